Source: an optimization exercise on an open RTL-to-GDS flow (aim: a short achievable clock period and few clock cycles per item). Production flows keep margins and buffers that such runs may drop.
The RTL was checked by simulation tests, not by an equivalence proof against the original design.
Order is by start time. A run may have started before the one above it ended, and the first run may already hold edits.
The series may have gaps, and a smaller design here may also do less where the tests do not look.
Power and IR drop assume default switching activity.

==> design.v <==
package lbpt_pkg;
    localparam int TAG_W  = 24;
    localparam int SLOT_W = 6;
    typedef enum logic [1:0] {
        ACT_ACCESS,
        ACT_DIRTY,
        ACT_FREE,
        ACT_FLUSH
    } action_t;
    typedef enum logic [2:0] {
        ST_HIT,
        ST_MISS_FREE,
        ST_MISS_EVICT,
        ST_DIRTY_SET,
        ST_FREED,
        ST_NOT_RES,
        ST_FLUSH_ENTRY,
        ST_FLUSH_EMPTY
    } status_t;
    typedef enum logic [3:0] {
        S_IDLE,
        S_SCAN,
        S_DEC,
        S_WSTK,
        S_WVIC,
        S_EMIT,
        S_FSRCH,
        S_FRD,
        S_FEMIT
    } fsm_t;
endpackage
module lbpt_ram #(
    parameter int W = 8,
    parameter int D = 16
) (
    input  logic                 clk,
    input  logic                 we,
    input  logic [$clog2(D)-1:0] waddr,
    input  logic [W-1:0]         wdata,
    input  logic [$clog2(D)-1:0] raddr,
    output logic [W-1:0]         rdata
);
    logic [W-1:0] mem_reg [D];
    logic [W-1:0] rdata_reg;
    always_ff @(posedge clk)
    begin
        if (we)
        begin
            mem_reg[waddr] <= wdata;
        end
        rdata_reg <= mem_reg[raddr];
    end
    assign rdata = rdata_reg;
endmodule
module lru_buffer_pool_tags_core #(
    parameter int SLOTS = 16
) (
    input  logic              clk,
    input  logic              rst_n,
    input  logic              in_valid,
    output logic              in_ready,
    input  logic [1:0]        action,
    input  logic [lbpt_pkg::TAG_W-1:0]  block_number,
    output logic              out_valid,
    input  logic              out_ready,
    output logic [2:0]        status,
    output logic [lbpt_pkg::SLOT_W-1:0] slot,
    output logic [lbpt_pkg::TAG_W-1:0]  resident_block,
    output logic [lbpt_pkg::TAG_W-1:0]  evicted_block,
    output logic              write_back,
    output logic              last
);
    localparam int SW = $clog2(SLOTS);
    localparam int CW = $clog2(SLOTS + 1);
    localparam int TW = lbpt_pkg::TAG_W;
    localparam int RW = 3 + SW + TW + TW + 2;
    logic              s0_v;
    logic [1:0]        s0_act;
    logic [TW-1:0]     s0_blk;
    logic [SLOTS-1:0]  eq_reg;
    logic [SLOTS-1:0]  wrote_reg;
    logic              same_reg;
    logic [SLOTS-1:0]            valid_reg;
    logic [SLOTS-1:0]            dirty_reg;
    logic [SLOTS-1:0][TW-1:0]    tag_reg;
    logic [SLOTS-1:0][SLOTS-1:0] ord_reg;
    logic [SLOTS-1:0][SLOTS-1:0] stk_reg;
    logic [CW-1:0]               fcnt_reg;
    logic              fl_busy;
    logic [SLOTS-1:0]  rem_reg;
    logic [CW-1:0]     left_reg;
    logic              o_v, k_v;
    logic [RW-1:0]     o_r, k_r;
    logic [SLOTS-1:0]  hit_v;
    logic              any_hit;
    logic [SW-1:0]     hit_bin;
    logic              pool_full, pool_empty;
    logic [SLOTS-1:0]  top_oh;
    logic [SW-1:0]     top_bin;
    logic [SLOTS-1:0]  vic_oh;
    logic [SW-1:0]     vic_bin;
    logic [TW-1:0]     vic_tag;
    logic              vic_dirty;
    logic [SLOTS-1:0]  msel;
    logic [SLOTS-1:0]  rem_eff;
    logic [SLOTS-1:0]  nxt_oh;
    logic [SW-1:0]     nxt_bin;
    logic [TW-1:0]     nxt_tag;
    logic              fl_last;
    logic              go;
    logic              done;
    logic              is_acc, is_flu;
    logic              upd_acc;
    logic [SLOTS-1:0]  sel;
    logic [SLOTS-1:0]  tag_we;
    logic [SLOTS-1:0]  eq_in, eq_hold;
    logic              same_in, same_hold;
    logic [RW-1:0]     res;
    logic [2:0]        r_st;
    logic [SW-1:0]     r_sl;
    logic [TW-1:0]     r_res;
    logic [TW-1:0]     r_evc;
    logic              r_wb;
    logic              r_last;
    assign pool_full  = &valid_reg;
    assign pool_empty = ~|valid_reg;
    always_comb
    begin
        for (int i = 0; i < SLOTS; i++)
        begin
            hit_v[i] = valid_reg[i] && (wrote_reg[i] ? same_reg : eq_reg[i]);
        end
    end
    assign any_hit = |hit_v;
    always_comb
    begin
        for (int i = 0; i < SLOTS; i++)
        begin
            vic_oh[i] = 1'b1;
            for (int j = 0; j < SLOTS; j++)
            begin
                if (j != i && ord_reg[i][j]) vic_oh[i] = 1'b0;
            end
        end
    end
    assign rem_eff = fl_busy ? rem_reg : valid_reg;
    always_comb
    begin
        for (int i = 0; i < SLOTS; i++)
        begin
            nxt_oh[i] = rem_eff[i];
            for (int j = 0; j < SLOTS; j++)
            begin
                if (j != i && rem_eff[j] && !ord_reg[i][j]) nxt_oh[i] = 1'b0;
            end
        end
    end
    assign fl_last = fl_busy ? (left_reg == CW'(1)) : (fcnt_reg == CW'(SLOTS - 1));
    assign top_oh = stk_reg[0];
    always_comb
    begin
        hit_bin   = '0;
        top_bin   = '0;
        vic_bin   = '0;
        nxt_bin   = '0;
        vic_tag   = '0;
        nxt_tag   = '0;
        vic_dirty = 1'b0;
        for (int i = 0; i < SLOTS; i++)
        begin
            if (hit_v[i])  hit_bin = hit_bin | SW'(i);
            if (top_oh[i]) top_bin = top_bin | SW'(i);
            if (vic_oh[i]) vic_bin = vic_bin | SW'(i);
            if (nxt_oh[i]) nxt_bin = nxt_bin | SW'(i);
            if (vic_oh[i]) vic_tag = vic_tag | tag_reg[i];
            if (nxt_oh[i]) nxt_tag = nxt_tag | tag_reg[i];
            if (vic_oh[i]) vic_dirty = vic_dirty | dirty_reg[i];
        end
    end
    assign is_acc = (s0_act == 2'd0);
    assign is_flu = (s0_act == 2'd3);
    assign go       = s0_v && !k_v;
    assign done     = go && (!is_flu || pool_empty || fl_last);
    assign in_ready = !s0_v || done;
    assign upd_acc  = go && is_acc;
    assign msel = pool_full ? vic_oh : top_oh;
    assign sel  = any_hit ? hit_v : msel;
    assign tag_we = (upd_acc && !any_hit) ? msel : '0;
    always_comb
    begin
        r_st   = 3'd0;
        r_sl   = '0;
        r_res  = '0;
        r_evc  = '0;
        r_wb   = 1'b0;
        r_last = 1'b1;
        case (s0_act)
            2'd0:
            begin
                r_res = s0_blk;
                if (any_hit)
                begin
                    r_st = 3'd0;
                    r_sl = hit_bin;
                end
                else if (!pool_full)
                begin
                    r_st = 3'd1;
                    r_sl = top_bin;
                end
                else
                begin
                    r_st  = 3'd2;
                    r_sl  = vic_bin;
                    r_evc = vic_tag;
                    r_wb  = vic_dirty;
                end
            end
            2'd1, 2'd2:
            begin
                if (any_hit)
                begin
                    r_st  = (s0_act == 2'd1) ? 3'd3 : 3'd4;
                    r_sl  = hit_bin;
                    r_res = s0_blk;
                end
                else
                begin
                    r_st = 3'd5;
                end
            end
            default:
            begin
                if (pool_empty)
                begin
                    r_st = 3'd7;
                end
                else
                begin
                    r_st   = 3'd6;
                    r_sl   = nxt_bin;
                    r_res  = nxt_tag;
                    r_wb   = 1'b1;
                    r_last = fl_last;
                end
            end
        endcase
    end
    assign res = {r_st, r_sl, r_res, r_evc, r_wb, r_last};
    always_comb
    begin
        for (int i = 0; i < SLOTS; i++)
        begin
            eq_in[i]   = (tag_reg[i] == block_number);
            eq_hold[i] = (tag_reg[i] == s0_blk);
        end
    end
    assign same_in   = (block_number == s0_blk);
    assign same_hold = 1'b1;
    always_ff @(posedge clk or negedge rst_n)
    begin
        if (!rst_n)
        begin
            s0_v <= 1'b0;
        end
        else if (in_ready)
        begin
            s0_v <= in_valid;
        end
    end
    always_ff @(posedge clk)
    begin
        if (in_ready)
        begin
            s0_act   <= action;
            s0_blk   <= block_number;
            eq_reg   <= eq_in;
            same_reg <= same_in;
        end
        else
        begin
            eq_reg   <= eq_hold;
            same_reg <= same_hold;
        end
    end
    always_ff @(posedge clk or negedge rst_n)
    begin
        if (!rst_n)
        begin
            wrote_reg <= '0;
        end
        else
        begin
            wrote_reg <= tag_we;
        end
    end
    always_ff @(posedge clk or negedge rst_n)
    begin
        if (!rst_n)
        begin
            valid_reg <= '0;
            dirty_reg <= '0;
            fcnt_reg  <= CW'(SLOTS);
            for (int i = 0; i < SLOTS; i++)
            begin
                stk_reg[i] <= SLOTS'(1) << (SLOTS - 1 - i);
            end
            ord_reg   <= '0;
            fl_busy   <= 1'b0;
            rem_reg   <= '0;
            left_reg  <= '0;
        end
        else if (go)
        begin
            case (s0_act)
                2'd0:
                begin
                    for (int i = 0; i < SLOTS; i++)
                    begin
                        for (int j = 0; j < SLOTS; j++)
                        begin
                            if (j != i)
                            begin
                                if (sel[i])      ord_reg[i][j] <= 1'b1;
                                else if (sel[j]) ord_reg[i][j] <= 1'b0;
                            end
                        end
                    end
                    if (!any_hit)
                    begin
                        valid_reg <= valid_reg | msel;
                        dirty_reg <= dirty_reg & ~msel;
                        if (!pool_full)
                        begin
                            fcnt_reg <= fcnt_reg - CW'(1);
                            for (int i = 0; i < SLOTS - 1; i++)
                            begin
                                stk_reg[i] <= stk_reg[i + 1];
                            end
                        end
                    end
                end
                2'd1:
                begin
                    dirty_reg <= dirty_reg | hit_v;
                end
                2'd2:
                begin
                    if (any_hit)
                    begin
                        valid_reg <= valid_reg & ~hit_v;
                        dirty_reg <= dirty_reg & ~hit_v;
                        stk_reg[0] <= hit_v;
                        for (int i = 1; i < SLOTS; i++)
                        begin
                            stk_reg[i] <= stk_reg[i - 1];
                        end
                        fcnt_reg <= fcnt_reg + CW'(1);
                    end
                end
                default:
                begin
                    if (!pool_empty)
                    begin
                        fl_busy  <= !fl_last;
                        rem_reg  <= rem_eff & ~nxt_oh;
                        left_reg <= (fl_busy ? left_reg : (CW'(SLOTS) - fcnt_reg)) - CW'(1);
                    end
                end
            endcase
        end
    end
    always_ff @(posedge clk)
    begin
        for (int i = 0; i < SLOTS; i++)
        begin
            if (tag_we[i]) tag_reg[i] <= s0_blk;
        end
    end
    always_ff @(posedge clk or negedge rst_n)
    begin
        if (!rst_n)
        begin
            o_v <= 1'b0;
            k_v <= 1'b0;
        end
        else
        begin
            if (!o_v || out_ready)
            begin
                o_v <= k_v || go;
                k_v <= 1'b0;
            end
            else if (go)
            begin
                k_v <= 1'b1;
            end
        end
    end
    always_ff @(posedge clk)
    begin
        if (!o_v || out_ready)
        begin
            o_r <= k_v ? k_r : res;
        end
        if (!k_v)
        begin
            k_r <= res;
        end
    end
    assign out_valid = o_v;
    assign {status, slot, resident_block, evicted_block, write_back, last} =
        {o_r[RW-1 -: 3], 2'b00, o_r[RW-4 -: SW], o_r[2*TW+1:0]};
endmodule
==> run.sh <==
#!/bin/bash
# synth_recipe.tcl (not shown) runs the flow's synth.tcl, then flattens the netlist and writes it again
# the make line also repeats each setting of config.mk as NAME=value (left out here)
make -C /OpenROAD-flow-scripts/flow DESIGN_CONFIG=/design/flow/config.mk WORK_HOME=/design/flow/orfs CLKGATE_MAP_FILE= SYNTH_SCRIPT=/design/flow/synth_recipe.tcl finish
==> config.mk <==
export PLATFORM = sky130hd
export DESIGN_NAME = lru_buffer_pool_tags_core
export DESIGN_NICKNAME = lru_buffer_pool_tags_core
export VERILOG_FILES = /design/flow/design.v
export SDC_FILE = /design/flow/constraint.sdc
export NUM_CORES = 4
export LEC_CHECK = 0
export ABC_CLOCK_PERIOD_IN_PS = 2500
export CAP_MARGIN = 20
export CORE_MARGIN = 2
export CORE_UTILIZATION = 40
export SETUP_SLACK_MARGIN = 2.5
export SLEW_MARGIN = 20
==> constraint.sdc <==
create_clock -name core_clock -period 5.0 [get_ports {clk}]
set_input_delay 1.0000 -clock core_clock [delete_from_list [all_inputs] [get_ports {clk}]]
set_output_delay 1.0000 -clock core_clock [all_outputs]
set_load 0.01 [all_outputs]
==> results of run 1 <==
-- cells in the mapped netlist, drive strengths merged (39+ instances only) --
cell type / number / area share (%)
nand2: 836 / 5.9
dfrtp: 557 / 26
edfxtp: 467 / 26
o21ai: 354 / 3.3
xor2: 352 / 5.8
mux2i: 285 / 5.5
a22oi: 227 / 3.2
clkbuf: 219 / 1.5
nand4: 152 / 1.8
buf: 121 / 1.4
o22ai: 110 / 1.3
nor2: 109 / 0.77
nor4: 101 / 1.4
nand3: 85 / 0.80
a22o: 79 / 1.3
dfxtp: 74 / 2.8
nor3: 70 / 1.2
xnor2: 67 / 1.1
a21oi: 64 / 0.60
and4: 56 / 0.98
inv: 56 / 0.39
a221oi: 39 / 0.64
-- worst max-delay path, stage by stage (launching register included) --
cell and delay, ns:
dfrtp_2 0.46, buf_4 0.15, buf_6 0.13, buf_6 0.11, buf_6 0.12, buf_12 0.12
nand4_1 0.15, nor4_4 0.05, buf_6 0.15, buf_6 0.13, buf_16 0.13, nor4_1 0.51
nand4b_1 0.27, nand3_1 0.25, nand3_1 0.32, a22oi_2 0.25, o21ai_2 0.08
-- metrics by stage --
step,area [µm²],std cells,setup slack [ns],util [%]
after CTS,78100,7481,1.55,59.3
after global placement,57700,6587,0.397,43.7
after floorplan,54100,4833,2.07,-
final,83200,7635,1.31,63.2
after global routing,83200,7623,1.43,63.1
after detailed placement,57700,6587,0.371,43.8
-- power by group through the flow --
stage	clock [mW]	combinational [mW]	sequential [mW]
after floorplan	0	1.20	10.0
after global placement	0	2.03	10.1
after detailed placement	0	2.03	10.1
after CTS	9.33	2.86	9.93
after global routing	9.78	3.28	9.94
final	9.45	3.24	9.94
-- kinds of logic after synthesis --
kind of cell,synth area share (%)
fa+ha+maj,0.296
flops,56.1
xor+xnor,6.89
simple gates,14.6
compound gates,12.8
mux,6.02
buf+inv,3.32
other cells,0.00704
-- per-layer routing --
metal	share of wire (%)	vias to the layer above
met2	38	6000
met5	0.47	-
li1	-	19707
met3	18	2122
met1	34	27122
met4	9.7	53
-- timing repair --
item | in CTS | in global routing
setup endpoints to repair | 1167 | 1081
endpoints found under the hold margin | 0 | 0
pin swaps | 439 | 357
resized for setup | 1828 | 851
gates cloned | 187 | 9
setup buffers | 484 | 128
-- final cells by class --
class | instances | area [µm²] | share of cell area (%)
Multi-Input combinational cell | 3323 | 29800 | 35.9
Clock inverter | 51 | 676 | 0.812
Clock buffer | 172 | 3380 | 4.06
Inverter | 57 | 218 | 0.262
Sequential cell | 1115 | 29900 | 36.0
Tap cell | 1755 | 2200 | 2.64
Timing Repair Buffer | 1145 | 16900 | 20.4
Antenna cell | 17 | 42.5 | 0.0511
-- placed cells by master, fill, tap and decap left out, types with 200 or more instances in the layout --
master,Yosys,routed
xor2_1,352,279
buf_4,21,356
a22oi_1,227,207
nand2_2,0,322
o21ai_2,1,223
dfrtp_1,557,536
edfxtp_1,467,467
buf_12,1,224
mux2i_1,270,242
buf_6,13,211
nand2_1,836,243
nand2_4,0,269
buf_16,0,200
-- worst paths after layout --
check | cells past startpoint | endpoint
min in group core_clock | 2 | k_r[17]$_DFF_P_
hold / removal | 1 | stk_reg[212]$_DFFE_PN0P_
setup reg to reg | 16 | o_r[51]$_DFFE_PN_
setup / recovery | 16 | o_r[51]$_DFFE_PN_
max in group asynchronous | 2 | ord_reg[89]$_DFFE_PN0P_
hold reg to reg | 2 | k_r[17]$_DFF_P_
==> impl_metrics.toml, run 1 <==
[timing]
setup_violations = 0
fmax_mhz = 271
skew_ns = 0.0812
post-route-period-util_pct = 73.7
hold_slack_ns = 0.234
rsz0062_at_grt = "true"
fin_tns_setup_ns = 0
hold_viol = 0
max-slew-margin-rel_pct = 18.5
drv_slew = 0
post-route-min-period_ns = 3.69
worst_slew_pin_slew_ns = 1.22

[finish]
num-fill-cells = 9076
drive_gt1_share_pct = 46.0
syn_to_final_growth_pct = 56.2
largest_register_ffs = 384
final_nets = 5803

[flow_run]
maxCapViolations = 0

[logic_synthesis]
synthCells = 4832
synth_area_um2 = 53300
synth.distinct_cells = 75
synth-main-ff-cell = "dfrtp_1"
syn_area_per_cell_um2 = 11.0
yosysWarnings = 1
ys_seq_area_share_pct = 56.1
synth_async_sr_flop_share_pct = 51.5
synth_edf_count = 467
ys_seq_elements = 1115

[global_routing]
grt_use_met1_pct = 53.2
grtUsageTotal_pct = 43.5
grt_antenna_before_repair = 22
grt_pass1_wl_um = 413000
grt.met2_usage_pct = 58.0
grt_pass1_vias = 50473
grtUsageMet3_pct = 24.2
busiest_layer = "met2"
grt_max_degree = 103
overflow = 0

[placement]
hpwl_um = 159000
port_buffers = 88
place_congestion = 1.15

[setup_path]
startpoint = "valid_reg[1]$_DFFE_PN0P_"
crit_path_end_kind = "flip-flop"
worstPathMaxFanout = 6
reg2reg_from = "valid_reg[1]$_DFFE_PN0P_"
cp.required_ns = 5.52
crit_type = "reg2reg"
reg2reg_slack_ns = 1.31
crit_arrival_ns = 4.21
start_kind = "flip-flop"

[die]
start_util_pct = 40.4
die_y_um = 369
ios = 91
core_um2 = 132000
row_count = 133
die_w_um = 369
dieArea_um2 = 136000

[drt]
drtIter0Drc = 11583
firstDrtPassIters = 17
dr_total_vias = 55004
drc = 0
ant_nets = 0
wl_um = 318000
avgViaCountPerCell = 7.20
wire_per_inst_um = 41.7

[cts]
clk_pin_slew_ns = 0.07
cts.sinks = 1115
worst_skew_pair.late_latency_ns = 0.83
h-tree-depth = 3
cts_hold_buf = 0
numCtsBuffers = 119
cts_tree = "done"
clock_path_buffers = 3
cts_root_buf = "clkbuf_16"

[power_and_ir_drop]
seqPwrFrac_pct = 43.9
power_leakage_nw = 34.1
p_total_mw = 22.6
p_sw_mw = 6.32
power_frac_comb_pct = 14.3
power_density_nw_per_um2 = 272
intPower_mw = 16.3
clkPwrFrac_pct = 41.7
swShare_pct = 27.9
peakVddDrop_mv = 0.347

[worst_hold_path]
hold_class = "in2async"

[status]
status = "timing/DRC/antenna clean"
Testbench counts, summed over its fixed seeds: cycles 15,240, items 12,000.
==> run 2, diff against run 1 <==
==> design.v (replaced) <==
package lbpt_pkg;
    localparam int TAG_W  = 24;
    localparam int SLOT_W = 6;
    typedef enum logic [1:0] {
        ACT_ACCESS,
        ACT_DIRTY,
        ACT_FREE,
        ACT_FLUSH
    } action_t;
    typedef enum logic [2:0] {
        ST_HIT,
        ST_MISS_FREE,
        ST_MISS_EVICT,
        ST_DIRTY_SET,
        ST_FREED,
        ST_NOT_RES,
        ST_FLUSH_ENTRY,
        ST_FLUSH_EMPTY
    } status_t;
    typedef enum logic [3:0] {
        S_IDLE,
        S_SCAN,
        S_DEC,
        S_WSTK,
        S_WVIC,
        S_EMIT,
        S_FSRCH,
        S_FRD,
        S_FEMIT
    } fsm_t;
endpackage
module lbpt_ram #(
    parameter int W = 8,
    parameter int D = 16
) (
    input  logic                 clk,
    input  logic                 we,
    input  logic [$clog2(D)-1:0] waddr,
    input  logic [W-1:0]         wdata,
    input  logic [$clog2(D)-1:0] raddr,
    output logic [W-1:0]         rdata
);
    logic [W-1:0] mem_reg [D];
    logic [W-1:0] rdata_reg;
    always_ff @(posedge clk)
    begin
        if (we)
        begin
            mem_reg[waddr] <= wdata;
        end
        rdata_reg <= mem_reg[raddr];
    end
    assign rdata = rdata_reg;
endmodule
module lru_buffer_pool_tags_core #(
    parameter int SLOTS = 16
) (
    input  logic              clk,
    input  logic              rst_n,
    input  logic              in_valid,
    output logic              in_ready,
    input  logic [1:0]        action,
    input  logic [lbpt_pkg::TAG_W-1:0]  block_number,
    output logic              out_valid,
    input  logic              out_ready,
    output logic [2:0]        status,
    output logic [lbpt_pkg::SLOT_W-1:0] slot,
    output logic [lbpt_pkg::TAG_W-1:0]  resident_block,
    output logic [lbpt_pkg::TAG_W-1:0]  evicted_block,
    output logic              write_back,
    output logic              last
);
    localparam int SW = $clog2(SLOTS);
    localparam int CW = $clog2(SLOTS + 1);
    localparam int TW = lbpt_pkg::TAG_W;
    localparam int RW = 3 + SW + TW + TW + 2;
    logic              s0_v;
    logic [1:0]        s0_act;
    logic [TW-1:0]     s0_blk;
    logic [SLOTS-1:0]  hit_v;
    logic              any_hit;
    logic              nrdy_reg;
    logic [SLOTS-1:0]            valid_reg;
    logic [SLOTS-1:0]            dirty_reg;
    logic [SLOTS-1:0][TW-1:0]    tag_reg;
    logic [SLOTS-1:0][SLOTS-1:0] ord_reg;
    logic [SLOTS-1:0][SLOTS-1:0] ord;
    logic [SLOTS-1:0][SW-1:0]    stk_reg;
    logic [CW-1:0]               nv_reg;
    logic                        full_reg, empty_reg, one_reg;
    logic              fl_busy;
    logic [SLOTS-1:0]  rem_reg;
    logic [CW-1:0]     left_reg;
    logic              fldone_reg;
    logic              f_v;
    logic [2:0]        f_st;
    logic [SW-1:0]     f_sl;
    logic [TW-1:0]     f_res;
    logic              f_fl;
    logic [SLOTS-1:0]  f_oh;
    logic [TW-1:0]     f_evc;
    logic              f_wb;
    logic              f_last;
    logic [TW-1:0]     f_tag;
    logic              f_enc;
    logic              f_ev;
    logic [SW-1:0]     f_bin;
    logic              f_go;
    logic              f_v_next;
    logic              o_v, k_v;
    logic [RW-1:0]     o_r, k_r;
    logic [SW-1:0]     hit_bin;
    logic [SLOTS-1:0]  top_oh;
    logic [SW-1:0]     top_bin;
    logic [SLOTS-1:0]  vic_oh;
    logic [TW-1:0]     vic_tag;
    logic              vic_dirty;
    logic [SLOTS-1:0]  msel;
    logic [SLOTS-1:0]  nxt_oh;
    logic              fl_last;
    logic              go;
    logic              done;
    logic              is_acc, is_drt, is_fre, is_flu;
    logic              upd_acc, inc, dec;
    logic [SLOTS-1:0]  sel;
    logic [SLOTS-1:0]  tag_we;
    logic [SLOTS-1:0]  valid_next;
    logic [CW-1:0]     nv_next;
    logic              full_next, empty_next, one_next;
    logic              busy_next;
    logic [CW-1:0]     left_next;
    logic              fldone_next;
    logic [SLOTS-1:0]  eq_in;
    logic              same_in;
    logic [SLOTS-1:0]  hit_next;
    logic              s0_v_next;
    logic              flu_next;
    logic              k_v_next;
    logic [RW-1:0]     res;
    logic [2:0]        r_st;
    logic [SW-1:0]     r_sl;
    logic [TW-1:0]     r_res;
    logic              r_wb;
    logic              r_last;
    assign is_acc = (s0_act == 2'd0);
    assign is_drt = (s0_act == 2'd1);
    assign is_fre = (s0_act == 2'd2);
    assign is_flu = (s0_act == 2'd3);
    always_comb
    begin
        for (int i = 0; i < SLOTS; i++)
        begin
            for (int j = 0; j < SLOTS; j++)
            begin
                if (i < j)      ord[i][j] = ord_reg[i][j];
                else if (i > j) ord[i][j] = !ord_reg[j][i];
                else            ord[i][j] = 1'b0;
            end
        end
    end
    always_comb
    begin
        for (int i = 0; i < SLOTS; i++)
        begin
            vic_oh[i] = 1'b1;
            for (int j = 0; j < SLOTS; j++)
            begin
                if (j != i && ord[i][j]) vic_oh[i] = 1'b0;
            end
        end
    end
    always_comb
    begin
        for (int i = 0; i < SLOTS; i++)
        begin
            nxt_oh[i] = rem_reg[i];
            for (int j = 0; j < SLOTS; j++)
            begin
                if (j != i && rem_reg[j] && !ord[i][j]) nxt_oh[i] = 1'b0;
            end
        end
    end
    assign fl_last = fl_busy ? (left_reg == CW'(1)) : one_reg;
    assign top_bin = stk_reg[0];
    always_comb
    begin
        for (int i = 0; i < SLOTS; i++)
        begin
            top_oh[i] = (top_bin == SW'(i));
        end
    end
    always_comb
    begin
        hit_bin   = '0;
        vic_tag   = '0;
        vic_dirty = 1'b0;
        for (int i = 0; i < SLOTS; i++)
        begin
            if (hit_v[i])  hit_bin = hit_bin | SW'(i);
            if (vic_oh[i]) vic_tag = vic_tag | tag_reg[i];
            if (vic_oh[i]) vic_dirty = vic_dirty | dirty_reg[i];
        end
    end
    assign any_hit  = |hit_v;
    assign go       = s0_v && (!f_v || !k_v);
    assign f_go     = f_v && !k_v;
    assign done     = go && (!is_flu || fldone_reg);
    assign in_ready = !nrdy_reg;
    assign upd_acc  = go && is_acc;
    assign inc      = upd_acc && !any_hit && !full_reg;
    assign dec      = go && is_fre && any_hit;
    assign msel   = full_reg ? vic_oh : top_oh;
    assign sel    = any_hit ? hit_v : msel;
    assign tag_we = (upd_acc && !any_hit) ? msel : '0;
    always_comb
    begin
        r_st   = 3'd0;
        r_sl   = '0;
        r_res  = '0;
        r_wb   = 1'b0;
        r_last = 1'b1;
        case (s0_act)
            2'd0:
            begin
                r_res = s0_blk;
                if (any_hit)
                begin
                    r_st = 3'd0;
                    r_sl = hit_bin;
                end
                else if (!full_reg)
                begin
                    r_st = 3'd1;
                    r_sl = top_bin;
                end
                else
                begin
                    r_st  = 3'd2;
                    r_wb  = vic_dirty;
                end
            end
            2'd1, 2'd2:
            begin
                if (any_hit)
                begin
                    r_st  = is_drt ? 3'd3 : 3'd4;
                    r_sl  = hit_bin;
                    r_res = s0_blk;
                end
                else
                begin
                    r_st = 3'd5;
                end
            end
            default:
            begin
                if (empty_reg)
                begin
                    r_st = 3'd7;
                end
                else
                begin
                    r_st   = 3'd6;
                    r_wb   = 1'b1;
                    r_last = fl_last;
                end
            end
        endcase
    end
    always_comb
    begin
        valid_next = valid_reg;
        if (upd_acc && !any_hit) valid_next = valid_reg | msel;
        if (dec) valid_next = valid_reg & ~hit_v;
        nv_next    = nv_reg;
        full_next  = full_reg;
        empty_next = empty_reg;
        one_next   = one_reg;
        if (inc)
        begin
            nv_next    = nv_reg + CW'(1);
            full_next  = (nv_reg == CW'(SLOTS - 1));
            empty_next = 1'b0;
            one_next   = (nv_reg == CW'(0));
        end
        else if (dec)
        begin
            nv_next    = nv_reg - CW'(1);
            full_next  = 1'b0;
            empty_next = (nv_reg == CW'(1));
            one_next   = (nv_reg == CW'(2));
        end
    end
    always_comb
    begin
        busy_next = fl_busy;
        left_next = left_reg;
        if (go && is_flu && !empty_reg)
        begin
            busy_next = !fl_last;
            left_next = (fl_busy ? left_reg : nv_reg) - CW'(1);
        end
        fldone_next = busy_next ? (left_next == CW'(1)) : (empty_next || one_next);
    end
    always_comb
    begin
        for (int i = 0; i < SLOTS; i++)
        begin
            eq_in[i] = (tag_reg[i] == block_number);
        end
    end
    assign same_in = (block_number == s0_blk);
    always_comb
    begin
        for (int i = 0; i < SLOTS; i++)
        begin
            hit_next[i] = valid_next[i] && (tag_we[i] ? same_in : eq_in[i]);
        end
    end
    assign s0_v_next = in_ready ? in_valid : (s0_v && !done);
    assign flu_next  = in_ready ? (action == 2'd3) : is_flu;
    assign f_v_next  = go || (f_v && k_v);
    assign k_v_next  = (!o_v || out_ready) ? 1'b0 : (k_v || f_go);
    always_ff @(posedge clk or negedge rst_n)
    begin
        if (!rst_n)
        begin
            s0_v     <= 1'b0;
            nrdy_reg <= 1'b0;
        end
        else
        begin
            s0_v     <= s0_v_next;
            nrdy_reg <= s0_v_next && !((!f_v_next || !k_v_next) && (!flu_next || fldone_next));
        end
    end
    always_ff @(posedge clk)
    begin
        if (in_ready)
        begin
            s0_act  <= action;
            s0_blk  <= block_number;
            hit_v   <= hit_next;
        end
    end
    always_ff @(posedge clk or negedge rst_n)
    begin
        if (!rst_n)
        begin
            valid_reg  <= '0;
            nv_reg     <= '0;
            full_reg   <= 1'b0;
            empty_reg  <= 1'b1;
            one_reg    <= 1'b0;
            fl_busy    <= 1'b0;
            left_reg   <= '0;
            rem_reg    <= '0;
            fldone_reg <= 1'b1;
        end
        else
        begin
            valid_reg  <= valid_next;
            nv_reg     <= nv_next;
            full_reg   <= full_next;
            empty_reg  <= empty_next;
            one_reg    <= one_next;
            fl_busy    <= busy_next;
            left_reg   <= left_next;
            rem_reg    <= busy_next ? (go ? (rem_reg & ~nxt_oh) : rem_reg) : valid_next;
            fldone_reg <= fldone_next;
        end
    end
    always_ff @(posedge clk or negedge rst_n)
    begin
        if (!rst_n)
        begin
            dirty_reg <= '0;
            for (int i = 0; i < SLOTS; i++)
            begin
                stk_reg[i] <= SW'(SLOTS - 1 - i);
            end
            ord_reg   <= '0;
        end
        else if (go)
        begin
            case (s0_act)
                2'd0:
                begin
                    for (int i = 0; i < SLOTS; i++)
                    begin
                        for (int j = 0; j < SLOTS; j++)
                        begin
                            if (i < j)
                            begin
                                if (sel[i])      ord_reg[i][j] <= 1'b1;
                                else if (sel[j]) ord_reg[i][j] <= 1'b0;
                            end
                        end
                    end
                    if (!any_hit)
                    begin
                        dirty_reg <= dirty_reg & ~msel;
                        if (!full_reg)
                        begin
                            for (int i = 0; i < SLOTS - 1; i++)
                            begin
                                stk_reg[i] <= stk_reg[i + 1];
                            end
                        end
                    end
                end
                2'd1:
                begin
                    dirty_reg <= dirty_reg | hit_v;
                end
                2'd2:
                begin
                    if (any_hit)
                    begin
                        dirty_reg <= dirty_reg & ~hit_v;
                        stk_reg[0] <= hit_bin;
                        for (int i = 1; i < SLOTS; i++)
                        begin
                            stk_reg[i] <= stk_reg[i - 1];
                        end
                    end
                end
                default:
                begin
                end
            endcase
        end
    end
    always_ff @(posedge clk)
    begin
        for (int i = 0; i < SLOTS; i++)
        begin
            if (tag_we[i]) tag_reg[i] <= s0_blk;
        end
    end
    always_ff @(posedge clk or negedge rst_n)
    begin
        if (!rst_n)
        begin
            f_v <= 1'b0;
        end
        else
        begin
            f_v <= f_v_next;
        end
    end
    always_ff @(posedge clk)
    begin
        if (go)
        begin
            f_st   <= r_st;
            f_sl   <= r_sl;
            f_res  <= r_res;
            f_fl   <= is_flu && !empty_reg;
            f_enc  <= (is_flu && !empty_reg) || (is_acc && !any_hit && full_reg);
            f_ev   <= is_acc && !any_hit && full_reg;
            f_oh   <= is_flu ? nxt_oh : vic_oh;
            f_evc  <= vic_tag;
            f_wb   <= r_wb;
            f_last <= r_last;
        end
    end
    always_comb
    begin
        f_tag = '0;
        f_bin = '0;
        for (int i = 0; i < SLOTS; i++)
        begin
            if (f_oh[i]) f_tag = f_tag | tag_reg[i];
            if (f_oh[i]) f_bin = f_bin | SW'(i);
        end
    end
    assign res = {f_st, f_enc ? f_bin : f_sl, f_fl ? f_tag : f_res,
                  f_ev ? f_evc : TW'(0), f_wb, f_last};
    always_ff @(posedge clk or negedge rst_n)
    begin
        if (!rst_n)
        begin
            o_v <= 1'b0;
            k_v <= 1'b0;
        end
        else
        begin
            o_v <= (!o_v || out_ready) ? (k_v || f_go) : 1'b1;
            k_v <= k_v_next;
        end
    end
    always_ff @(posedge clk)
    begin
        if (!o_v || out_ready)
        begin
            o_r <= k_v ? k_r : res;
        end
        if (!k_v)
        begin
            k_r <= res;
        end
    end
    assign out_valid = o_v;
    assign {status, slot, resident_block, evicted_block, write_back, last} =
        {o_r[RW-1 -: 3], 2'b00, o_r[RW-4 -: SW], o_r[2*TW+1:0]};
endmodule
--- a/config.mk
+++ b/config.mk
@@ -5,9 +5,9 @@
 export SDC_FILE = /design/flow/constraint.sdc
 export NUM_CORES = 4
 export LEC_CHECK = 0
-export ABC_CLOCK_PERIOD_IN_PS = 2500
+export ABC_CLOCK_PERIOD_IN_PS = 1500
 export CAP_MARGIN = 20
 export CORE_MARGIN = 2
 export CORE_UTILIZATION = 40
-export SETUP_SLACK_MARGIN = 2.5
+export SETUP_SLACK_MARGIN = 3.0
 export SLEW_MARGIN = 20
==> run 2 against run 1 <==
Flip-flop and latch count decreased by 247. Still clean on timing, DRC and antenna. Power up 26%. Highest routed layer unchanged. Fmax is 28% higher. Non-clock buffer count decreased by 387. Worst hold slack gained 0.026 ns. Critical path type is now in2reg. Sequential share of layout area increased by 4.8 points. Synthesized area fell by 22%. Setup slack gained 0.80 ns. Clock power shrank 26%. Cell count shrank 27%. Count of clock-buffer cells in the layout is 47 lower. Die area fell by 22%.
==> impl_metrics.toml, run 2 <==
[cts]
cts_root_buf = "clkbuf_16"
cts.sinks = 868
cts_tree = "done"
clk_pin_slew_ns = 0.07
worst_skew_pair.late_latency_ns = 0.72
numCtsBuffers = 89
h-tree-depth = 3
clock_path_buffers = 3

[drt]
dr_total_vias = 40432
wire_per_inst_um = 42.7
avgViaCountPerCell = 7.30
wl_um = 237000
drc = 0
drtIter0Drc = 9422
ant_nets = 0
firstDrtPassIters = 22

[power_and_ir_drop]
p_sw_mw = 10.9
peakVddDrop_mv = 0.288
power_frac_comb_pct = 35.9
clkPwrFrac_pct = 24.4
p_total_mw = 28.6
power_density_nw_per_um2 = 478
swShare_pct = 38.1
power_leakage_nw = 22.4
intPower_mw = 17.7
seqPwrFrac_pct = 39.7

[die]
core_um2 = 103000
start_util_pct = 40.2
row_count = 118
die_y_um = 326
die_w_um = 326
ios = 91
dieArea_um2 = 106000

[timing]
skew_ns = 0.0510
max-slew-margin-rel_pct = 17.5
worst_slew_pin_slew_ns = 1.23
drv_slew = 0
fin_tns_setup_ns = 0
setup_violations = 0
rsz0062_at_grt = "true"
post-route-period-util_pct = 57.7
hold_viol = 0
post-route-min-period_ns = 2.88
fmax_mhz = 347

[setup_path]
cp.required_ns = 5.56
critPathTopFamily = "simple AND/OR/NAND/NOR gates"
crit_type = "in2reg"
cpPeakStageDelay_ns = 0.72
critical_path.most_common_cell = "buf_12"
start_kind = "input port"
worstPathMaxFanout = 8
path_cells = "clkdlybuf4s15_2 > buf_12 > buf_12 > xnor2_1 > nand4_1 > nor3_2 > nand3_2 > o21ai_2"
cp_num_buf_inv = 3
cp_slowest_cell = "nor3_2"
crit_path_end_kind = "flip-flop"
crit_arrival_ns = 3.45

[logic_synthesis]
synth_largest_area_cell = "edfxtp_1"
synth.distinct_cells = 88
syn_area_per_cell_um2 = 12.1
synth.top_cells.by_count = "edfxtp_1, nand2_1, xor2_1, dfrtp_1, a22oi_1"
yosysWarnings = 1
synth-main-ff-cell = "edfxtp_1"
ys_seq_elements = 868
synth_area_leaders = "edfxtp_1, dfrtp_1, xor2_1"
synth_edf_count = 559
synth.most_common_cell = "edfxtp_1"
synthCells = 3417
synth_top_area_share_pct = 40.5
ys_seq_area_share_pct = 58.6
synth_area_um2 = 41400
synth_async_sr_flop_share_pct = 29.0

[global_routing]
grt.met2_usage_pct = 53.9
grtUsageMet3_pct = 24.7
overflow = 0
grt_antenna_before_repair = 29
busiest_layer = "met2"
grt_use_met1_pct = 50.9
grt_pass1_wl_um = 306000
grtUsageTotal_pct = 41.6
grt_pass1_vias = 36085
grt_max_degree = 103

[flow_run]
maxCapViolations = 0

[finish]
drive_gt1_share_pct = 39.8
final_common_cell = "edfxtp_1"
final_nets = 4097
largest_register_ffs = 384
fin_cells = 5538
utilization_pct = 58.0
syn_to_final_growth_pct = 44.4
layout_common_cells = "edfxtp_1, buf_4, xor2_1, nand2_1, a22oi_1"

[placement]
dpl.cell_count = 4745
port_buffers = 88
place_congestion = 1.07
hpwl_um = 124000

[status]
status = "timing/DRC/antenna clean"

[worst_hold_path]
hold_class = "in2async"
run 2: changes by cell type in the layout (fill, tap and decap cells not counted), moves of 79 or more:
cell      before  now
dfrtp_1      536  129
nand2_2      322   40
nand2_4      269   45
mux2i_1      242   74
buf_16       200   65
o21ai_2      223   93
buf_4        356  260
xnor2_1       54  148
edfxtp_1     467  559
a21o_1        19   98
run 2: area by class of cell:
type                       count  area, µm²
clock inverter                43        398
timing repair buffer         758      10000
multi-input combinational   2272      19900
tap                         1380       1730
sequential                   868      24400
inverter                      50        367
clock buffer                 125       2610
fill                        7860      43200
antenna                       25       62.6
timing repair inverter        17        363
run 2: kinds of logic after synthesis:
kind of cell | Yosys count | share of synthesized area [%]
flops | 868 | 58.6
mux | 85 | 2.08
xor+xnor | 413 | 8.73
compound gates | 885 | 15.8
buf+inv | 289 | 2.82
simple gates | 865 | 11.6
other cells | 1 | 0.00905
fa+ha+maj | 11 | 0.332
run 2: worst paths after layout:
path	start	endpoint	slack [ns]	depth (start not counted)
max	block_number[9]	hit_v[8]$_DFFE_PN_	2.12	8
min	rst_n	ord[54]$_DFFE_PN0P_	0.26	1
max reg2reg	ord[37]$_DFFE_PN0P_	f_evc[18]$_DFFE_PP_	2.22	6
min reg2reg	k_r[43]$_DFF_P_	k_r[43]$_DFF_P_	0.45	2
max in group asynchronous	rst_n	full_reg$_DFFE_PN0P_	3.72	2
min in group core_clock	k_r[43]$_DFF_P_	k_r[43]$_DFF_P_	0.45	2
run 2: routing by layer:
metal	vias to the layer above	wire length [µm]	share of wire (%)
met2	4695	87700	37
met3	1576	44700	19
met1	19592	79900	34
li1	14535	-	-
met5	-	1030	0.44
met4	34	23300	9.8
run 2: metrics by stage:
step           hold WS [ns]  setup WS [ns]  instance area, µm²
4_1_cts               0.276           2.41               56600
6_report              0.260           2.12               59800
3_3_place_gp          0.448          0.875               44200
3_5_place_dp          0.455          0.924               44200
2_1_floorplan         0.431           2.72               42300
5_1_grt               0.294           2.32               59800
run 2: power groups by stage:
stage / sequential [mW] / clock (mW) / combinational (mW)
floorplan: 10.4 / 0 / 3.66
global placement: 11.5 / 0 / 5.44
detailed placement: 11.4 / 0 / 5.48
CTS: 11.1 / 6.95 / 8.33
global route: 11.4 / 7.25 / 10.4
finish: 11.4 / 6.99 / 10.3
run 2: what timing repair did:
| item | in CTS | in global routing |
|---|---|---|
| endpoints found under the setup margin | 939 | 885 |
| gates cloned | 93 | 11 |
| hold buffers | 0 | 0 |
| setup buffers | 367 | 129 |
| gates resized for setup | 1431 | 429 |
| pin swaps | 307 | 215 |
Testbench counts for the RTL of run 2, summed over its fixed seeds: cycles 15,248, items 12,000.
==> run 3, diff against run 2 <==
--- a/design.v
+++ b/design.v
@@ -211,7 +211,7 @@
     assign dec      = go && is_fre && any_hit;
     assign msel   = full_reg ? vic_oh : top_oh;
     assign sel    = any_hit ? hit_v : msel;
-    assign tag_we = (upd_acc && !any_hit) ? msel : '0;
+    assign tag_we = !upd_acc ? '0 : (!full_reg ? top_oh : (any_hit ? '0 : vic_oh));
     always_comb
     begin
         r_st   = 3'd0;
==> run 3 against run 2 <==
Synthesized area decreased by 0.30%. Die area shrank 0.29%. Sequential share of layout area shrank 0.16 points. Largest cell class unchanged. Power rose by 6.9%. Via count decreased by 2.3%. Sequential power is 6% higher. Still clean on timing, DRC and antenna.
==> impl_metrics.toml, run 3 <==
[logic_synthesis]
yosysWarnings = 1
synthCells = 3422
synth_async_sr_flop_share_pct = 29.0
synth_area_um2 = 41300
ys_seq_area_share_pct = 58.8
synth-main-ff-cell = "edfxtp_1"
syn_area_per_cell_um2 = 12.1
synth_edf_count = 559
synth.distinct_cells = 77
synth_area_leaders = "edfxtp_1, dfrtp_1, xor2_1"
synth.top_cells.by_count = "edfxtp_1, nand2_1, xor2_1, dfrtp_1, clkbuf_1"
synth.most_common_cell = "edfxtp_1"
synth_largest_area_cell = "edfxtp_1"
synth_top_area_share_pct = 40.6
ys_seq_elements = 868

[placement]
hpwl_um = 130000
port_buffers = 88
dpl.cell_count = 4765
pre_cts_slack_ns = 0.816
place_congestion = 1.13
placed_cell_area_um2 = 44500

[cts]
clk_pin_slew_ns = 0.07
cts_root_buf = "clkbuf_16"
cts_tree = "done"
clock_path_buffers = 3
cts.sinks = 868
numCtsBuffers = 93
cts_hold_buf = 0
worst_skew_pair.late_latency_ns = 0.71
h-tree-depth = 3

[finish]
multi_input_area_um2 = 20000
largest_register_ffs = 384
final_area_um2 = 60000
final_common_cell = "edfxtp_1"
syn_to_final_growth_pct = 45.4
drive_gt1_share_pct = 41.4
final_nets = 4146
num-fill-cells = 7692
utilization_pct = 58.8
seq_area_um2 = 24400
layout_common_cells = "edfxtp_1, buf_4, xor2_1, nand2_1, buf_6"
fin_cells = 5561

[timing]
rsz0062_at_grt = "true"
fmax_mhz = 358
hold_viol = 0
final.setup.worst_slack_ns = 2.21
setup_violations = 0
drv_slew = 0
fin_tns_setup_ns = 0
hold_slack_ns = 0.278
post-route-min-period_ns = 2.79
worst_slew_pin_slew_ns = 1.04
max-slew-margin-rel_pct = 30.6
skew_ns = 0.0384
post-route-period-util_pct = 55.8

[flow_run]
maxCapViolations = 0

[setup_path]
crit_path_end_kind = "flip-flop"
start_kind = "flip-flop"
crit_arrival_ns = 3.05
worstRegToRegCells = 8
worstPathMaxFanout = 13
crit_type = "reg2reg"
cp.required_ns = 5.26

[die]
core_um2 = 102000
row_count = 117
start_util_pct = 40.5
die_y_um = 325
die_w_um = 325
dieArea_um2 = 106000
ios = 91

[global_routing]
grtUsageMet3_pct = 20.6
grt_antenna_before_repair = 27
grt_max_degree = 92
grt_use_met1_pct = 53.1
grtUsageTotal_pct = 41.4
grt_pass1_vias = 36272
grt.met2_usage_pct = 55.3
grt_pass1_wl_um = 306000
busiest_layer = "met2"
overflow = 0

[drt]
firstDrtPassIters = 11
wire_per_inst_um = 41.4
dr_total_vias = 39510
avgViaCountPerCell = 7.10
drtIter0Drc = 7752
ant_nets = 0
drc = 0
wl_um = 230000

[worst_hold_path]
hold_class = "in2async"

[power_and_ir_drop]
power_density_nw_per_um2 = 509
peakVddDrop_mv = 0.322
p_total_mw = 30.6
power_leakage_nw = 22.6

[status]
status = "timing/DRC/antenna clean"
[run 3: cell type report]
| class | count | share of cell area [%] |
|---|---|---|
| clock buffer | 132 | 4.46 |
| timing repair buffer | 811 | 17.5 |
| antenna | 8 | 0.0333 |
| clock inverter | 43 | 0.990 |
| tap | 1368 | 2.85 |
| inverter | 43 | 0.319 |
| sequential | 868 | 40.6 |
| timing repair inverter | 2 | 0.0292 |
| multi-input combinational | 2286 | 33.2 |
[run 3: path summary, 6_finish.rpt]
| check | end | slack (ns) | from |
|---|---|---|---|
| worst max register to register | f_evc[7]$_DFFE_PP_ | 2.21 | ord[175]$_DFFE_PN0P_ |
| max in group asynchronous | ord[59]$_DFFE_PN0P_ | 3.63 | rst_n |
| min in group core_clock | k_r[40]$_DFF_P_ | 0.45 | k_r[40]$_DFF_P_ |
| worst max-delay path | f_evc[7]$_DFFE_PP_ | 2.21 | ord[175]$_DFFE_PN0P_ |
| worst min-delay path | ord[62]$_DFFE_PN0P_ | 0.28 | rst_n |
| worst min register to register | k_r[40]$_DFF_P_ | 0.45 | k_r[40]$_DFF_P_ |
[run 3: timing repair]
item / 4_1_cts / 5_1_grt
resized for setup: 1457 / 341
endpoints found under the setup margin: 894 / 866
hold endpoints to repair: 0 / 0
pin swaps: 352 / 235
setup buffers: 423 / 101
cloned: 85 / 4
[run 3: worst max-delay path: stages (launching register included)]
cell	delay, ns
dfrtp_2	0.48
nand4b_1	0.19
nor4_4	0.07
buf_6	0.13
buf_16	0.16
a222oi_1	0.36
nand2_1	0.16
a221oi_2	0.30
nand4_1	0.46
[run 3: kinds of logic after synthesis]
kind of cell	after synthesis	synth area share (%)
other cells	1	0.00908
fa+ha+maj	11	0.333
compound gates	895	16.1
buf+inv	287	2.70
simple gates	864	11.2
mux	83	2.08
xor+xnor	413	8.76
flops	868	58.8
[run 3: power breakdown]
group          internal [mW]  total [mW]  switching (mW)  leakage, nW
clock network           4.39        7.51            3.12         1.58
logic                   4.89        11.0            6.12         12.4
registers               9.66        12.1            2.41         8.58
total                   18.9        30.6            11.6         22.6
[run 3: routing by layer]
metal	vias up	part of all wire [%]
met5	-	0.25
met4	40	8.3
met3	1307	18
met2	4226	38
met1	19298	35
li1	14639	-
Testbench counts for the RTL of run 3, summed over its fixed seeds: cycles 15,248, items 12,000.
==> run 4, diff against run 3 <==
--- a/design.v
+++ b/design.v
@@ -75,7 +75,7 @@
     localparam int TW = lbpt_pkg::TAG_W;
     localparam int RW = 3 + SW + TW + TW + 2;
     logic              s0_v;
-    logic [1:0]        s0_act;
+    logic              s0_acc, s0_drt, s0_fre, s0_flu;
     logic [TW-1:0]     s0_blk;
     logic [SLOTS-1:0]  hit_v;
     logic              any_hit;
@@ -105,10 +105,11 @@
     logic              f_enc;
     logic              f_ev;
     logic [SW-1:0]     f_bin;
-    logic              f_go;
-    logic              f_v_next;
-    logic              o_v, k_v;
-    logic [RW-1:0]     o_r, k_r;
+    logic              o_v, k1_v, k2_v;
+    logic [RW-1:0]     o_r, k1_r, k2_r;
+    logic              pop;
+    logic [1:0]        q_cnt, q_next;
+    logic              room_reg;
     logic [SW-1:0]     hit_bin;
     logic [SLOTS-1:0]  top_oh;
     logic [SW-1:0]     top_bin;
@@ -135,17 +136,16 @@
     logic [SLOTS-1:0]  hit_next;
     logic              s0_v_next;
     logic              flu_next;
-    logic              k_v_next;
     logic [RW-1:0]     res;
     logic [2:0]        r_st;
     logic [SW-1:0]     r_sl;
     logic [TW-1:0]     r_res;
     logic              r_wb;
     logic              r_last;
-    assign is_acc = (s0_act == 2'd0);
-    assign is_drt = (s0_act == 2'd1);
-    assign is_fre = (s0_act == 2'd2);
-    assign is_flu = (s0_act == 2'd3);
+    assign is_acc = s0_acc;
+    assign is_drt = s0_drt;
+    assign is_fre = s0_fre;
+    assign is_flu = s0_flu;
     always_comb
     begin
         for (int i = 0; i < SLOTS; i++)
@@ -201,11 +201,10 @@
             if (vic_oh[i]) vic_dirty = vic_dirty | dirty_reg[i];
         end
     end
-    assign any_hit  = |hit_v;
-    assign go       = s0_v && (!f_v || !k_v);
-    assign f_go     = f_v && !k_v;
+    assign go       = s0_v && room_reg;
     assign done     = go && (!is_flu || fldone_reg);
     assign in_ready = !nrdy_reg;
+    assign any_hit  = |hit_v;
     assign upd_acc  = go && is_acc;
     assign inc      = upd_acc && !any_hit && !full_reg;
     assign dec      = go && is_fre && any_hit;
@@ -219,9 +218,8 @@
         r_res  = '0;
         r_wb   = 1'b0;
         r_last = 1'b1;
-        case (s0_act)
-            2'd0:
-            begin
+        if (is_acc)
+        begin
                 r_res = s0_blk;
                 if (any_hit)
                 begin
@@ -238,9 +236,9 @@
                     r_st  = 3'd2;
                     r_wb  = vic_dirty;
                 end
-            end
-            2'd1, 2'd2:
-            begin
+        end
+        else if (is_drt || is_fre)
+        begin
                 if (any_hit)
                 begin
                     r_st  = is_drt ? 3'd3 : 3'd4;
@@ -251,9 +249,9 @@
                 begin
                     r_st = 3'd5;
                 end
-            end
-            default:
-            begin
+        end
+        else
+        begin
                 if (empty_reg)
                 begin
                     r_st = 3'd7;
@@ -264,8 +262,7 @@
                     r_wb   = 1'b1;
                     r_last = fl_last;
                 end
-            end
-        endcase
+        end
     end
     always_comb
     begin
@@ -319,8 +316,9 @@
     end
     assign s0_v_next = in_ready ? in_valid : (s0_v && !done);
     assign flu_next  = in_ready ? (action == 2'd3) : is_flu;
-    assign f_v_next  = go || (f_v && k_v);
-    assign k_v_next  = (!o_v || out_ready) ? 1'b0 : (k_v || f_go);
+    assign pop    = o_v && out_ready;
+    assign q_cnt  = {1'b0, o_v} + {1'b0, k1_v} + {1'b0, k2_v};
+    assign q_next = q_cnt - {1'b0, pop} + {1'b0, f_v};
     always_ff @(posedge clk or negedge rst_n)
     begin
         if (!rst_n)
@@ -331,14 +329,17 @@
         else
         begin
             s0_v     <= s0_v_next;
-            nrdy_reg <= s0_v_next && !((!f_v_next || !k_v_next) && (!flu_next || fldone_next));
+            nrdy_reg <= s0_v_next && !((q_next + {1'b0, go} <= 2'd2) && (!flu_next || fldone_next));
         end
     end
     always_ff @(posedge clk)
     begin
         if (in_ready)
         begin
-            s0_act  <= action;
+            s0_acc  <= (action == 2'd0);
+            s0_drt  <= (action == 2'd1);
+            s0_fre  <= (action == 2'd2);
+            s0_flu  <= (action == 2'd3);
             s0_blk  <= block_number;
             hit_v   <= hit_next;
         end
@@ -383,8 +384,7 @@
         end
         else if (go)
         begin
-            case (s0_act)
-                2'd0:
+            if (is_acc)
                 begin
                     for (int i = 0; i < SLOTS; i++)
                     begin
@@ -409,11 +409,11 @@
                         end
                     end
                 end
-                2'd1:
+            else if (is_drt)
                 begin
                     dirty_reg <= dirty_reg | hit_v;
                 end
-                2'd2:
+            else if (is_fre)
                 begin
                     if (any_hit)
                     begin
@@ -425,10 +425,6 @@
                         end
                     end
                 end
-                default:
-                begin
-                end
-            endcase
         end
     end
     always_ff @(posedge clk)
@@ -446,24 +442,21 @@
         end
         else
         begin
-            f_v <= f_v_next;
+            f_v <= go;
         end
     end
     always_ff @(posedge clk)
     begin
-        if (go)
-        begin
-            f_st   <= r_st;
-            f_sl   <= r_sl;
-            f_res  <= r_res;
-            f_fl   <= is_flu && !empty_reg;
-            f_enc  <= (is_flu && !empty_reg) || (is_acc && !any_hit && full_reg);
-            f_ev   <= is_acc && !any_hit && full_reg;
-            f_oh   <= is_flu ? nxt_oh : vic_oh;
-            f_evc  <= vic_tag;
-            f_wb   <= r_wb;
-            f_last <= r_last;
-        end
+        f_st   <= r_st;
+        f_sl   <= r_sl;
+        f_res  <= r_res;
+        f_fl   <= is_flu && !empty_reg;
+        f_enc  <= (is_flu && !empty_reg) || (is_acc && !any_hit && full_reg);
+        f_ev   <= is_acc && !any_hit && full_reg;
+        f_oh   <= is_flu ? nxt_oh : vic_oh;
+        f_evc  <= vic_tag;
+        f_wb   <= r_wb;
+        f_last <= r_last;
     end
     always_comb
     begin
@@ -481,24 +474,32 @@
     begin
         if (!rst_n)
         begin
-            o_v <= 1'b0;
-            k_v <= 1'b0;
+            o_v      <= 1'b0;
+            k1_v     <= 1'b0;
+            k2_v     <= 1'b0;
+            room_reg <= 1'b1;
         end
         else
         begin
-            o_v <= (!o_v || out_ready) ? (k_v || f_go) : 1'b1;
-            k_v <= k_v_next;
+            o_v      <= (q_next >= 2'd1);
+            k1_v     <= (q_next >= 2'd2);
+            k2_v     <= (q_next >= 2'd3);
+            room_reg <= (q_next + {1'b0, go} <= 2'd2);
         end
     end
     always_ff @(posedge clk)
     begin
-        if (!o_v || out_ready)
+        if (pop)
         begin
-            o_r <= k_v ? k_r : res;
+            o_r  <= k1_v ? k1_r : res;
+            k1_r <= k2_v ? k2_r : res;
+            k2_r <= res;
         end
-        if (!k_v)
+        else
         begin
-            k_r <= res;
+            if (!o_v)       o_r  <= res;
+            else if (!k1_v) k1_r <= res;
+            else if (!k2_v) k2_r <= res;
         end
     end
     assign out_valid = o_v;
==> run 4 against run 3 <==
Power is 4.3% higher. Flip-flop and latch count is 61 higher. Setup slack gained 0.11 ns. Register-to-register slack better by 0.11 ns. Cell area increased by 7.9%. Die area up 9.7%. Clock skew shrank 0.0011 ns. First-iteration DRC count fell by 3.2%. Clock power is 6.7% higher. Routed wire length is 6.3% higher. Synthesized area grew 9.9%. Highest routed layer unchanged.
==> impl_metrics.toml, run 4 <==
[die]
ios = 91
row_count = 123
dieArea_um2 = 116000
die_y_um = 341
start_util_pct = 40.3
die_w_um = 341
core_um2 = 112000

[logic_synthesis]
synth_area_um2 = 45400
synth_edf_count = 598
synthCells = 3890
synth_async_sr_flop_share_pct = 27.3
yosysWarnings = 1
synth.distinct_cells = 78
synth_largest_area_cell = "edfxtp_1"
synth.top_cells.by_count = "edfxtp_1, nand2_1, xor2_1, dfrtp_1, clkbuf_1"
synth_top_area_share_pct = 39.6
synth_area_leaders = "edfxtp_1, dfrtp_1, xor2_1"
ys_seq_area_share_pct = 57.1
synth.most_common_cell = "edfxtp_1"
ys_seq_elements = 929
syn_area_per_cell_um2 = 11.7
synth-main-ff-cell = "edfxtp_1"

[power_and_ir_drop]
intPower_mw = 19.9
power_density_nw_per_um2 = 493
clkPwrFrac_pct = 25.1
swShare_pct = 37.6
power_leakage_nw = 24.1
p_sw_mw = 12.0
seqPwrFrac_pct = 39.9
p_total_mw = 31.9
peakVddDrop_mv = 0.418
power_frac_comb_pct = 34.9

[setup_path]
path_cells = "nor4_4 > and4_1 > buf_6 > o21ai_4 > buf_12 > buf_16 > nor2_4 > buf_6 > buf_6 > or4_4 > a21oi_2"
crit_arrival_ns = 3.25
cp.required_ns = 5.57
critical_path.most_common_cell = "buf_6"
cp_slowest_cell = "edfxtp_1"
worstPathMaxFanout = 6
start_kind = "flip-flop"
crit_type = "reg2reg"
cpPeakStageDelay_ns = 0.56
crit_path_end_kind = "flip-flop"

[drt]
drtIter0Drc = 7503
dr_total_vias = 42545
drc = 0
wl_um = 245000
firstDrtPassIters = 11
ant_nets = 0
wire_per_inst_um = 40.1
avgViaCountPerCell = 6.96

[finish]
final_common_cell = "edfxtp_1"
layout_common_cells = "edfxtp_1, nand2_1, xor2_1, buf_4, a22o_1"
syn_to_final_growth_pct = 42.8
largest_register_ffs = 384
drive_gt1_share_pct = 38.9
final_nets = 4552

[global_routing]
grtUsageTotal_pct = 39.4
grt_pass1_vias = 38837
overflow = 0
grt_pass1_wl_um = 321000
grt_antenna_before_repair = 17
grt_max_degree = 82

[status]
status = "timing/DRC/antenna clean"

[cts]
cts_root_buf = "clkbuf_16"
numCtsBuffers = 100
clk_pin_slew_ns = 0.07
worst_skew_pair.late_latency_ns = 0.73
h-tree-depth = 3
clock_path_buffers = 3
cts.sinks = 929
cts_tree = "done"

[timing]
fmax_mhz = 373
post-route-period-util_pct = 53.6
setup_violations = 0
fin_tns_setup_ns = 0
max-slew-margin-rel_pct = 30.5
worst_slew_pin_slew_ns = 1.04
hold_viol = 0
skew_ns = 0.0373
rsz0062_at_grt = "true"
post-route-min-period_ns = 2.68
drv_slew = 0

[worst_hold_path]
hold_class = "in2async"

[flow_run]
maxCapViolations = 0

[placement]
port_buffers = 88
place_congestion = 1.07
hpwl_um = 139000
-- run 4: cell count changes after synthesis, sizes merged, moves of 48 or more --
cell,previous run,this run
a211oi,1,54
a22o,124,172
a22oi,152,95
a221oi,121,170
nand2,284,407
o21ai,95,143
-- run 4: kinds of logic (layout without fill, tap and decap cells) --
logic type	after synthesis	after routing	share of synthesized area [%]
AO/OA/AOI/OAI	1024	1036	16.4
XOR/XNOR	417	417	8.05
adder cells (fa/ha/maj)	10	10	0.292
buffers and inverters	340	1030	2.99
flip-flops	929	929	57.1
multiplexers	167	167	3.86
other	1	11	0.00827
AND/OR/NAND/NOR	1002	1009	11.3
-- run 4: metal layers --
| metal | up-vias | global-route usage (%) | part of all wire, % |
|---|---|---|---|
| met3 | 1433 | 19.2 | 16 |
| met1 | 20667 | 49.6 | 35 |
| met4 | 22 | 23.1 | 8.6 |
| li1 | 16134 | - | - |
| met5 | - | 0 | 0.22 |
| met2 | 4289 | 54.5 | 39 |
-- run 4: repair_timing --
item,in CTS,in global routing
setup endpoints to repair,1070,902
setup buffers,366,111
cloned,79,16
hold buffers,0,0
pin swaps,360,209
gates resized for setup,1334,454
-- run 4: area by class of cell --
cell class                      count  area (µm²)
Clock buffer                      130        2850
Inverter                           63         280
Timing Repair inverter              1        5.00
Timing Repair Buffer              776       10400
Sequential cell                   929       26100
Fill cell                        8745       47700
Tap cell                         1500        1880
Clock inverter                     60         662
Antenna cell                        9        22.5
Multi-Input combinational cell   2641       22600
-- run 4: power groups by stage --
stage / clock, mW / combinational [mW] / sequential, mW
3_3_place_gp: 0 / 6.48 / 12.8
6_report: 8.01 / 11.1 / 12.7
4_1_cts: 8.00 / 9.37 / 12.5
2_1_floorplan: 0 / 4.44 / 11.6
5_1_grt: 8.32 / 11.5 / 12.8
3_5_place_dp: 0 / 6.55 / 12.8
-- run 4: path summary, 6_finish.rpt --
| kind | cells after the start | end | startpoint | slack (ns) |
|---|---|---|---|---|
| min in group core_clock | 0 | tag_reg[67]$_DFFE_PP_ | s0_blk[19]$_DFFE_PN_ | 0.45 |
| max in group asynchronous | 2 | nrdy_reg$_DFF_PN0_ | rst_n | 3.54 |
| setup reg to reg | 11 | hit_v[4]$_DFFE_PN_ | hit_v[13]$_DFFE_PN_ | 2.32 |
| setup / recovery | 11 | hit_v[4]$_DFFE_PN_ | hit_v[13]$_DFFE_PN_ | 2.32 |
| hold / removal | 1 | ord[78]$_DFFE_PN0P_ | rst_n | 0.29 |
| hold reg to reg | 0 | tag_reg[67]$_DFFE_PP_ | s0_blk[19]$_DFFE_PN_ | 0.45 |
-- run 4: worst max-delay path, delay by kind of cell (launching register included) --
kind	cells	cell delay, ns
compound gates	2	0.37
buf+inv	5	0.72
flops	1	0.56
simple gates	4	0.86
-- run 4: stage by stage --
stage          hold slack (ns)  instance area (µm²)  util [%]  setup slack (ns)  std cells
2_1_floorplan            0.447                46400         -              2.15       3891
3_3_place_gp             0.431                48700      43.3             0.883       5338
3_5_place_dp             0.433                48700      43.3             0.895       5338
4_1_cts                  0.286                61500      54.7              2.38       5973
5_1_grt                  0.319                64800      57.6              2.33       6101
6_report                 0.288                64800      57.6              2.32       6109
Testbench counts for the RTL of run 4, summed over its fixed seeds: cycles 15,248, items 12,000.
==> run 5, diff against run 4 <==
--- a/config.mk
+++ b/config.mk
@@ -9,5 +9,5 @@
 export CAP_MARGIN = 20
 export CORE_MARGIN = 2
 export CORE_UTILIZATION = 40
-export SETUP_SLACK_MARGIN = 3.0
+export SETUP_SLACK_MARGIN = 2.3
 export SLEW_MARGIN = 20
==> run 5 against run 4 <==
Still clean. Sequential power about the same. Synthesized area unchanged. Non-clock buffer count decreased by 480. Global-route usage decreased by 5.1 points. Flip-flop and latch count unchanged. Count of clock-buffer cells in the layout increased by 15. Clock power decreased by 3.6%. Cell area decreased by 18%. Critical path type unchanged. Largest cell class unchanged. Largest power group unchanged.
==> impl_metrics.toml, run 5 <==
[timing]
drv_slew = 0
final.setup.worst_slack_ns = 2.22
rsz0062_at_grt = "true"
skew_ns = 0.0376
fin_tns_setup_ns = 0
post-route-period-util_pct = 55.7
hold_viol = 0
fmax_mhz = 359
max-slew-margin-rel_pct = 23.8
worst_slew_pin_slew_ns = 1.13
post-route-min-period_ns = 2.78
setup_violations = 0
hold_slack_ns = 0.291

[global_routing]
grt_antenna_before_repair = 15
grt_max_degree = 121
overflow = 0
grtUsageTotal_pct = 34.3
grt_pass1_wl_um = 281000
grt_pass1_vias = 34533

[die]
start_util_pct = 40.3
die_y_um = 341
die_w_um = 341
ios = 91
dieArea_um2 = 116000
row_count = 123
core_um2 = 112000

[drt]
avgViaCountPerCell = 6.57
wl_um = 204000
ant_nets = 0
met3_length_um = 28100
drc = 0
drtIter0Drc = 6443
dr_total_vias = 36866
wire_per_inst_um = 36.4
firstDrtPassIters = 10
dr_wl_met2_um = 82900
wl_met1_um = 82100
dr.max_layer_used = "met5"

[power_and_ir_drop]
power_frac_comb_pct = 25.7
power_density_nw_per_um2 = 515
clkPwrFrac_pct = 28.1
seqPwrFrac_pct = 46.2
p_total_mw = 27.5
peakVddDrop_mv = 0.395
power_leakage_nw = 19.2
p_sw_mw = 9.80
swShare_pct = 35.7
intPower_mw = 17.7

[finish]
final_common_cell = "edfxtp_1"
syn_to_final_growth_pct = 17.4
final_nets = 4054
fin_cells = 5607
num-fill-cells = 10122
largest_register_ffs = 384
drive_gt1_share_pct = 15.6
layout_common_cells = "edfxtp_1, nand2_1, xor2_1, dfrtp_1, a22o_1"

[setup_path]
crit_arrival_ns = 3.13
crit_type = "reg2reg"
crit_path_end_kind = "flip-flop"
start_kind = "flip-flop"
cp.required_ns = 5.34
worstPathMaxFanout = 14
cp_slowest_cell = "nand4_1"
path_cells = "nor4_1 > and4_2 > buf_4 > a22o_1 > a221oi_1 > nand4_1"
cpPeakStageDelay_ns = 0.56

[flow_run]
maxCapViolations = 0

[logic_synthesis]
synth_async_sr_flop_share_pct = 27.3
synth.top_cells.by_count = "edfxtp_1, nand2_1, xor2_1, dfrtp_1, clkbuf_1"
synth-main-ff-cell = "edfxtp_1"
ys_seq_elements = 929
synth_largest_area_cell = "edfxtp_1"
yosysWarnings = 1
synth.distinct_cells = 78
synth_edf_count = 598
synth_area_leaders = "edfxtp_1, dfrtp_1, xor2_1"
synthCells = 3890
synth_area_um2 = 45400
synth_top_area_share_pct = 39.6
ys_seq_area_share_pct = 57.1
synth.most_common_cell = "edfxtp_1"
syn_area_per_cell_um2 = 11.7

[status]
status = "timing/DRC/antenna clean"

[cts]
cts.sinks = 929
h-tree-depth = 3
cts_root_buf = "clkbuf_16"
cts_tree = "done"
cts_hold_buf = 0
numCtsBuffers = 101
worst_skew_pair.late_latency_ns = 0.70
clk_pin_slew_ns = 0.06
clock_path_buffers = 3

[placement]
port_buffers = 88
place_congestion = 1.04
dpl.cell_count = 5337
pre_cts_slack_ns = 0.709
hpwl_um = 140000

[worst_hold_path]
hold_class = "in2async"
run 5: cells by family (layout without fill, tap and decap cells):
logic type | after synthesis | count (layout) | synth area share, %
flops | 929 | 929 | 57.1
simple gates | 1002 | 1002 | 11.3
xor+xnor | 417 | 417 | 8.05
buf+inv | 340 | 548 | 2.99
mux | 167 | 167 | 3.86
compound gates | 1024 | 1024 | 16.4
other cells | 1 | 10 | 0.00827
fa+ha+maj | 10 | 10 | 0.292
run 5: power by group through the flow:
stage                     Combinational, mW  Clock [mW]  Sequential (mW)
after floorplan                        4.25           0             11.6
after global placement                 6.44           0             12.7
after detailed placement               6.51           0             12.7
after CTS                              6.82        7.83             12.5
after global routing                   7.57        8.12             12.8
final                                  7.05        7.72             12.7
run 5: area by class of cell:
class / count / area (µm²) / share of cell area [%]
Sequential cell: 929 / 26000 / 48.7
Multi-Input combinational cell: 2622 / 18900 / 35.4
Timing Repair Buffer: 296 / 2920 / 5.47
Clock buffer: 145 / 2830 / 5.32
Tap cell: 1500 / 1880 / 3.52
Clock inverter: 43 / 551 / 1.03
Inverter: 63 / 251 / 0.472
Antenna cell: 8 / 20.0 / 0.0376
Timing Repair inverter: 1 / 5.00 / 0.00939
run 5: critical path: cells and delay by family (launching register included):
family                 cells  cell delay, ns
buffers and inverters      1            0.27
flip-flops                 1            0.55
AO/OA/AOI/OAI              2            0.58
AND/OR/NAND/NOR            3            0.99
run 5: stage by stage:
stage          area [µm²]  utilization, %
2_1_floorplan       45600               -
3_3_place_gp        48400            43.0
3_5_place_dp        48400            43.1
4_1_cts             52900            47.0
5_1_grt             53300            47.3
6_report            53300            47.4
run 5: what timing repair did:
action / CTS / global route
resized for setup: 141 / 91
gates cloned: 0 / 2
pin swaps: 26 / 12
setup endpoints to repair: 736 / 246
setup buffers: 58 / 14
endpoints found under the hold margin: 0 / 0
run 5: worst paths after layout:
check	start	end	slack (ns)	cells after the start
setup reg to reg	ord[57]$_DFFE_PN0P_	f_evc[14]$_DFF_P_	2.22	6
min in group core_clock	stk_reg[37]$_DFFE_PN1P_	stk_reg[37]$_DFFE_PN1P_	0.48	2
setup / recovery	ord[57]$_DFFE_PN0P_	f_evc[14]$_DFF_P_	2.22	6
hold reg to reg	stk_reg[37]$_DFFE_PN1P_	stk_reg[37]$_DFFE_PN1P_	0.48	2
max in group asynchronous	rst_n	o_v$_DFF_PN0_	3.61	2
hold / removal	rst_n	ord[19]$_DFFE_PN0P_	0.29	1
run 5: routing by layer:
metal | vias up | track usage [%]
met5 | - | 0.123
met4 | 22 | 14.7
met3 | 669 | 12.7
met2 | 2887 | 47.9
met1 | 18243 | 47.6
li1 | 15045 | -
==> run 6, diff against run 5 <==
--- a/design.v
+++ b/design.v
@@ -86,6 +86,8 @@
     logic [SLOTS-1:0][SLOTS-1:0] ord_reg;
     logic [SLOTS-1:0][SLOTS-1:0] ord;
     logic [SLOTS-1:0][SW-1:0]    stk_reg;
+    logic [SW-1:0]               stk_top;
+    logic [SW-1:0]               stk_below;
     logic [CW-1:0]               nv_reg;
     logic                        full_reg, empty_reg, one_reg;
     logic              fl_busy;
@@ -181,7 +183,8 @@
         end
     end
     assign fl_last = fl_busy ? (left_reg == CW'(1)) : one_reg;
-    assign top_bin = stk_reg[0];
+    assign top_bin   = stk_top;
+    assign stk_below = stk_reg[SW'(CW'(SLOTS - 2) - nv_reg)];
     always_comb
     begin
         for (int i = 0; i < SLOTS; i++)
@@ -378,8 +381,9 @@
             dirty_reg <= '0;
             for (int i = 0; i < SLOTS; i++)
             begin
-                stk_reg[i] <= SW'(SLOTS - 1 - i);
+                stk_reg[i] <= SW'(i);
             end
+            stk_top   <= SW'(SLOTS - 1);
             ord_reg   <= '0;
         end
         else if (go)
@@ -402,10 +406,7 @@
                         dirty_reg <= dirty_reg & ~msel;
                         if (!full_reg)
                         begin
-                            for (int i = 0; i < SLOTS - 1; i++)
-                            begin
-                                stk_reg[i] <= stk_reg[i + 1];
-                            end
+                            stk_top <= stk_below;
                         end
                     end
                 end
@@ -418,10 +419,10 @@
                     if (any_hit)
                     begin
                         dirty_reg <= dirty_reg & ~hit_v;
-                        stk_reg[0] <= hit_bin;
-                        for (int i = 1; i < SLOTS; i++)
+                        stk_top <= hit_bin;
+                        if (!full_reg)
                         begin
-                            stk_reg[i] <= stk_reg[i - 1];
+                            stk_reg[SW'(CW'(SLOTS - 1) - nv_reg)] <= stk_top;
                         end
                     end
                 end
==> run 6 against run 5 <==
Via count grew 3.7%. Non-clock buffer count fell by 11. Sequential share of layout area is 0.36 points lower. Power up 3.9%. Register-to-register slack got worse by 0.07 ns. Die area up 0.92%. Synthesized area grew 0.93%. Worst hold slack better by 0.012 ns. Global-route usage increased by 0.47 points. Flip-flop and latch count grew 4. Critical path depth up 1. Clock power fell by 0.6%. Largest power group unchanged.
==> impl_metrics.toml, run 6 <==
[status]
status = "timing/DRC/antenna clean"

[setup_path]
crit_type = "reg2reg"
cp.required_ns = 5.31
start_kind = "flip-flop"
cpPeakStageDelay_ns = 0.58
reg2reg_from = "ord[1]$_DFFE_PN0P_"
crit_path_end_kind = "flip-flop"
path_cells = "nor3b_1 > and4_2 > buf_12 > a22o_1 > a221oi_1 > and3_1 > nand4_1"
crit_arrival_ns = 3.16
r2r-end = "f_evc[7]$_DFF_P_"
reg2reg_slack_ns = 2.15
cp_num_buf_inv = 1
worstRegToRegCells = 7
worstPathMaxFanout = 26
cp_slowest_cell = "nand4_1"
critPathTopFamily = "simple AND/OR/NAND/NOR gates"

[cts]
h-tree-depth = 3
clock_path_buffers = 3
numCtsBuffers = 98
worst_skew_pair.late_latency_ns = 0.71
cts_tree = "done"
clk_pin_slew_ns = 0.07
cts_root_buf = "clkbuf_16"
cts.sinks = 933

[placement]
pre_cts_slack_ns = 0.846
port_buffers = 88
hpwl_um = 143000
place_congestion = 1.08
placed_cell_area_um2 = 49000

[die]
start_util_pct = 40.2
core_um2 = 114000
dieArea_um2 = 117000
die_w_um = 342
row_count = 124
die_y_um = 342
ios = 91

[drt]
wire_per_inst_um = 36.3
dr_total_vias = 38221
ant_nets = 0
drc = 0
wl_um = 207000
avgViaCountPerCell = 6.70
drtIter0Drc = 7035
firstDrtPassIters = 9

[logic_synthesis]
yosysWarnings = 1
synth-main-ff-cell = "edfxtp_1"
ys_seq_area_share_pct = 56.8
synth_async_sr_flop_share_pct = 27.7
synth_area_um2 = 45800
ys_seq_elements = 933
synth.distinct_cells = 84
synth_top_area_share_pct = 39.2
synth_largest_area_cell = "edfxtp_1"
syn_area_per_cell_um2 = 11.5
synth.top_cells.by_count = "edfxtp_1, nand2_1, xor2_1, clkbuf_1, dfrtp_1"
synthCells = 3989
synth_area_leaders = "edfxtp_1, dfrtp_1, xor2_1"
synth.most_common_cell = "edfxtp_1"
synth_edf_count = 598

[global_routing]
overflow = 0
grt_max_degree = 110
grt_pass1_vias = 35402
grt_antenna_before_repair = 16
grtUsageTotal_pct = 34.8
grt_pass1_wl_um = 287000

[timing]
setup_violations = 0
rsz0062_at_grt = "true"
final.setup.worst_slack_ns = 2.15
drv_slew = 0
post-route-period-util_pct = 57.1
worst_slew_pin_slew_ns = 1.26
post-route-min-period_ns = 2.85
fin_tns_setup_ns = 0
hold_slack_ns = 0.303
skew_ns = 0.0255
fmax_mhz = 350
max-slew-margin-rel_pct = 15.8
hold_viol = 0

[finish]
syn_to_final_growth_pct = 17.8
drive_gt1_share_pct = 16.1
layout_common_cells = "edfxtp_1, nand2_1, xor2_1, dfrtp_1, a22o_1"
final_nets = 4139
num-fill-cells = 10335
seq_area_um2 = 26100
largest_register_ffs = 384
final_common_cell = "edfxtp_1"
multi_input_area_um2 = 19500
final_area_um2 = 53900

[flow_run]
maxCapViolations = 0

[worst_hold_path]
hold_class = "in2async"

[power_and_ir_drop]
power_leakage_nw = 19.6
p_total_mw = 28.5
peakVddDrop_mv = 0.294
power_density_nw_per_um2 = 529
-- run 6: cell count changes after synthesis, moves of 18 or more --
cell / previous run / this run
a211oi_1: 54 / 28
a22oi_1: 94 / 72
a41oi_1: 24 / 2
and3_1: 30 / 12
buf_2: 45 / 24
clkbuf_1: 202 / 239
mux2i_1: 103 / 47
nand2_1: 407 / 444
nand4_1: 93 / 125
o211ai_1: 8 / 36
o21ai_0: 139 / 164
o2bb2ai_1: 0 / 24
-- run 6: worst reg2reg max path, delay by kind of cell, from the launching register on --
| kind | cells | cell delay (ns) |
|---|---|---|
| buffers and inverters | 1 | 0.23 |
| DFF | 1 | 0.50 |
| and+or+nand+nor | 4 | 1.28 |
| AOI/OAI and AO/OA | 2 | 0.43 |
-- run 6: how the worst max path moves through the flow --
stage	startpoint	endpoint	slack [ns]	depth (start not counted)
2_1_floorplan	out_ready	nrdy_reg$_DFF_PN0_	1.95	9
3_3_place_gp	block_number[3]	hit_v[2]$_DFFE_PN_	0.78	6
3_5_place_dp	block_number[3]	hit_v[2]$_DFFE_PN_	0.85	6
4_1_cts	hit_v[10]$_DFFE_PN_	hit_v[12]$_DFFE_PN_	2.28	8
5_1_grt	f_oh[8]$_DFF_P_	k1_r[46]$_DFFE_PP_	2.23	7
6_report	ord[1]$_DFFE_PN0P_	f_evc[7]$_DFF_P_	2.15	7
-- run 6: per-stage QoR --
stage | util (%) | cells
floorplan | - | 3990
global placement | 43.0 | 5448
detailed placement | 43.0 | 5449
CTS | 46.9 | 5684
global route | 47.3 | 5696
finish | 47.4 | 5704
-- run 6: cell type report --
type                    count  share of cell area (%)
clock buffers             133                    5.17
repair buffers            285                    5.32
inverters                  60                   0.418
diodes                      9                  0.0418
multi-input cells        2720                    36.1
clock inverters            52                    1.06
well taps                1512                    3.51
flip-flops and latches    933                    48.3
-- run 6: cells by family after synthesis --
group | count (synthesis) | synth area share (%)
AO/OA/AOI/OAI | 1059 | 16.6
multiplexers | 111 | 3.02
XOR/XNOR | 418 | 7.99
adder cells (fa/ha/maj) | 11 | 0.317
other | 1 | 0.00819
flip-flops | 933 | 56.8
AND/OR/NAND/NOR | 1118 | 12.4
buffers and inverters | 338 | 2.87
-- run 6: report_power, final --
group          switching [mW]  internal (mW)
registers                2.60           10.6
logic                    4.61           3.10
clock network            3.26           4.41
-- run 6: routing by layer --
layer,wire length [µm],up-vias,GRT usage (%)
li1,-,15412,-
met1,81600,18800,47.8
met2,84600,3192,49.1
met3,28700,799,12.0
met4,12100,18,16.1
met5,127,-,0
-- run 6: repair_timing --
action                                  in CTS  in global routing
endpoints found under the setup margin     664                311
hold buffers                                 0                  0
setup buffers                               49                 11
gates resized for setup                    159                101
pin swaps                                   23                 11
gates cloned                                 1                  0
Testbench counts for the RTL of run 6, summed over its fixed seeds: cycles 15,248, items 12,000.
==> run 7, diff against run 6 <==
--- a/config.mk
+++ b/config.mk
@@ -9,5 +9,5 @@
 export CAP_MARGIN = 20
 export CORE_MARGIN = 2
 export CORE_UTILIZATION = 40
-export SETUP_SLACK_MARGIN = 2.3
+export SETUP_SLACK_MARGIN = 3.0
 export SLEW_MARGIN = 20
==> run 7 against run 6 <==
Routed wire length is 28% higher. Critical path type unchanged. Utilization is 11 points higher. Die area unchanged. Clock skew grew 0.018 ns. Synthesized area unchanged. Register-to-register slack improved by 0.15 ns. Highest routed layer unchanged. Fmax grew 5.4%.
==> impl_metrics.toml, run 7 <==
[status]
status = "timing/DRC/antenna clean"

[logic_synthesis]
synth_top_area_share_pct = 39.2
synth_edf_count = 598
ys_seq_area_share_pct = 56.8
synth_comb_area_leader = "compound AO/OA/AOI/OAI gates"
synth.distinct_cells = 84
synth_compound_area_share_pct = 16.6
synth.most_common_cell = "edfxtp_1"
synth_async_sr_flop_share_pct = 27.7
synthMuxAreaShare_pct = 3.02
synthCells = 3989
yosysWarnings = 1
synth_area_leaders = "edfxtp_1, dfrtp_1, xor2_1"
synth-xor-area-share_pct = 7.99
synth-main-ff-cell = "edfxtp_1"
ys_seq_elements = 933
synthAdderAreaFrac_pct = 0.317
synth.top_cells.by_count = "edfxtp_1, nand2_1, xor2_1, clkbuf_1, dfrtp_1"
synth_area_um2 = 45800
syn_area_per_cell_um2 = 11.5
synth_largest_area_cell = "edfxtp_1"
synthSimpleGateAreaFrac_pct = 12.4

[cts]
cts.sinks = 933
cts_tree = "done"
clk_pin_slew_ns = 0.06
clock_path_buffers = 3
cts_root_buf = "clkbuf_16"
h-tree-depth = 3
numCtsBuffers = 103
worst_skew_pair.late_latency_ns = 0.75

[timing]
final.setup.worst_slack_ns = 2.29
skew_ns = 0.0439
fmax_mhz = 369
hold_slack_ns = 0.278
setup_violations = 0
max-slew-margin-rel_pct = 25.7
post-route-min-period_ns = 2.71
fin_tns_setup_ns = 0
post-route-period-util_pct = 54.2
worst_slew_pin_slew_ns = 1.11
rsz0062_at_grt = "true"
drv_slew = 0
hold_viol = 0

[setup_path]
worstRegToRegCells = 5
cp.required_ns = 5.49
crit_arrival_ns = 3.20
crit_type = "reg2reg"
path_cells = "a221oi_1 > nand4_1 > mux2i_4 > o21ai_1 > and2_1"
crit_path_end_kind = "flip-flop"
start_kind = "flip-flop"
worstPathMaxFanout = 14
cp_slowest_cell = "nand4_1"
cpPeakStageDelay_ns = 0.71

[drt]
wl_met1_um = 91500
dr.max_layer_used = "met5"
dr_total_vias = 45476
dr_wl_met2_um = 102000
drc = 0
met3_length_um = 46100
firstDrtPassIters = 12
drtIter0Drc = 8370
wl_um = 265000
wire_per_inst_um = 41.6
avgViaCountPerCell = 7.14
ant_nets = 0

[placement]
place_congestion = 1.10
dpl.cell_count = 5433
port_buffers = 88
pre_cts_slack_ns = 0.695
hpwl_um = 146000
placed_cell_area_um2 = 49200

[die]
start_util_pct = 40.2
die_y_um = 342
row_count = 124
core_um2 = 114000
ios = 91
die_w_um = 342
dieArea_um2 = 117000

[finish]
syn_to_final_growth_pct = 45.9
drive_gt1_share_pct = 40.9
final_common_cell = "edfxtp_1"
final_area_um2 = 66800
largest_register_ffs = 384
num-fill-cells = 8751
fin_cells = 6373
final_nets = 4788
layout_common_cells = "edfxtp_1, nand2_1, buf_4, xor2_1, buf_6"

[global_routing]
overflow = 0
grt_pass1_wl_um = 344000
grt_max_degree = 106
grt_antenna_before_repair = 39
grt_pass1_vias = 40398
grtUsageTotal_pct = 42.6

[worst_hold_path]
hold_class = "in2async"

[power_and_ir_drop]
power_leakage_nw = 25.2
peakVddDrop_mv = 0.322
power_density_nw_per_um2 = 507

[flow_run]
maxCapViolations = 0
run 7: path summary, 6_finish.rpt:
| check | startpoint | endpoint | slack, ns |
|---|---|---|---|
| worst max register to register | f_oh[15]$_DFF_P_ | k1_r[32]$_DFFE_PP_ | 2.29 |
| min in group core_clock | stk_reg[62]$_DFFE_PN1P_ | stk_reg[62]$_DFFE_PN1P_ | 0.47 |
| worst min register to register | stk_reg[62]$_DFFE_PN1P_ | stk_reg[62]$_DFFE_PN1P_ | 0.47 |
| worst min-delay path | rst_n | ord[45]$_DFFE_PN0P_ | 0.28 |
| max in group asynchronous | rst_n | ord[21]$_DFFE_PN0P_ | 3.59 |
| worst max-delay path | f_oh[15]$_DFF_P_ | k1_r[32]$_DFFE_PP_ | 2.29 |
run 7: layer usage:
layer,track usage [%],up-vias
met5,2.53,-
met4,26.8,42
met3,22.8,1643
met2,57.2,4670
met1,52.9,22265
li1,-,16856
run 7: per-stage QoR:
stage | util (%) | power (mW)
global placement | 43.2 | 20.4
global route | 58.6 | 34.5
finish | 58.7 | 33.8
floorplan | - | 17.0
CTS | 55.9 | 31.8
detailed placement | 43.2 | 20.5
run 7: area by class of cell:
type | instances | area, µm² | area share (%)
Clock buffer | 131 | 2870 | 4.29
Timing Repair Buffer | 913 | 11600 | 17.4
Multi-Input combinational cell | 2736 | 23200 | 34.8
Sequential cell | 933 | 26200 | 39.2
Clock inverter | 61 | 682 | 1.02
Tap cell | 1512 | 1890 | 2.83
Antenna cell | 27 | 67.6 | 0.101
Inverter | 60 | 250 | 0.375
run 7: critical path: cells and delay by family (launching register included):
| kind | cells | cell delay, ns |
|---|---|---|
| AOI/OAI and AO/OA | 2 | 0.51 |
| muxes | 1 | 0.52 |
| and+or+nand+nor | 2 | 0.89 |
| DFF | 1 | 0.52 |
run 7: logic make-up (layout without fill, tap and decap cells):
kind of cell | count (synthesis) | after routing
and+or+nand+nor | 1118 | 1122
muxes | 111 | 111
buffers and inverters | 338 | 1165
DFF | 933 | 933
other | 1 | 29
AOI/OAI and AO/OA | 1059 | 1072
xor gates and xnor gates | 418 | 418
adders and majority gates | 11 | 11
run 7: what timing repair did:
item                                     CTS  global route
resized for setup                       1536           352
setup buffers                            486           144
cloned                                    76            15
endpoints found under the setup margin  1087           903
pin swaps                                390           273
hold buffers                               0             0
run 7: where the power goes:
part | switching (mW) | internal (mW) | total [mW] | leakage, nW
combinational | 7.07 | 5.50 | 12.6 | 14.1
sequential | 2.52 | 10.6 | 13.1 | 9.32
clock | 3.48 | 4.66 | 8.14 | 1.75
total | 13.1 | 20.8 | 33.8 | 25.2

-- separate check: timing with driven ports --
The flow's constraints put no driver on any port. The routed layouts listed below were extracted and timed again, unchanged, in two steps. Step 1 assumes that a clkbuf_16 drives the clock port and a buf_2 every other input. Step 2 times the ports against the registers' clock, not the clock port: input delays grow and output delays shrink by t, the midpoint of the rising clock arrivals with the driver on. Three values: ideal, step 1, step 2; two values: the first two.
run | t, ns | setup slack, ns | worst register clock-pin slew, ns | worst data-port slew with drivers (ns) | cell pins on the clock port's net
run 1 | 0.872 | 1.314 / 1.314 / 1.174 | 0.08 / 0.08 | 0.06 | 1
run 2 | 0.767 | 2.116 / 2.169 / 1.402 | 0.09 / 0.09 | 0.15 | 1
run 3 | 0.766 | 2.208 / 2.208 / 1.751 | 0.08 / 0.08 | 0.11 | 1
run 4 | 0.784 | 2.318 / 2.318 / 1.625 | 0.08 / 0.08 | 0.17 | 1
run 5 | 0.760 | 2.217 / 2.217 / 1.486 | 0.08 / 0.08 | 0.16 | 1
run 6 | 0.780 | 2.145 / 2.145 / 1.526 | 0.08 / 0.08 | 0.12 | 1
run 7 | 0.800 | 2.290 / 2.290 / 1.696 | 0.08 / 0.08 | 0.19 | 1
After both steps every run listed still meets setup and hold. For run 5, which loses most, drivers alone change the setup slack by 0.000 ns; drivers and shift together by -0.731 ns.
